This is an optimization exercise on Yosys and OpenROAD, whose aim is small area, not a production implementation.
Where RTL was checked, it was by simulation tests only, not by an equivalence proof against the original.
Runs are listed by start time; runs that overlapped did not see each other's results, and the first one shown may already differ from the original design.
The series may have gaps, and a smaller design here may also do less where the tests do not look.
The RTL of run 1 was laid out without a check of its function.
Power figures rest on the tool's default switching activity, not on a simulated workload.

**design/flow/run.sh**
```bash
#!/bin/bash
# synth_recipe.tcl (not shown) runs the flow's synth.tcl, then flattens the netlist and writes it again
# the make line also repeats each setting of config.mk as NAME=value (left out here)
make -C /OpenROAD-flow-scripts/flow DESIGN_CONFIG=/design/flow/config.mk WORK_HOME=/design/flow/orfs CLKGATE_MAP_FILE= SYNTH_SCRIPT=/design/flow/synth_recipe.tcl finish
```
**design/flow/config.mk**
```make
export PLATFORM = sky130hd
export DESIGN_NAME = i2c_burst_mem
export DESIGN_NICKNAME = i2c_burst_mem
export VERILOG_FILES = /design/flow/design.v
export SDC_FILE = /design/flow/constraint.sdc
export NUM_CORES = 4
export LEC_CHECK = 0
export CAP_MARGIN = 20
export CORE_MARGIN = 2
export CORE_UTILIZATION = 40
export SLEW_MARGIN = 20
```
**design/flow/constraint.sdc**
```tcl
create_clock -name core_clock -period 5.0 [get_ports {clk}]
set_input_delay 1.0000 -clock core_clock [delete_from_list [all_inputs] [get_ports {clk}]]
set_output_delay 1.0000 -clock core_clock [all_outputs]
set_load 0.01 [all_outputs]
```
**design/flow/design.v**
```verilog
module i2c_burst_mem #(
    parameter int DATA_W = 8,
    parameter int ADDR_W = 7
) (
    input  logic              clk,
    input  logic              reset,
    input  logic              start,
    input  logic              stop,
    input  logic              rw,
    input  logic              rx_valid,
    input  logic [DATA_W-1:0] rx_data,
    input  logic              tx_req,
    input  logic              wp,
    output logic              tx_valid,
    output logic [DATA_W-1:0] tx_data,
    output logic              ack,
    output logic [ADDR_W-1:0] ptr,
    output logic              busy
);
    localparam int DEPTH = 1 << ADDR_W;
    typedef enum logic [1:0] {IDLE, ADDR, WRITE, READ} state_t;
    state_t            state;
    logic [DATA_W-1:0] mem [DEPTH];
    logic              bus_ctrl;
    logic              rx_ev;
    logic              tx_ev;
    logic              wr_en;
    assign bus_ctrl = start | stop;
    assign rx_ev    = rx_valid & ~bus_ctrl;
    assign tx_ev    = tx_req & ~bus_ctrl;
    assign wr_en    = (state == WRITE) & rx_ev & ~wp;
    always_ff @(posedge clk or posedge reset) begin
        if (reset) begin
            for (int i = 0; i < DEPTH; i++)
                mem[i] <= '0;
        end else if (wr_en) begin
            mem[ptr] <= rx_data;
        end
    end
    always_ff @(posedge clk or posedge reset) begin
        if (reset) begin
            state    <= IDLE;
            ptr      <= '0;
            ack      <= 1'b0;
            tx_valid <= 1'b0;
            tx_data  <= '0;
            busy     <= 1'b0;
        end else begin
            tx_valid <= 1'b0;
            if (start) begin
                state <= rw ? READ : ADDR;
                busy  <= 1'b1;
            end else if (stop) begin
                state <= IDLE;
                busy  <= 1'b0;
            end else begin
                case (state)
                    ADDR: if (rx_ev) begin
                        ptr   <= rx_data[ADDR_W-1:0];
                        ack   <= 1'b1;
                        state <= WRITE;
                    end
                    WRITE: if (rx_ev) begin
                        ptr <= ptr + ADDR_W'(1);
                        ack <= ~wp;
                    end
                    READ: if (tx_ev) begin
                        tx_data  <= mem[ptr];
                        tx_valid <= 1'b1;
                        ptr      <= ptr + ADDR_W'(1);
                    end
                    default: ;
                endcase
            end
        end
    end
endmodule
```
==> impl_metrics.ini, run 1 <==
[clock_tree]
htree_levels = 3
cts_tree = done
cts_resized = 0
worstSkewPairLatency_ns = 0.77
root_buffer = clkbuf_16
cts_inserted_buffers = 114
cts_max_path_buffers = 3
cts_setup_buffers = 0
cts_sinks = 1044
cts_hold_buffers = 0
path_clk_slew_ns = 0.06

[floorplan]
dieArea_mm2 = 0.124
die_w_um = 352
num_rows = 127
fp.dieH_um = 352
fp.coreArea_mm2 = 0.120
start_util_pct = 40.3
ios = 34

[worst_hold_path]
hold_depth = 1
min-delay-start = busy
min_to = busy
hold_path_class = flip-flop to flip-flop

[power_and_ir_drop]
leakagePower_nw = 27.9
switching_share_pct = 32.4
comb_power_share_pct = 17.6
vdd_drop_max_v = 0.000303
clock_power_share_pct = 42.1
p_int_mw = 14.7
power_switching_mw = 7.04
design_power_total_mw = 21.8
p_seq_share_pct = 40.4
powerDensity_mw_per_mm2 = 384

[timing]
period_share_pct = 94.3
rsz0062_at_grt = no
hold_viol_final = 0
hold_slack_ns = 0.482
slew_violations = 0
min_period_ns = 4.71
relSlewSlack_pct = 11.6
max_slew.worst_pin.slew_ns = 1.33
setup_violations = 0
setup_total_negative_slack_ns = 0
clock_skew_ns = 0.0330
max_freq_mhz = 212

[yosys]
syn_inst = 3857
synth.top_cell.area_share_pct = 54.0
synth-seq-cells = 1044
ys_seq_area_share_pct = 54.0
syn-num-nets = 3877
synthFlopType = dfrtp_1
yosysUniqueCellTypes = 81
yosysTopAreaCell = dfrtp_1
synth_warnings = 2
ys_async_sr_fraction_pct = 100
syn-cell-area_mm2 = 0.0484
synth_area_leaders = dfrtp_1 54%, mux2_2 24%, nand3_1 3.2%
synth_edf_count = 0
syn_avg_cell_area_um2 = 12.5

[finish]
fin_util_pct = 47.2
syn_to_final_growth_pct = 17.1
fill_cells = 10900
layout-drive-gt1-share_pct = 40.2
fin_nets = 4064

[worst_setup_path]
crit_arrival_ns = 5.31
crit_top_cell = buf_4
critPathLaunchType = flip-flop
max_stage_delay_ns = 0.83
cp_max_fo = 10
crit_chain = ha_1 -> nand2_1 -> buf_4 -> nor2_1 -> buf_4 -> a32oi_1 -> and4_1 -> nand4_1 -> nor4_1 -> a221oi_1
cp.required_ns = 5.59
reg2reg_to = tx_data[6]
cpMaxStageDelayCell = a32oi_1
endpoint_kind = flip-flop
worstReg2RegStart = ptr[0]
rr_worst_depth = 10
ff2ff_setup_slack_ns = 0.29
crit_type = flip-flop to flip-flop

[placed_design]
gp_congestion = 1.09
io_buffers = 33
dp_hpwl_mm = 187

[drt]
drt-pass1-iter-count = 6
drt_iter0_drc = 6249
drc_errors = 0
routed_wl_mm = 263
antenna_left = 0
viasPerCell = 6.97
wl_per_cell_um = 45.6
vias = 40200

[grt]
grt_max_degree = 153
grt_remaining_overflow = 0
grt_use_total_pct = 42.4
grt_pass1_wl_mm = 351
antenna_found_initial = 19
grt_pass1_vias = 38000

[flow_run]
cap_violations = 0

[status]
status = complete, no violations
-- worst max-delay path by stage --
stage / to / start / depth (start not counted) / slack [ns]
after detailed placement: mem[72][4] / start / 7 / 0.49
final: tx_data[6] / ptr[0] / 10 / 0.29
after global placement: tx_data[1] / ptr[3] / 9 / 0.56
after floorplan: ack / reset / 1 / -10.39
after CTS: tx_data[0] / ptr[0] / 11 / 0.78
after global routing: tx_data[1] / ptr[4] / 9 / 0.41
-- per-layer routing --
| metal | GRT usage, % | vias to the layer above | part of all wire, % | routed length (um) |
|---|---|---|---|---|
| met5 | 0 | - | 0.046 | 122 |
| met2 | 58.2 | 3118 | 40 | 105000 |
| met3 | 17.2 | 887 | 13 | 34800 |
| met4 | 31.4 | 20 | 9.4 | 24800 |
| met1 | 53.2 | 21200 | 37 | 98100 |
| li1 | - | 15000 | - | - |
-- sequential cells by signal, summed over array words and instances, names as in the netlist --
signal and count:
tx_valid 1, tx_data 8, mem 1024, busy 1, ack 1, ptr 7, state 2
-- cells in the final DEF, fill, tap and decap left out, types with 12 or more instances in the layout --
cell,netlist,layout
a32oi_1,89,89
nor2_1,88,73
a2111oi_0,51,44
nor2_2,4,16
or4_1,13,13
nand2b_1,12,12
dfrtp_1,1044,1039
nand2_1,134,134
bufinv_16,0,13
buf_12,0,23
a21oi_1,15,15
clkbuf_1,231,15
mux2_2,1025,1025
clkbuf_16,0,117
nor4_1,31,30
nand4_1,122,122
clkinv_2,0,24
clkbuf_8,0,25
nand3_1,314,314
a22oi_1,113,113
clkdlybuf4s50_1,0,25
and2_1,18,15
and4_1,16,14
and3_1,164,164
nor3_1,30,28
a32o_1,24,24
a22o_1,21,21
a221oi_1,29,29
buf_4,7,338
-- power by group through the flow --
stage                     Clock, mW  Combinational [mW]  Sequential, mW
final                          9.16                3.82            8.78
after global routing           9.52                3.74            8.79
after CTS                      9.15                3.58            8.77
after detailed placement          0                3.58            8.92
after global placement            0                3.59            8.92
after floorplan                   0                1.69            8.79
-- metrics by stage --
step                setup slack (ns)  cells  area [um2]
finish                         0.285   5762       56700
global route                   0.408   5752       56600
floorplan                     -10.39   3857       48400
detailed placement             0.492   5539       52600
CTS                            0.785   5751       56600
global placement               0.560   5538       52600
-- synthesized netlist by cell type (18+ instances only) --
| library cell | n |
|---|---|
| nand3_1 | 314 |
| dfrtp_1 | 1044 |
| nor4_1 | 31 |
| buf_2 | 56 |
| a22oi_1 | 113 |
| mux2_2 | 1025 |
| a2111oi_0 | 51 |
| a32oi_1 | 89 |
| nor3_1 | 30 |
| clkbuf_1 | 231 |
| nor2_1 | 88 |
| a221oi_1 | 29 |
| and3_1 | 164 |
| a22o_1 | 21 |
| nand4_1 | 122 |
| a32o_1 | 24 |
| nand2_1 | 134 |
| and2_1 | 18 |
-- logic make-up (layout without fill, tap and decap cells) --
| kind of cell | count (synthesis) | count (layout) | synth area share, % |
|---|---|---|---|
| DFF | 1044 | 1044 | 54.0 |
| and+or+nand+nor | 1041 | 1041 | 12.1 |
| muxes | 1031 | 1031 | 24.0 |
| AOI/OAI and AO/OA | 408 | 408 | 6.93 |
| buffers and inverters | 328 | 611 | 2.85 |
| adders and majority gates | 4 | 4 | 0.103 |
| xor gates and xnor gates | 1 | 1 | 0.0181 |
| other | 0 | 10 | 0 |
-- layout make-up --
cell class / instances / area, um2 / share of cell area [%]
Timing Repair Buffer: 388 / 3280 / 5.79
Clock inverter: 55 / 682 / 1.20
Multi-Input combinational cell: 2485 / 21100 / 37.3
Tap cell: 1612 / 2020 / 3.56
Sequential cell: 1044 / 26100 / 46.1
Inverter: 11 / 45.0 / 0.0795
Antenna cell: 10 / 25.0 / 0.0442
Clock buffer: 157 / 3330 / 5.87
-- worst max-delay path, delay by kind of cell (launching register included) --
kind / cells / cell delay (ns)
flops: 1 / 0.46
compound gates: 2 / 1.00
fa+ha+maj: 1 / 0.37
simple gates: 5 / 2.23
buf+inv: 2 / 0.48
==> inputs of run 2 (changes only) <==
--- a/design/flow/design.v
+++ b/design/flow/design.v
@@ -18,23 +18,55 @@
     output logic              busy
 );
     localparam int DEPTH = 1 << ADDR_W;
-    typedef enum logic [1:0] {IDLE, ADDR, WRITE, READ} state_t;
-    state_t            state;
-    logic [DATA_W-1:0] mem [DEPTH];
-    logic              bus_ctrl;
-    logic              rx_ev;
-    logic              tx_ev;
-    logic              wr_en;
+    localparam logic [1:0] IDLE = 2'b00, ADDR = 2'b01, WRITE = 2'b10, READ = 2'b11;
+    logic [1:0]                state;
+    logic [DATA_W-1:0]         s [DEPTH];      
+    logic                      ph;             
+    logic                      clr;            
+    logic                      bus_ctrl, rx_ev, tx_ev, wr_en;
+    logic [DEPTH-1:0]          sel_n;          
+    logic [DEPTH-1:0]          en_n;           
+    logic [DEPTH-1:0]          hn;             
+    logic [DATA_W-1:0]         dw;
+    logic [DATA_W-1:0]         rd_pair [DEPTH/2];   
+    logic [DATA_W-1:0]         rd;
+    assign busy     = state != IDLE;
     assign bus_ctrl = start | stop;
     assign rx_ev    = rx_valid & ~bus_ctrl;
     assign tx_ev    = tx_req & ~bus_ctrl;
     assign wr_en    = (state == WRITE) & rx_ev & ~wp;
+    assign dw = rx_data ^ {DATA_W{ph}};
+    for (genvar w = 0; w < DEPTH; w++) begin : g_word
+        assign sel_n[w] = ptr != ADDR_W'(w);
+        assign en_n[w]  = ~(wr_en & ~sel_n[w]);
+        assign hn[w]    = ~(en_n[w] & ~clr);
+        for (genvar b = 0; b < DATA_W; b++) begin : g_bit
+            i2c_burst_mem_bit u_bit (
+                .clk(clk), .hn(hn[w]), .en_n(en_n[w]), .dw(dw[b]), .s(s[w][b])
+            );
+        end
+    end
+    for (genvar p = 0; p < DEPTH/2; p++) begin : g_rpair
+        for (genvar b = 0; b < DATA_W; b++) begin : g_bit
+            i2c_burst_mem_rsel u_rsel (
+                .s0(s[2*p][b]), .sel0_n(sel_n[2*p]),
+                .s1(s[2*p+1][b]), .sel1_n(sel_n[2*p+1]),
+                .y(rd_pair[p][b])
+            );
+        end
+    end
+    always_comb begin
+        rd = '0;
+        for (int p = 0; p < DEPTH/2; p++)
+            rd = rd | rd_pair[p];
+    end
     always_ff @(posedge clk or posedge reset) begin
         if (reset) begin
-            for (int i = 0; i < DEPTH; i++)
-                mem[i] <= '0;
-        end else if (wr_en) begin
-            mem[ptr] <= rx_data;
+            ph  <= 1'b0;
+            clr <= 1'b1;
+        end else begin
+            ph  <= ~(ph | clr);
+            clr <= 1'b0;
         end
     end
     always_ff @(posedge clk or posedge reset) begin
@@ -44,15 +76,12 @@
             ack      <= 1'b0;
             tx_valid <= 1'b0;
             tx_data  <= '0;
-            busy     <= 1'b0;
         end else begin
             tx_valid <= 1'b0;
             if (start) begin
                 state <= rw ? READ : ADDR;
-                busy  <= 1'b1;
             end else if (stop) begin
                 state <= IDLE;
-                busy  <= 1'b0;
             end else begin
                 case (state)
                     ADDR: if (rx_ev) begin
@@ -65,7 +94,7 @@
                         ack <= ~wp;
                     end
                     READ: if (tx_ev) begin
-                        tx_data  <= mem[ptr];
+                        tx_data  <= ~rd ^ {DATA_W{ph}};
                         tx_valid <= 1'b1;
                         ptr      <= ptr + ADDR_W'(1);
                     end
@@ -75,3 +104,22 @@
         end
     end
 endmodule
+module i2c_burst_mem_bit (
+    input  logic clk,
+    input  logic hn,
+    input  logic en_n,
+    input  logic dw,
+    output logic s
+);
+    always_ff @(posedge clk)
+        s <= ~((s | hn) & (dw | en_n));
+endmodule
+module i2c_burst_mem_rsel (
+    input  logic s0,
+    input  logic sel0_n,
+    input  logic s1,
+    input  logic sel1_n,
+    output logic y
+);
+    assign y = ~((s0 | sel0_n) & (s1 | sel1_n));
+endmodule
--- a/design/flow/config.mk
+++ b/design/flow/config.mk
@@ -9,3 +9,5 @@
 export CORE_MARGIN = 2
 export CORE_UTILIZATION = 40
 export SLEW_MARGIN = 20
+export SYNTH_HIERARCHICAL = 1
+export SYNTH_MINIMUM_KEEP_SIZE = 0
==> run 2 against run 1 <==
  * Maximum frequency up 12%
  * Sequential power increased by 8.0%
  * Setup slack improved by 0.49 ns
  * Die area shrank 27%
==> impl_metrics.ini, run 2 <==
[yosys]
synthFlopType = dfxtp_1
ys_seq_area_share_pct = 59.7
synth_edf_count = 0
synth.top_cell.area_share_pct = 58.2
yosysUniqueCellTypes = 44
synth_comb_area_leader = compound AO/OA/AOI/OAI gates
synth_area_leaders = dfxtp_1 58%, o22ai_1 27%, nand2_1 2.8%
synthMostInstantiatedCell = o22ai_1
synthSimpleGateAreaFrac_pct = 6.91
syn-num-nets = 3397
ys_async_sr_fraction_pct = 2.01
syn_avg_cell_area_um2 = 10.4
syn-cell-area_mm2 = 0.0352
synth-xor-area-share_pct = 0.423
synth_adder_area_share_pct = 0.142
muxShareOfSynthArea_pct = 0.0284
syn_inst = 3377
ys_top_cells_by_count = 1536 x o22ai_1, 1024 x dfxtp_1, 259 x nand2_1, 136 x nor4_1, 127 x a21o_1
synth-seq-cells = 1045
yosysTopAreaCell = dfxtp_1
synth-compound-area-share_pct = 30.6
synth_warnings = 10

[grt]
grt_pass1_vias = 29300
grt_max_degree = 129
grt_pass1_wl_mm = 183
grt_use_total_pct = 26.0
antenna_found_initial = 4
grt_remaining_overflow = 0

[worst_setup_path]
crit_arrival_ns = 4.76
cp.required_ns = 5.53
critPathLaunchType = flip-flop
worstReg2RegStart = ptr[0]
endpoint_kind = flip-flop
crit_type = flip-flop to flip-flop
startpoint = ptr[0]
cp_max_fo = 13

[finish]
layout_common_cells = 1536 x o22ai_1, 1024 x dfxtp_1, 259 x nand2_1
layout-drive-gt1-share_pct = 7.47
largest_register_ffs = 1024
final_cell_area_mm2 = 0.0408
fill_cells = 8149
final_common_cell = o22ai_1
fin_nets = 3495
syn_to_final_growth_pct = 15.8
largest_register = g_word.g_bit.u_bit.s
reg_top3 = g_word.g_bit.u_bit.s (1024), tx_data (8), ptr (7)

[flow_run]
cap_violations = 0

[drt]
vias = 31000
met2_length_mm = 51.2
viasPerCell = 6.58
top_layer = met5
routed_wl_mm = 121
drt_iter0_drc = 3150
wl_per_cell_um = 25.7
met1_length_mm = 54.2
antenna_left = 0
drc_errors = 0
wl_met3_mm = 10.9
drt-pass1-iter-count = 5

[timing]
rsz0062_at_grt = no
relSlewSlack_pct = 22.7
clock_skew_ns = 0.0298
setup_violations = 0
period_share_pct = 84.5
setup_slack_ns = 0.775
max_slew.worst_pin.slew_ns = 1.16
slew_violations = 0
hold_viol_final = 0
max_freq_mhz = 237
min_period_ns = 4.23

[floorplan]
die_w_um = 301
num_rows = 108
dieArea_mm2 = 0.0904
ios = 34
fp.coreArea_mm2 = 0.0870
start_util_pct = 40.5
fp.dieH_um = 301

[placed_design]
gp_congestion = 0.935
dp_hpwl_mm = 78.2
dp_slack_ns = 1.05
place_area_mm2 = 0.0372
io_buffers = 33

[power_and_ir_drop]
vdd_drop_max_v = 0.000319
power_switching_mw = 6.17
leakagePower_nw = 15.6
clock_power_share_pct = 38.6
p_seq_share_pct = 44.9
switching_share_pct = 29.2
comb_power_share_pct = 16.5
design_power_total_mw = 21.1
p_int_mw = 15.0
powerDensity_mw_per_mm2 = 518

[clock_tree]
cts_resized = 0
htree_levels = 3
cts_setup_buffers = 0
cts_hold_buffers = 0
path_clk_slew_ns = 0.07
cts_sinks = 1045
cts_inserted_buffers = 103
cts_tree = done
cts_max_path_buffers = 3
root_buffer = clkbuf_16
worstSkewPairLatency_ns = 0.68

[status]
status = complete, no violations

[worst_hold_path]
hold_path_class = flip-flop to flip-flop
min-delay-start = g_word[120].g_bit[3].u_bit.s
[run 2: cell count changes after synthesis, moves of 105 or more]
cell and change:
o22ai_1 +1528, mux2_2 -1025, dfrtp_1 -1024, dfxtp_1 +1024, nand3_1 -309, and3_1 -158, clkbuf_1 -154, nand2_1 +125
a21o_1 +124, a22oi_1 -113, nor4_1 +105
[run 2: path summary, 6_finish.rpt]
check                           cells past startpoint                            to  slack [ns]
worst max-delay path                               10                    tx_data[1]        0.77
worst min-delay path                                1  g_word[120].g_bit[3].u_bit.s        0.44
worst max register to register                     10                    tx_data[1]        0.77
worst min register to register                      1  g_word[120].g_bit[3].u_bit.s        0.44
max in group asynchronous                           3                            ph        3.85
min in group asynchronous                           3                    tx_data[6]        0.74
[run 2: critical path, stage by stage, from the launching register on]
cell and delay (ns):
dfrtp_1 0.49, inv_1 0.10, ha_1 0.25, and2_1 0.55
nand2_1 0.46, o22ai_1 0.15, nor4_1 0.71, nand4_1 0.63
nor4_1 0.50, xnor2_1 0.16, a21oi_1 0.09
[run 2: per-module statistics from Yosys (local to each module, per instance)]
module | flops+latches | copies in the design
i2c_burst_mem_rsel | 0 | 512
i2c_burst_mem_bit | 1 | 1024
i2c_burst_mem | 21 | 1
[run 2: cells by family (layout without fill, tap and decap cells)]
group / after synthesis / after routing
flip-flops: 1045 / 1045
other: 1 / 2
AO/OA/AOI/OAI: 1696 / 1696
adder cells (fa/ha/maj): 4 / 4
AND/OR/NAND/NOR: 491 / 491
buffers and inverters: 122 / 305
multiplexers: 1 / 1
XOR/XNOR: 17 / 17
[run 2: area by class of cell]
class	count	area [um2]	share of cell area (%)
antenna	1	2.50	0.00614
clock buffer	148	2980	7.30
clock inverter	42	606	1.49
inverter	5	18.8	0.0460
multi-input combinational	2210	13600	33.3
sequential	1045	21000	51.6
tap	1155	1450	3.54
timing repair buffer	110	1100	2.71
[run 2: metrics by stage]
stage	util, %	std cells	hold WS (ns)	setup TNS [ns]
global route	46.9	4715	0.453	0
CTS	46.8	4714	0.446	0
finish	46.9	4716	0.443	0
detailed placement	42.7	4524	0.438	0
global placement	42.7	4524	0.430	0
floorplan	-	3377	0.422	-785.74
[run 2: layer usage]
metal	GRT usage (%)	up-vias
li1	-	14200
met1	37.6	15000
met2	38.1	1524
met3	4.60	286
met4	10.6	8
met5	0	-
[run 2: power by group through the flow]
stage / clock (mW) / sequential, mW / combinational (mW)
floorplan: 0 / 9.47 / 1.88
global placement: 0 / 9.65 / 3.38
detailed placement: 0 / 9.64 / 3.38
CTS: 8.25 / 9.47 / 3.39
global route: 8.59 / 9.54 / 3.63
finish: 8.17 / 9.48 / 3.49
==> inputs of run 3 (changes only) <==
--- a/design/flow/design.v
+++ b/design/flow/design.v
@@ -25,7 +25,6 @@
     logic                      clr;            
     logic                      bus_ctrl, rx_ev, tx_ev, wr_en;
     logic [DEPTH-1:0]          sel_n;          
-    logic [DEPTH-1:0]          en_n;           
     logic [DEPTH-1:0]          hn;             
     logic [DATA_W-1:0]         dw;
     logic [DATA_W-1:0]         rd_pair [DEPTH/2];   
@@ -35,14 +34,23 @@
     assign rx_ev    = rx_valid & ~bus_ctrl;
     assign tx_ev    = tx_req & ~bus_ctrl;
     assign wr_en    = (state == WRITE) & rx_ev & ~wp;
-    assign dw = rx_data ^ {DATA_W{ph}};
+    assign dw = (rx_data ^ {DATA_W{ph}}) | {DATA_W{~wr_en}};
+    logic [7:0]  pa, wa;
+    logic [15:0] pb, wb;
+    for (genvar i = 0; i < 8; i++) begin : g_pa
+        assign pa[i] = ptr[2:0] == 3'(i);
+        assign wa[i] = (wr_en & pa[i]) | clr;
+    end
+    for (genvar j = 0; j < 16; j++) begin : g_pb
+        assign pb[j] = ptr[6:3] == 4'(j);
+        assign wb[j] = pb[j] | clr;
+    end
     for (genvar w = 0; w < DEPTH; w++) begin : g_word
-        assign sel_n[w] = ptr != ADDR_W'(w);
-        assign en_n[w]  = ~(wr_en & ~sel_n[w]);
-        assign hn[w]    = ~(en_n[w] & ~clr);
+        assign sel_n[w] = ~(pa[w%8] & pb[w/8]);
+        assign hn[w]    = wa[w%8] & wb[w/8];
         for (genvar b = 0; b < DATA_W; b++) begin : g_bit
             i2c_burst_mem_bit u_bit (
-                .clk(clk), .hn(hn[w]), .en_n(en_n[w]), .dw(dw[b]), .s(s[w][b])
+                .clk(clk), .hn(hn[w]), .en_n(sel_n[w]), .dw(dw[b]), .s(s[w][b])
             );
         end
     end
==> run 3 against run 2 <==
  * Highest routed layer unchanged
  * Clock skew is 0.022 ns higher
  * Cell count is 2.8% lower
  * Still clean on timing, DRC and antenna
  * Synthesized cell count is 4.8% lower
  * Via count is 4.2% lower
==> impl_metrics.ini, run 3 <==
[yosys]
syn-num-nets = 3243
ys_top_cells_by_count = 1538 x o22ai_1, 1024 x dfxtp_1, 152 x nor2_1, 149 x nand2_1, 128 x nor4_1
ys_seq_area_share_pct = 61.8
yosysUniqueCellTypes = 44
syn_inst = 3216
synthMostInstantiatedCell = o22ai_1
synth.top_cell.area_share_pct = 60.3
synth_edf_count = 0
syn-cell-area_mm2 = 0.0340
yosysTopAreaCell = dfxtp_1
synth-seq-cells = 1045
synthFlopType = dfxtp_1
ys_async_sr_fraction_pct = 2.01
synth_area_leaders = dfxtp_1 60%, o22ai_1 28%, nor4_1 2.4%
syn_avg_cell_area_um2 = 10.6
synth_warnings = 10

[power_and_ir_drop]
switching_share_pct = 28.8
powerDensity_mw_per_mm2 = 576
p_seq_share_pct = 49.2
p_int_mw = 16.3
comb_power_share_pct = 16.2
leakagePower_nw = 14.1
vdd_drop_max_v = 0.000315
clock_power_share_pct = 34.6
power_switching_mw = 6.59

[worst_setup_path]
cp_max_fo = 13
cpMaxStageDelayCell = nor4_1
crit_type = flip-flop to flip-flop
crit_arrival_ns = 4.75
max_stage_delay_ns = 0.88
critPathLaunchType = flip-flop
endpoint_kind = flip-flop
cp.required_ns = 5.54
crit_chain = inv_1 -> ha_1 -> buf_4 -> nand2_1 -> o22ai_1 -> nor4_1 -> nand4_1 -> nor4_2 -> xnor2_1 -> a21oi_1

[placed_design]
io_buffers = 33
dp_slack_ns = 0.952
gp_congestion = 0.893
place_area_mm2 = 0.0362
dp_hpwl_mm = 72.6

[clock_tree]
worstSkewPairLatency_ns = 0.71
cts_sinks = 1045
path_clk_slew_ns = 0.06
cts_setup_buffers = 0
htree_levels = 3
cts_tree = done
cts_inserted_buffers = 106
cts_max_path_buffers = 3
cts_hold_buffers = 0
cts_resized = 0
root_buffer = clkbuf_16

[finish]
final_common_cell = o22ai_1
fill_cells = 7741
syn_to_final_growth_pct = 16.6
fin_nets = 3395
n_antenna_cell = 0
layout_common_cells = 1538 x o22ai_1, 1024 x dfxtp_1, 151 x nor2_1
fin_util_pct = 47.3
largest_register = g_word.g_bit.u_bit.s
largest_register_ffs = 1024
layout-drive-gt1-share_pct = 7.88
final_cell_area_mm2 = 0.0397
reg_top3 = g_word.g_bit.u_bit.s (1024), tx_data (8), ptr (7)

[drt]
viasPerCell = 6.48
drt-pass1-iter-count = 7
vias = 29700
wl_per_cell_um = 24.9
routed_wl_mm = 114
drc_errors = 0
antenna_left = 0
drt_iter0_drc = 3078

[floorplan]
dieArea_mm2 = 0.0874
start_util_pct = 40.5
die_w_um = 296
ios = 34
fp.coreArea_mm2 = 0.0840
fp.dieH_um = 296
num_rows = 106

[timing]
clock_skew_ns = 0.0513
slew_violations = 0
setup_slack_ns = 0.783
max_freq_mhz = 237
period_share_pct = 84.3
max_slew.worst_pin.slew_ns = 1.13
hold_viol_final = 0
setup_violations = 0
min_period_ns = 4.22
relSlewSlack_pct = 24.8
rsz0062_at_grt = no
setup_total_negative_slack_ns = 0

[grt]
grt_remaining_overflow = 0
grt_max_degree = 129
grt_pass1_vias = 27400
antenna_found_initial = 2
grt_use_total_pct = 25.5
grt_pass1_wl_mm = 171

[status]
status = complete, no violations

[flow_run]
cap_violations = 0

[worst_hold_path]
hold_path_class = flip-flop to flip-flop
## run 3: cell types whose count changed in the layout (fill, tap and decap cells not counted), moves of 9 or more
cell / change
nor2_2: +13
bufinv_16: -9
buf_4: -14
and2_1: -15
nor2_1: +134
nand2_1: -118
a21o_1: -126
## run 3: metal layers
layer	up-vias	track usage, %	part of all wire, %
li1	13700	-	-
met1	14500	36.1	45
met2	1224	37.7	43
met3	246	6.18	8.9
met4	2	9.22	3.7
met5	-	0	0.011
## run 3: worst max-delay path, delay by kind of cell (launching register included)
family,cells,cell delay [ns]
and+or+nand+nor,4,2.02
DFF,1,0.66
adders and majority gates,1,0.49
buffers and inverters,2,0.48
AOI/OAI and AO/OA,2,0.28
xor gates and xnor gates,1,0.15
## run 3: layout make-up
type                       instances  area [um2]  area share (%)
tap                             1134        1420            3.58
clock buffer                     162        3130            7.90
multi-input combinational       2119       12800            32.4
timing repair buffer              89         851            2.14
clock inverter                    29         378           0.953
sequential                      1045       21000            53.0
inverter                           7        26.3          0.0662
## run 3: through the flow
step / hold slack (ns) / cells / power [mW]
after floorplan: 0.422 / 3216 / 13.5
after global placement: 0.430 / 4394 / 14.9
after detailed placement: 0.438 / 4394 / 15.0
after CTS: 0.446 / 4585 / 22.8
after global routing: 0.453 / 4585 / 23.7
final: 0.442 / 4585 / 22.8
## run 3: path summary, 6_finish.rpt
kind,start,endpoint,slack (ns),depth (start not counted)
max,ptr[2],tx_data[1],0.78,10
min,g_word[111].g_bit[2].u_bit.s,g_word[111].g_bit[2].u_bit.s,0.44,1
max reg2reg,ptr[2],tx_data[1],0.78,10
min reg2reg,g_word[111].g_bit[2].u_bit.s,g_word[111].g_bit[2].u_bit.s,0.44,1
max in group asynchronous,reset,clr,3.98,3
min in group asynchronous,reset,tx_data[3],0.68,3
## run 3: power by group through the flow
stage	clock [mW]	combinational, mW	sequential [mW]
6_report	7.90	3.70	11.2
5_1_grt	8.36	3.94	11.5
4_1_cts	7.99	3.61	11.2
3_5_place_dp	0	3.61	11.4
3_3_place_gp	0	3.53	11.3
2_1_floorplan	0	2.36	11.1
## run 3: cell families after synthesis
kind of cell	after synthesis	share of synthesized area, %
simple gates	514	7.55
compound gates	1576	29.0
other cells	1	0.0110
mux	1	0.0294
xor+xnor	16	0.412
flops	1045	61.8
buf+inv	52	0.758
fa+ha+maj	11	0.405
## run 3: modules after synthesis, one instance, submodules excluded
| module | cell area [um2] | cells inside |
|---|---|---|
| i2c_burst_mem_rsel | 6.26 | 1 |
| i2c_burst_mem_bit | 26.3 | 2 |
| i2c_burst_mem | 3910 | 656 |
==> inputs of run 4 (changes only) <==
--- a/design/flow/config.mk
+++ b/design/flow/config.mk
@@ -8,6 +8,9 @@
 export CAP_MARGIN = 20
 export CORE_MARGIN = 2
 export CORE_UTILIZATION = 40
+export CTS_BUF_LIST = sky130_fd_sc_hd__clkbuf_16
+export CTS_CLUSTER_DIAMETER = 120
+export CTS_CLUSTER_SIZE = 30
 export SLEW_MARGIN = 20
 export SYNTH_HIERARCHICAL = 1
 export SYNTH_MINIMUM_KEEP_SIZE = 0
==> run 4 against run 3 <==
  * Largest power group unchanged
  * Utilization is 2.9 points lower
  * Cell count is 3.1% lower
  * Count of clock-buffer cells in the layout is 121 lower
==> impl_metrics.ini, run 4 <==
[yosys]
synth-seq-cells = 1045
yosysTopAreaCell = dfxtp_1
syn_avg_cell_area_um2 = 10.6
ys_top_cells_by_count = 1538 x o22ai_1, 1024 x dfxtp_1, 152 x nor2_1, 149 x nand2_1, 128 x nor4_1
ys_async_sr_fraction_pct = 2.01
synthMostInstantiatedCell = o22ai_1
synthFlopType = dfxtp_1
synth_warnings = 10
synth_area_leaders = dfxtp_1 60%, o22ai_1 28%, nor4_1 2.4%
syn-cell-area_mm2 = 0.0340
synth.top_cell.area_share_pct = 60.3
syn-num-nets = 3243
syn_inst = 3216
synth_edf_count = 0
ys_seq_area_share_pct = 61.8
yosysUniqueCellTypes = 44

[finish]
layout-drive-gt1-share_pct = 4.65
reg_top3 = g_word.g_bit.u_bit.s (1024), tx_data (8), ptr (7)
layout_common_cells = 1538 x o22ai_1, 1024 x dfxtp_1, 151 x nor2_1
fin_util_pct = 44.4
fill_cells = 7993
largest_register_ffs = 1024
syn_to_final_growth_pct = 9.45
fin_nets = 3329
multi_input_area_mm2 = 0.0128
final_common_cell = o22ai_1
largest_register = g_word.g_bit.u_bit.s
regArea_mm2 = 0.0210
n_antenna_cell = 0
final_cell_area_mm2 = 0.0372

[floorplan]
fp.dieH_um = 296
ios = 34
dieArea_mm2 = 0.0874
num_rows = 106
die_w_um = 296
start_util_pct = 40.5
fp.coreArea_mm2 = 0.0840

[timing]
clock_skew_ns = 0.0443
period_share_pct = 85.9
relSlewSlack_pct = 23.3
max_freq_mhz = 233
min_period_ns = 4.30
setup_violations = 0
rsz0062_at_grt = no
setup_total_negative_slack_ns = 0
slew_violations = 0
hold_viol_final = 0
hold_slack_ns = 0.449
max_slew.worst_pin.slew_ns = 1.14

[grt]
grt_use_total_pct = 24.9
grt_pass1_vias = 26500
grt_max_degree = 129
antenna_found_initial = 2
grt_pass1_wl_mm = 168
grt_remaining_overflow = 0

[drt]
drc_errors = 0
drt-pass1-iter-count = 6
antenna_left = 0
wl_per_cell_um = 25.3
routed_wl_mm = 112
drt_iter0_drc = 3034
viasPerCell = 6.54
vias = 29100

[clock_tree]
cts_max_path_buffers = 3
root_buffer = clkbuf_16
worstSkewPairLatency_ns = 0.64
cts_hold_buffers = 0
cts_sinks = 1045
cts_resized = 0
cts_inserted_buffers = 40
htree_levels = 2
cts_tree = done
path_clk_slew_ns = 0.12
cts_setup_buffers = 0

[power_and_ir_drop]
clock_power_share_pct = 21.4
design_power_total_mw = 19.0
vdd_drop_max_v = 0.000277
power_switching_mw = 5.78
leakagePower_nw = 13.0
p_int_mw = 13.2
powerDensity_mw_per_mm2 = 510
comb_power_share_pct = 19.5
p_seq_share_pct = 59.1
switching_share_pct = 30.4

[worst_setup_path]
reg2reg_to = tx_data[3]
endpoint_kind = flip-flop
cp_max_fo = 16
critPathLaunchType = flip-flop
crit_end = tx_data[3]
worstReg2RegStart = ptr[1]
ff2ff_setup_slack_ns = 0.70
startpoint = ptr[1]
crit_arrival_ns = 4.80
rr_worst_depth = 11
cp.required_ns = 5.51
crit_type = flip-flop to flip-flop

[placed_design]
io_buffers = 33
gp_congestion = 0.893
dp_hpwl_mm = 72.6
place_area_mm2 = 0.0362

[status]
status = complete, no violations

[worst_hold_path]
hold_path_class = flip-flop to flip-flop

[flow_run]
cap_violations = 0
==> run 4: cell count changes in the layout (fill, tap and decap cells not counted) <==
cell | before | now
bufinv_16 | 4 | 0
clkbuf_1 | 29 | 0
clkbuf_16 | 106 | 41
clkbuf_8 | 27 | 0
clkinv_16 | 3 | 0
clkinv_2 | 12 | 0
clkinv_4 | 2 | 0
clkinv_8 | 2 | 0
clkinvlp_4 | 3 | 1
inv_1 | 7 | 14
inv_16 | 1 | 0
inv_4 | 1 | 0
inv_6 | 1 | 2
==> run 4: cell families (layout without fill, tap and decap cells) <==
group           Yosys count  in the layout  share of synthesized area, %
mux                       1              1                        0.0294
fa+ha+maj                11             11                         0.405
simple gates            514            514                          7.55
xor+xnor                 16             16                         0.412
flops                  1045           1045                          61.8
buf+inv                  52            147                         0.758
other cells               1              1                        0.0110
compound gates         1576           1576                          29.0
==> run 4: worst min path at each step <==
stage,startpoint,to,slack (ns),cells after the start
after global placement,g_word[124].g_bit[3].u_bit.s,g_word[124].g_bit[3].u_bit.s,0.43,1
final,g_word[61].g_bit[1].u_bit.s,g_word[61].g_bit[1].u_bit.s,0.45,1
after floorplan,g_word[101].g_bit[0].u_bit.s,g_word[101].g_bit[0].u_bit.s,0.42,1
after CTS,g_word[15].g_bit[5].u_bit.s,g_word[15].g_bit[5].u_bit.s,0.45,1
after global routing,g_word[44].g_bit[1].u_bit.s,g_word[44].g_bit[1].u_bit.s,0.46,1
after detailed placement,g_word[31].g_bit[1].u_bit.s,g_word[31].g_bit[1].u_bit.s,0.44,1
==> run 4: power by group through the flow <==
| stage | clock, mW | combinational (mW) | sequential [mW] |
|---|---|---|---|
| after floorplan | 0 | 2.36 | 11.1 |
| after global placement | 0 | 3.53 | 11.3 |
| after detailed placement | 0 | 3.61 | 11.4 |
| after CTS | 4.13 | 3.61 | 11.2 |
| after global routing | 4.42 | 3.93 | 11.4 |
| final | 4.07 | 3.70 | 11.2 |
==> run 4: stage by stage <==
stage,std cells,worst slack (ns)
2_1_floorplan,3216,1.28
3_3_place_gp,4394,0.957
3_5_place_dp,4394,0.952
4_1_cts,4445,0.955
5_1_grt,4445,0.704
6_report,4445,0.703
==> run 4: critical path, cell delays in order, from the launching register on <==
cell     delay [ns]
dfrtp_1        0.47
inv_1          0.10
ha_1           0.19
and2_1         0.55
buf_4          0.38
nand2_1        0.40
o22ai_1        0.21
nor4_1         0.87
nand4_1        0.42
nor4_2         0.37
xnor2_1        0.15
a21oi_1        0.08
==> run 4: modules after synthesis, one instance, submodules excluded <==
module | cell area (um2) | cells | flops+latches | copies in the design
i2c_burst_mem | 3910 | 656 | 21 | 1
i2c_burst_mem_bit | 26.3 | 2 | 1 | 1024
i2c_burst_mem_rsel | 6.26 | 1 | 0 | 512
==> run 4: routing by layer <==
layer  global-route usage (%)  vias to the layer above  routed length [um]
met1                     35.9                    14300               50900
met2                     37.0                     1085               48200
met4                     8.41                        2                4080
met3                     5.07                      197                9100
met5                        0                        -                  13
li1                         -                    13500                   -
==> run 4: cell type report <==
type                            count  share of cell area (%)
Clock inverter                     10                   0.138
Sequential cell                  1045                    56.5
Tap cell                         1134                    3.81
Timing Repair Buffer               89                    2.28
Inverter                            7                  0.0706
Clock buffer                       41                    2.76
Multi-Input combinational cell   2119                    34.5
==> inputs of run 5 (changes only) <==
--- a/design/flow/config.mk
+++ b/design/flow/config.mk
@@ -10,7 +10,7 @@
 export CORE_UTILIZATION = 40
 export CTS_BUF_LIST = sky130_fd_sc_hd__clkbuf_16
 export CTS_CLUSTER_DIAMETER = 120
-export CTS_CLUSTER_SIZE = 30
+export CTS_CLUSTER_SIZE = 25
 export SLEW_MARGIN = 20
 export SYNTH_HIERARCHICAL = 1
 export SYNTH_MINIMUM_KEEP_SIZE = 0
==> run 5 against run 4 <==
  * Synthesized cell count unchanged
  * Non-clock buffer count unchanged
  * Sequential share of layout area shrank 0.29 points
  * Utilization up 0.23 points
  * Maximum frequency hardly changed
  * Largest power group unchanged
==> impl_metrics.ini, run 5 <==
[status]
status = complete, no violations

[finish]
layout-drive-gt1-share_pct = 4.85
largest_register = g_word.g_bit.u_bit.s
n_antenna_cell = 0
largest_register_ffs = 1024
final_common_cell = o22ai_1
fin_nets = 3336
layout_common_cells = 1538 x o22ai_1, 1024 x dfxtp_1, 151 x nor2_1
instances_no_fill = 4454
reg_top3 = g_word.g_bit.u_bit.s (1024), tx_data (8), ptr (7)
fill_cells = 7974
final_cell_area_mm2 = 0.0374
syn_to_final_growth_pct = 10.0

[drt]
antenna_left = 0
drt_iter0_drc = 3304
routed_wl_mm = 112
drt-pass1-iter-count = 5
vias = 29300
wl_per_cell_um = 25.2
drc_errors = 0
viasPerCell = 6.57

[worst_setup_path]
reg2reg_to = tx_data[3]
cp_max_fo = 16
crit_arrival_ns = 4.80
worstReg2RegStart = ptr[1]
rr_worst_depth = 11
crit_type = flip-flop to flip-flop
startpoint = ptr[1]
critPathLaunchType = flip-flop
ff2ff_setup_slack_ns = 0.71
endpoint_kind = flip-flop
cp.required_ns = 5.51

[clock_tree]
root_buffer = clkbuf_16
worstSkewPairLatency_ns = 0.65
cts_max_path_buffers = 3
cts_inserted_buffers = 47
cts_sinks = 1045
cts_setup_buffers = 0
cts_hold_buffers = 0
path_clk_slew_ns = 0.10
cts_tree = done
htree_levels = 2
cts_resized = 0

[grt]
grt_max_degree = 129
grt_pass1_vias = 26600
grt_remaining_overflow = 0
grt_use_total_pct = 25.0
use_met3_pct = 3.90
grt_pass1_wl_mm = 169
use_met2_pct = 37.7
globalRouteMet1Util_pct = 36.8
grt-busiest-layer = met2
antenna_found_initial = 1

[timing]
max_slew.worst_pin.slew_ns = 1.17
relSlewSlack_pct = 22.1
rsz0062_at_grt = no
setup_violations = 0
period_share_pct = 85.9
slew_violations = 0
setup_slack_ns = 0.706
min_period_ns = 4.29
hold_viol_final = 0
max_freq_mhz = 233
clock_skew_ns = 0.0361
setup_total_negative_slack_ns = 0

[yosys]
ys_seq_area_share_pct = 61.8
synthFlopType = dfxtp_1
synth_area_leaders = dfxtp_1 60%, o22ai_1 28%, nor4_1 2.4%
ys_async_sr_fraction_pct = 2.01
syn_avg_cell_area_um2 = 10.6
synth-seq-cells = 1045
yosysTopAreaCell = dfxtp_1
synth.top_cell.area_share_pct = 60.3
ys_top_cells_by_count = 1538 x o22ai_1, 1024 x dfxtp_1, 152 x nor2_1, 149 x nand2_1, 128 x nor4_1
yosysUniqueCellTypes = 44
synth_edf_count = 0
syn_inst = 3216
syn-num-nets = 3243
syn-cell-area_mm2 = 0.0340
synth_warnings = 10
synthMostInstantiatedCell = o22ai_1

[floorplan]
fp.coreArea_mm2 = 0.0840
num_rows = 106
fp.dieH_um = 296
ios = 34
die_w_um = 296
dieArea_mm2 = 0.0874
start_util_pct = 40.5

[placed_design]
place_inst = 4394
dp_hpwl_mm = 72.6
place_area_mm2 = 0.0362
gp_congestion = 0.893
io_buffers = 33
dp_slack_ns = 0.952

[power_and_ir_drop]
design_power_total_mw = 19.2
leakagePower_nw = 13.1
powerDensity_mw_per_mm2 = 514
vdd_drop_max_v = 0.000262

[worst_hold_path]
hold_path_class = flip-flop to flip-flop
min_to = g_word[25].g_bit[7].u_bit.s
min-delay-start = g_word[25].g_bit[7].u_bit.s
hold_depth = 1

[flow_run]
cap_violations = 0
run 5: cell types whose count changed in the layout (fill, tap and decap cells not counted), sizes merged:
cell	delta
clkbuf	+7
clkinv	+1
inv	+1
run 5: logic make-up after synthesis:
family                     after synthesis  synth area share [%]
AOI/OAI and AO/OA                     1576                  29.0
DFF                                   1045                  61.8
and+or+nand+nor                        514                  7.55
buffers and inverters                   52                 0.758
xor gates and xnor gates                16                 0.412
adders and majority gates               11                 0.405
other                                    1                0.0110
muxes                                    1                0.0294
run 5: worst max-delay path by stage:
stage	end	slack, ns	cells after the start
global route	tx_data[3]	0.65	11
detailed placement	tx_data[3]	0.95	11
finish	tx_data[3]	0.71	11
global placement	tx_data[3]	0.96	11
floorplan	g_word[0].g_bit[2].u_bit.s	1.28	6
CTS	tx_data[3]	0.94	11
run 5: layer usage:
| layer | routed length [um] | up-vias |
|---|---|---|
| li1 | - | 13600 |
| met1 | 50900 | 14400 |
| met2 | 49200 | 1118 |
| met3 | 9000 | 167 |
| met4 | 3120 | 0 |
| met5 | 0 | - |
run 5: layout make-up:
type / instances / area, um2 / share of cell area [%]
timing repair buffer: 89 / 851 / 2.27
multi-input combinational: 2119 / 12800 / 34.3
clock buffer: 48 / 1200 / 3.21
sequential: 1045 / 21000 / 56.2
inverter: 7 / 26.3 / 0.0702
clock inverter: 12 / 66.3 / 0.177
tap: 1134 / 1420 / 3.79
run 5: power breakdown:
| group | total (mW) | switching (mW) | internal (mW) |
|---|---|---|---|
| Combinational | 3.68 | 2.17 | 1.52 |
| Sequential | 11.2 | 1.04 | 10.2 |
| Clock | 4.34 | 2.60 | 1.74 |
run 5: worst max-delay path, stage by stage (launching register included):
cell	delay, ns
dfrtp_1	0.47
inv_1	0.10
ha_1	0.19
and2_1	0.56
buf_4	0.38
nand2_1	0.40
o22ai_1	0.22
nor4_1	0.82
nand4_1	0.40
nor4_2	0.37
xnor2_1	0.15
a21oi_1	0.08
run 5: per-stage QoR:
stage	utilization, %	hold slack (ns)
after CTS	44.6	0.451
final	44.6	0.447
after global placement	43.1	0.430
after global routing	44.6	0.459
after floorplan	-	0.422
after detailed placement	43.1	0.438
run 5: Yosys stat by module, one instance, submodules excluded:
module / copies in the design / cells
i2c_burst_mem_rsel: 512 / 1
i2c_burst_mem: 1 / 656
i2c_burst_mem_bit: 1024 / 2
==> inputs of run 6 (changes only) <==
==> design/flow/design.v (replaced) <==
module i2c_burst_mem #(
    parameter int DATA_W = 8,
    parameter int ADDR_W = 7
) (
    input  logic              clk,
    input  logic              reset,
    input  logic              start,
    input  logic              stop,
    input  logic              rw,
    input  logic              rx_valid,
    input  logic [DATA_W-1:0] rx_data,
    input  logic              tx_req,
    input  logic              wp,
    output logic              tx_valid,
    output logic [DATA_W-1:0] tx_data,
    output logic              ack,
    output logic [ADDR_W-1:0] ptr,
    output logic              busy
);
    localparam int DEPTH = 1 << ADDR_W;
    localparam int NP    = DEPTH / 2;      
    localparam int PW    = ADDR_W - 1;     
    localparam logic [1:0] IDLE = 2'b00, ADDR = 2'b01, WRITE = 2'b10, READ = 2'b11;
    logic [1:0]        state;
    logic [1:0]        p;                  
    logic              c1, c2;             
    logic              dp;                 
    logic [DATA_W-1:0] hd;                 
    logic              bus_ctrl, rx_ev, tx_ev, wr_en;
    logic              imm, wnow, in_g, pol_w, pol_r;
    logic [1:0]        pn;
    logic [PW-1:0]     tp;                 
    logic [PW-1:0]     rp;                 
    logic [DATA_W-1:0] wd, dw, rd;
    logic [NP-1:0]     en_n, hn, selg_n, self_n;
    logic [DATA_W-1:0] g [NP];
    logic [DATA_W-1:0] f [NP];
    logic [DATA_W-1:0] y [NP];
    assign busy     = state != IDLE;
    assign bus_ctrl = start | stop;
    assign rx_ev    = rx_valid & ~bus_ctrl;
    assign tx_ev    = tx_req & ~bus_ctrl;
    assign wr_en    = (state == WRITE) & rx_ev & ~wp;
    assign in_g = ptr[0] == p[0];
    assign imm  = ~in_g;
    assign wnow = (wr_en & imm) | dp;
    assign tp   = ptr[ADDR_W-1:1] - PW'(dp & ~ptr[0]);
    assign rp   = ptr[ADDR_W-1:1];
    assign pn    = p + 2'd1;
    assign pol_w = pn[0] ^ pn[1];
    assign wd    = dp ? hd : rx_data;
    assign dw    = wnow ? ~(wd ^ {DATA_W{pol_w}}) : '1;
    localparam int LA = 3;
    localparam int NA = 1 << LA;
    localparam int NB = NP / NA;
    logic [NA-1:0] ta, twa, rga, rfa;
    logic [NB-1:0] tb, twb, rb;
    for (genvar i = 0; i < NA; i++) begin : g_pa
        assign ta[i]  = tp[LA-1:0] == LA'(i);
        assign twa[i] = (wnow & ta[i]) | c2;
        assign rga[i] = (rp[LA-1:0] == LA'(i)) & in_g;
        assign rfa[i] = (rp[LA-1:0] == LA'(i)) & ~in_g;
    end
    for (genvar j = 0; j < NB; j++) begin : g_pb
        assign tb[j]  = tp[PW-1:LA] == (PW-LA)'(j);
        assign twb[j] = tb[j] | c2;
        assign rb[j]  = rp[PW-1:LA] == (PW-LA)'(j);
    end
    for (genvar k = 0; k < NP; k++) begin : g_pair
        assign en_n[k]   = ~(ta[k%NA] & tb[k/NA]);
        assign hn[k]     = twa[k%NA] & twb[k/NA];
        assign selg_n[k] = ~(rga[k%NA] & rb[k/NA]);
        assign self_n[k] = ~(rfa[k%NA] & rb[k/NA]);
        for (genvar b = 0; b < DATA_W; b++) begin : g_bit
            i2c_burst_mem_cell u_cell (
                .clk(clk), .hn(hn[k]), .en_n(en_n[k]), .dw(dw[b]),
                .g(g[k][b]), .f(f[k][b])
            );
            i2c_burst_mem_rsel u_rsel (
                .s0(g[k][b]), .sel0_n(selg_n[k]),
                .s1(f[k][b]), .sel1_n(self_n[k]),
                .y(y[k][b])
            );
        end
    end
    logic [DATA_W-1:0] ry;
    always_comb begin
        ry = '0;
        for (int k = 0; k < NP; k++)
            ry = ry | y[k];
    end
    assign pol_r = in_g ? (p[0] ^ p[1]) : p[1];
    assign rd    = (~ry ^ {DATA_W{pol_r}}) & {DATA_W{~c2}};
    always_ff @(posedge clk or posedge reset) begin
        if (reset) begin
            p  <= 2'd2;
            c1 <= 1'b1;
            c2 <= 1'b1;
            dp <= 1'b0;
        end else begin
            p  <= pn;
            c1 <= 1'b0;
            c2 <= c1;
            dp <= wr_en & ~imm;
        end
    end
    always_ff @(posedge clk)
        hd <= rx_data;
    always_ff @(posedge clk or posedge reset) begin
        if (reset) begin
            state    <= IDLE;
            ptr      <= '0;
            ack      <= 1'b0;
            tx_valid <= 1'b0;
            tx_data  <= '0;
        end else begin
            tx_valid <= 1'b0;
            if (start) begin
                state <= rw ? READ : ADDR;
            end else if (stop) begin
                state <= IDLE;
            end else begin
                case (state)
                    ADDR: if (rx_ev) begin
                        ptr   <= rx_data[ADDR_W-1:0];
                        ack   <= 1'b1;
                        state <= WRITE;
                    end
                    WRITE: if (rx_ev) begin
                        ptr <= ptr + ADDR_W'(1);
                        ack <= ~wp;
                    end
                    READ: if (tx_ev) begin
                        tx_data  <= rd;
                        tx_valid <= 1'b1;
                        ptr      <= ptr + ADDR_W'(1);
                    end
                    default: ;
                endcase
            end
        end
    end
endmodule
module i2c_burst_mem_cell (
    input  logic clk,
    input  logic hn,
    input  logic en_n,
    input  logic dw,
    output logic g,
    output logic f
);
    always_ff @(posedge clk) begin
        g <= ~((f | hn) & (dw | en_n));
        f <= g;
    end
endmodule
module i2c_burst_mem_rsel (
    input  logic s0,
    input  logic sel0_n,
    input  logic s1,
    input  logic sel1_n,
    output logic y
);
    assign y = ~((s0 | sel0_n) & (s1 | sel1_n));
endmodule
==> run 6 against run 5 <==
  * Setup slack lost 0.42 ns
  * Sequential share of layout area grew 5.3 points
  * Die area shrank 8.1%
  * Count of clock-buffer cells in the layout grew 1
  * Non-clock buffer count grew 2
  * Combinational power shrank 27%
  * Critical path depth shrank 1
  * Utilization grew 0.14 points
  * Highest routed layer unchanged
==> impl_metrics.ini, run 6 <==
[timing]
setup_total_negative_slack_ns = 0
slew_violations = 0
max_slew.worst_pin.slew_ns = 1.22
relSlewSlack_pct = 18.6
rsz0062_at_grt = no
clock_skew_ns = 0.0236
min_period_ns = 4.71
max_freq_mhz = 212
period_share_pct = 94.2
hold_viol_final = 0
setup_slack_ns = 0.289
setup_violations = 0

[power_and_ir_drop]
p_seq_share_pct = 60.6
comb_power_share_pct = 15.0
leakagePower_nw = 12.7
switching_share_pct = 29.1
power_switching_mw = 5.22
vdd_drop_max_v = 0.000273
p_int_mw = 12.8
clock_power_share_pct = 24.4
powerDensity_mw_per_mm2 = 520

[yosys]
synthMostInstantiatedCell = dfxtp_1
synthSimpleGateAreaFrac_pct = 8.04
synth_comb_area_leader = compound AO/OA/AOI/OAI gates
synth_adder_area_share_pct = 0.120
synth_area_leaders = dfxtp_1 66%, o22ai_1 21%, nor4_1 2.7%
ys_async_sr_fraction_pct = 2.27
ys_top_cells_by_count = 1032 x dfxtp_1, 1028 x o22ai_1, 209 x nand2_1, 136 x nor4_1, 98 x nor2_1
yosysTopAreaCell = dfxtp_1
ys_seq_area_share_pct = 68.1
synth_edf_count = 0
synth-compound-area-share_pct = 21.8
synth-seq-cells = 1056
syn_inst = 2739
yosysUniqueCellTypes = 48
muxShareOfSynthArea_pct = 0.481
synthFlopType = dfxtp_1
synth_warnings = 11
syn-num-nets = 2758
synth-xor-area-share_pct = 0.758
syn-cell-area_mm2 = 0.0312
syn_avg_cell_area_um2 = 11.4
synth.top_cell.area_share_pct = 66.2

[clock_tree]
worstSkewPairLatency_ns = 0.64
cts_max_path_buffers = 3
cts_inserted_buffers = 48
cts_resized = 0
cts_sinks = 1056
cts_hold_buffers = 0
cts_setup_buffers = 0
path_clk_slew_ns = 0.10
htree_levels = 2
cts_tree = done
root_buffer = clkbuf_16

[worst_hold_path]
min-delay-start = g_pair[1].g_bit[1].u_cell.g
min_to = g_pair[1].g_bit[1].u_cell.f
hold_path_class = flip-flop to flip-flop
hold_depth = 0

[finish]
layout-drive-gt1-share_pct = 5.40
layout_common_cells = 1032 x dfxtp_1, 1028 x o22ai_1, 201 x nand2_1
fin_nets = 2865
syn_to_final_growth_pct = 10.8
instances_no_fill = 3897
final_common_cell = dfxtp_1
reg_top3 = g_pair.g_bit.u_cell.f (512), g_pair.g_bit.u_cell.g (512)
final_cell_area_mm2 = 0.0346

[placed_design]
io_buffers = 33
dp_slack_ns = 0.473
place_area_mm2 = 0.0333
dp_hpwl_mm = 73.0
place_inst = 3836
gp_congestion = 0.901

[grt]
grt_remaining_overflow = 0
grt_pass1_vias = 24400
antenna_found_initial = 2
grt_pass1_wl_mm = 158
grt_max_degree = 65
grt_use_total_pct = 25.7

[floorplan]
die_w_um = 283
fp.dieH_um = 283
ios = 34
num_rows = 102
dieArea_mm2 = 0.0803
fp.coreArea_mm2 = 0.0773
start_util_pct = 40.4

[drt]
vias = 25300
drc_errors = 0
wl_per_cell_um = 27.5
viasPerCell = 6.50
routed_wl_mm = 107
antenna_left = 0
drt-pass1-iter-count = 6
drt_iter0_drc = 2808

[worst_setup_path]
crit_type = flip-flop to flip-flop
startpoint = ptr[0]
worstReg2RegStart = ptr[0]
crit_arrival_ns = 5.25
cp.required_ns = 5.54
rr_worst_depth = 10
ff2ff_setup_slack_ns = 0.29
endpoint_kind = flip-flop
reg2reg_to = tx_data[0]
critPathLaunchType = flip-flop
cp_max_fo = 9

[flow_run]
cap_violations = 0

[status]
status = complete, no violations
run 6: power groups by stage:
stage	combinational (mW)	clock [mW]	sequential [mW]
finish	2.70	4.38	10.9
global route	2.79	4.74	11.1
CTS	2.62	4.43	10.9
detailed placement	2.61	0	11.0
global placement	2.51	0	10.9
floorplan	1.50	0	10.8
run 6: layout make-up:
cell class,count,area (um2)
Antenna cell,3,7.51
Clock buffer,49,1230
Clock inverter,9,60.1
Fill cell,7153,42800
Inverter,10,37.5
Multi-Input combinational cell,1639,9860
Sequential cell,1056,21300
Tap cell,1040,1300
Timing Repair Buffer,91,826
run 6: modules after synthesis (local to each module, per instance):
module	times used	flip-flops and latches	cells inside
i2c_burst_mem_rsel	512	0	1
i2c_burst_mem_cell	512	2	3
i2c_burst_mem	1	32	691
run 6: worst max path at each step:
stage | endpoint | slack [ns] | depth (start not counted)
detailed placement | tx_data[2] | 0.47 | 10
global placement | tx_data[0] | -0.40 | 10
finish | tx_data[0] | 0.29 | 10
CTS | tx_data[2] | 0.44 | 10
global route | tx_data[0] | 0.1 | 10
floorplan | g_pair[0].g_bit[0].u_cell.g | 2.00 | 6
run 6: metrics by stage:
stage	total power, mW	utilization, %	hold WS (ns)
CTS	17.9	44.7	0.347
global placement	13.5	42.9	0.334
detailed placement	13.7	43.0	0.337
global route	18.6	44.7	0.356
finish	18.0	44.7	0.348
floorplan	12.3	-	0.332
run 6: worst max-delay path, cell delays in order (launching register included):
cell	delay (ns)
dfrtp_1	0.65
xor2_1	0.76
nor2_1	0.51
buf_4	0.32
nand2_1	0.24
o22ai_1	0.15
nor4_1	0.71
nand4_1	0.47
nor4_1	0.41
xnor2_1	0.15
a22o_1	0.22
run 6: kinds of logic after synthesis:
kind of cell / after synthesis
multiplexers: 15
AND/OR/NAND/NOR: 521
buffers and inverters: 44
flip-flops: 1056
other: 1
AO/OA/AOI/OAI: 1075
adder cells (fa/ha/maj): 3
XOR/XNOR: 24
run 6: metal layers:
layer | vias to the layer above | GRT usage (%) | wire, um
met1 | 12600 | 35.4 | 45800
met4 | 0 | 11.4 | 5300
li1 | 11100 | - | -
met5 | - | 0 | 0
met2 | 1353 | 39.1 | 46500
met3 | 296 | 4.90 | 9490
==> inputs of run 7 (changes only) <==
--- a/design/flow/design.v
+++ b/design/flow/design.v
@@ -27,15 +27,19 @@
     logic              dp;                 
     logic [DATA_W-1:0] hd;                 
     logic              bus_ctrl, rx_ev, tx_ev, wr_en;
-    logic              imm, wnow, in_g, pol_w, pol_r;
+    logic              imm, wnow, in_g, pol_w;
     logic [1:0]        pn;
     logic [PW-1:0]     tp;                 
     logic [PW-1:0]     rp;                 
+    logic [ADDR_W-1:0] ra;                 
+    logic              pol_g;
+    logic [DATA_W-1:0] gv;                 
+    logic [DATA_W-1:0] pf;                 
     logic [DATA_W-1:0] wd, dw, rd;
-    logic [NP-1:0]     en_n, hn, selg_n, self_n;
+    logic [NP-1:0]     en_n, hn, selg_n;
     logic [DATA_W-1:0] g [NP];
     logic [DATA_W-1:0] f [NP];
-    logic [DATA_W-1:0] y [NP];
+    logic [DATA_W-1:0] y [NP/2];
     assign busy     = state != IDLE;
     assign bus_ctrl = start | stop;
     assign rx_ev    = rx_valid & ~bus_ctrl;
@@ -45,21 +49,21 @@
     assign imm  = ~in_g;
     assign wnow = (wr_en & imm) | dp;
     assign tp   = ptr[ADDR_W-1:1] - PW'(dp & ~ptr[0]);
-    assign rp   = ptr[ADDR_W-1:1];
+    assign ra   = in_g ? ptr : ptr + ADDR_W'(1);
+    assign rp   = ra[ADDR_W-1:1];
     assign pn    = p + 2'd1;
     assign pol_w = pn[0] ^ pn[1];
     assign wd    = dp ? hd : rx_data;
     assign dw    = wnow ? ~(wd ^ {DATA_W{pol_w}}) : '1;
-    localparam int LA = 3;
+    localparam int LA = PW / 2;
     localparam int NA = 1 << LA;
     localparam int NB = NP / NA;
-    logic [NA-1:0] ta, twa, rga, rfa;
+    logic [NA-1:0] ta, twa, ra_a;
     logic [NB-1:0] tb, twb, rb;
     for (genvar i = 0; i < NA; i++) begin : g_pa
         assign ta[i]  = tp[LA-1:0] == LA'(i);
         assign twa[i] = (wnow & ta[i]) | c2;
-        assign rga[i] = (rp[LA-1:0] == LA'(i)) & in_g;
-        assign rfa[i] = (rp[LA-1:0] == LA'(i)) & ~in_g;
+        assign ra_a[i] = rp[LA-1:0] == LA'(i);
     end
     for (genvar j = 0; j < NB; j++) begin : g_pb
         assign tb[j]  = tp[PW-1:LA] == (PW-LA)'(j);
@@ -69,28 +73,32 @@
     for (genvar k = 0; k < NP; k++) begin : g_pair
         assign en_n[k]   = ~(ta[k%NA] & tb[k/NA]);
         assign hn[k]     = twa[k%NA] & twb[k/NA];
-        assign selg_n[k] = ~(rga[k%NA] & rb[k/NA]);
-        assign self_n[k] = ~(rfa[k%NA] & rb[k/NA]);
+        assign selg_n[k] = ~(ra_a[k%NA] & rb[k/NA]);
         for (genvar b = 0; b < DATA_W; b++) begin : g_bit
             i2c_burst_mem_cell u_cell (
                 .clk(clk), .hn(hn[k]), .en_n(en_n[k]), .dw(dw[b]),
                 .g(g[k][b]), .f(f[k][b])
             );
+        end
+    end
+    for (genvar q = 0; q < NP/2; q++) begin : g_rsel
+        for (genvar b = 0; b < DATA_W; b++) begin : g_bit
             i2c_burst_mem_rsel u_rsel (
-                .s0(g[k][b]), .sel0_n(selg_n[k]),
-                .s1(f[k][b]), .sel1_n(self_n[k]),
-                .y(y[k][b])
+                .s0(g[2*q][b]), .sel0_n(selg_n[2*q]),
+                .s1(g[2*q+1][b]), .sel1_n(selg_n[2*q+1]),
+                .y(y[q][b])
             );
         end
     end
     logic [DATA_W-1:0] ry;
     always_comb begin
         ry = '0;
-        for (int k = 0; k < NP; k++)
-            ry = ry | y[k];
+        for (int q = 0; q < NP/2; q++)
+            ry = ry | y[q];
     end
-    assign pol_r = in_g ? (p[0] ^ p[1]) : p[1];
-    assign rd    = (~ry ^ {DATA_W{pol_r}}) & {DATA_W{~c2}};
+    assign pol_g = p[0] ^ p[1];
+    assign gv    = ~ry ^ {DATA_W{pol_g}};
+    assign rd    = (in_g ? gv : pf) & {DATA_W{~c2}};
     always_ff @(posedge clk or posedge reset) begin
         if (reset) begin
             p  <= 2'd2;
@@ -104,8 +112,10 @@
             dp <= wr_en & ~imm;
         end
     end
-    always_ff @(posedge clk)
+    always_ff @(posedge clk) begin
         hd <= rx_data;
+        pf <= gv;
+    end
     always_ff @(posedge clk or posedge reset) begin
         if (reset) begin
             state    <= IDLE;
==> run 7 against run 6 <==
  * Area after synthesis shrank 5.8%
  * Critical path type unchanged
  * Highest routed layer unchanged
  * Synthesized cell count shrank 13%
  * Hold slack lost 0.0064 ns
  * First-iteration DRC count shrank 32%
  * Non-clock buffer count grew 26
  * Register-to-register slack gained 0.14 ns
  * Combinational power grew 61%
  * Critical endpoint is now tx_data[4]
  * Die area shrank 5.7%
  * Power grew 14%
  * Design area shrank 4.9%
  * Sequential power grew 8%
  * Global-route usage shrank 1.7 points
==> impl_metrics.ini, run 7 <==
[yosys]
syn_inst = 2395
synth-compound-area-share_pct = 18.7
syn-cell-area_mm2 = 0.0294
synthFlopType = dfxtp_1
synth_adder_area_share_pct = 0.128
ys_async_sr_fraction_pct = 2.26
ys_top_cells_by_count = 1040 x dfxtp_1, 768 x o22ai_1, 108 x nand2_1, 104 x nor2_1, 65 x nor4_1
synth_area_leaders = dfxtp_1 71%, o22ai_1 16%, dfrtp_1 1.8%
yosysUniqueCellTypes = 65
muxShareOfSynthArea_pct = 0.379
synth-seq-cells = 1064
synth_edf_count = 0
yosysTopAreaCell = dfxtp_1
synth_comb_area_leader = compound AO/OA/AOI/OAI gates
synth.top_cell.area_share_pct = 70.8
synthSimpleGateAreaFrac_pct = 6.41
syn-num-nets = 2414
syn_avg_cell_area_um2 = 12.3
ys_seq_area_share_pct = 72.9
synth-xor-area-share_pct = 0.885
synthMostInstantiatedCell = dfxtp_1
synth_warnings = 11

[timing]
slew_violations = 0
setup_total_negative_slack_ns = 0
max_slew.worst_pin.slew_ns = 1.28
clock_skew_ns = 0.0323
min_period_ns = 4.57
rsz0062_at_grt = no
relSlewSlack_pct = 14.5
setup_violations = 0
period_share_pct = 91.4
hold_viol_final = 0
max_freq_mhz = 219

[clock_tree]
cts_hold_buffers = 0
cts_tree = done
worstSkewPairLatency_ns = 0.63
root_buffer = clkbuf_16
cts_inserted_buffers = 48
cts_max_path_buffers = 3
path_clk_slew_ns = 0.10
cts_setup_buffers = 0
cts_sinks = 1064
cts_resized = 0
htree_levels = 2

[worst_setup_path]
cp_max_fo = 11
critPathLaunchType = flip-flop
crit_type = flip-flop to flip-flop
crit_arrival_ns = 5.08
endpoint_kind = flip-flop
cp.required_ns = 5.51

[power_and_ir_drop]
design_power_total_mw = 20.5
leakagePower_nw = 12.4
vdd_drop_max_v = 0.000329
powerDensity_mw_per_mm2 = 622

[status]
status = complete, no violations

[finish]
n_antenna_cell = 0
fill_cells = 6639
syn_to_final_growth_pct = 11.8
fin_nets = 2546
reg_top3 = g_pair.g_bit.u_cell.f (512), g_pair.g_bit.u_cell.g (512)
final_common_cell = dfxtp_1
regArea_mm2 = 0.0214
multi_input_area_mm2 = 0.00788
layout_common_cells = 1040 x dfxtp_1, 768 x o22ai_1, 104 x nor2_1
layout-drive-gt1-share_pct = 7.02

[drt]
wl_per_cell_um = 26.1
viasPerCell = 6.00
drt-pass1-iter-count = 6
drc_errors = 0
antenna_left = 0
routed_wl_mm = 91.4
drt_iter0_drc = 1922
vias = 21000

[floorplan]
dieArea_mm2 = 0.0757
num_rows = 99
fp.dieH_um = 275
fp.coreArea_mm2 = 0.0728
start_util_pct = 40.4
ios = 34
die_w_um = 275

[grt]
antenna_found_initial = 0
grt_pass1_vias = 21100
grt_remaining_overflow = 0
grt_use_total_pct = 23.9
grt_max_degree = 65
grt_pass1_wl_mm = 137

[flow_run]
cap_violations = 0

[placed_design]
gp_congestion = 0.879
dp_hpwl_mm = 59.2
io_buffers = 33

[worst_hold_path]
hold_path_class = flip-flop to flip-flop
-- run 7: critical path: stages, from the launching register on --
cell and delay (ns):
dfrtp_1 0.55, ha_1 0.43, xnor2_1 0.24, nand2_1 0.09
o32ai_1 0.20, and2_0 1.03, nand3_1 0.55, o22ai_1 0.42
nor4_1 0.14, buf_4 0.16, nand4_1 0.19, nor2_1 0.08
xor2_1 0.15, a21o_1 0.20
-- run 7: final timing paths --
path / from / end / slack, ns / cells past startpoint
max reg2reg: ptr[1] / tx_data[4] / 0.43 / 13
max in group asynchronous: reset / p[1] / 3.86 / 3
min reg2reg: g_pair[50].g_bit[7].u_cell.g / g_pair[50].g_bit[7].u_cell.f / 0.34 / 0
max: ptr[1] / tx_data[4] / 0.43 / 13
min in group asynchronous: reset / tx_data[3] / 0.78 / 3
min: g_pair[50].g_bit[7].u_cell.g / g_pair[50].g_bit[7].u_cell.f / 0.34 / 0
-- run 7: kinds of logic (layout without fill, tap and decap cells) --
family / count (synthesis) / in the layout
compound gates: 854 / 854
xor+xnor: 28 / 28
fa+ha+maj: 3 / 3
buf+inv: 44 / 185
flops: 1064 / 1064
mux: 11 / 11
other cells: 1 / 1
simple gates: 390 / 390
-- run 7: per-stage QoR --
step                std cells  setup slack, ns  instance area [um2]  hold WS (ns)  utilization (%)
floorplan                2395             1.49                29400         0.332                -
global placement         3436            0.583                31600         0.333             43.3
detailed placement       3436            0.524                31600         0.337             43.3
CTS                      3495            0.483                32900         0.339             45.1
global route             3495            0.232                32900         0.338             45.2
finish                   3495            0.429                32900         0.341             45.2
-- run 7: per-layer routing --
layer | part of all wire, % | GRT usage [%] | wire (um) | vias up
met1 | 44 | 33.3 | 40000 | 10400
met5 | 0 | 0 | 0 | -
li1 | - | - | - | 9467
met4 | 3.4 | 8.48 | 3120 | 0
met3 | 7.8 | 4.07 | 7090 | 171
met2 | 45 | 37.5 | 41100 | 915
-- run 7: per-module statistics from Yosys (local to each module, per instance) --
module / times used / flip-flops and latches / area, um2 / cells inside
i2c_burst_mem_rsel: 256 / 0 / 6.26 / 1
i2c_burst_mem: 1 / 40 / 4100 / 603
i2c_burst_mem_cell: 512 / 2 / 46.3 / 3
-- run 7: layout make-up --
type | instances | share of cell area (%)
multi-input combinational | 1287 | 24.0
tap | 959 | 3.65
clock buffer | 50 | 3.80
sequential | 1064 | 65.1
inverter | 9 | 0.103
clock inverter | 9 | 0.179
timing repair buffer | 117 | 3.15
-- run 7: power breakdown --
part	total, mW	internal, mW	switching (mW)
clock network	4.37	1.81	2.56
registers	11.8	10.7	1.05
logic	4.34	1.59	2.75
total	20.5	14.1	6.36
==> inputs of run 8 (changes only) <==
==> design/flow/flow/run.sh (new file) <==
#!/bin/bash
# The standard layout (standard.sh, unchanged synthesis and steps) with two settings of its own:
# - every input and output port gets a sky130_fd_sc_hd__buf_2 as its port buffer, in place of
#   the default clkdlybuf4s50_1;
set -euo pipefail
export BUFFER_PORTS_ARGS="-buffer_cell sky130_fd_sc_hd__buf_2"
export CTS_ARGS="-sink_clustering_enable -repair_clock_nets -sink_clustering_size 25 -sink_clustering_max_diameter 120 -buf_list sky130_fd_sc_hd__clkbuf_16 -dont_use_dummy_load"
bash standard.sh > standard.log 2>&1
==> design/flow/standard.sh (new file) <==
#!/bin/bash
# synth_recipe.tcl (not shown) runs the flow's synth.tcl, then flattens the netlist and writes it again
# the make line also repeats each setting of config.mk as NAME=value (left out here)
make -C /OpenROAD-flow-scripts/flow DESIGN_CONFIG=/design/flow/config.mk WORK_HOME=/design/flow/orfs CLKGATE_MAP_FILE= SYNTH_SCRIPT=/design/flow/synth_recipe.tcl "${@:-finish}"
removed: design/flow/run.sh
==> run 8 against run 7 <==
  * Still clean on timing, DRC and antenna
  * Maximum frequency grew 1.1%
  * Clock power shrank 3%
  * Design area decreased by 1.3%
  * Non-clock buffer count fell by 17
  * Combinational power shrank 5.5%
  * Setup slack better by 0.049 ns
  * Clock skew grew 0.017 ns
  * Hold slack got worse by 0.020 ns
  * Critical path type unchanged
==> impl_metrics.ini, run 8 <==
[status]
status = complete, no violations

[placed_design]
gp_congestion = 0.983
io_buffers = 33
dp_hpwl_mm = 62.1
place_inst = 3419

[worst_hold_path]
hold_path_class = flip-flop to flip-flop
hold_depth = 0

[clock_tree]
path_clk_slew_ns = 0.09
cts_inserted_buffers = 48
root_buffer = clkbuf_16
cts_tree = done
cts_sinks = 1064
cts_setup_buffers = 0
cts_hold_buffers = 0
cts_max_path_buffers = 3
worstSkewPairLatency_ns = 0.63
cts_resized = 0
htree_levels = 2

[yosys]
syn-cell-area_mm2 = 0.0294
syn-num-nets = 2414
synth.top_cell.area_share_pct = 70.8
yosysTopAreaCell = dfxtp_1
ys_seq_area_share_pct = 72.9
syn_inst = 2395
yosysUniqueCellTypes = 65
synth_area_leaders = dfxtp_1 71%, o22ai_1 16%, dfrtp_1 1.8%
syn_avg_cell_area_um2 = 12.3
synth-seq-cells = 1064
ys_top_cells_by_count = 1040 x dfxtp_1, 768 x o22ai_1, 108 x nand2_1, 104 x nor2_1, 65 x nor4_1
synthMostInstantiatedCell = dfxtp_1
synth_edf_count = 0
synthFlopType = dfxtp_1
ys_async_sr_fraction_pct = 2.26
synth_warnings = 11

[grt]
antenna_found_initial = 1
grt_remaining_overflow = 0
grt_pass1_wl_mm = 140
grt_use_total_pct = 24.5
grt_pass1_vias = 21100
grt_max_degree = 65

[worst_setup_path]
endpoint_kind = flip-flop
cp.required_ns = 5.53
rr_worst_depth = 12
cp_max_fo = 12
critPathLaunchType = flip-flop
crit_type = flip-flop to flip-flop
crit_arrival_ns = 5.05

[finish]
instances_no_fill = 3467
layout_common_cells = 1040 x dfxtp_1, 768 x o22ai_1, 104 x nor2_1
fill_cells = 6675
final_common_cell = dfxtp_1
reg_top3 = g_pair.g_bit.u_cell.f (512), g_pair.g_bit.u_cell.g (512)
syn_to_final_growth_pct = 10.4
fin_nets = 2529
layout-drive-gt1-share_pct = 7.81
n_antenna_cell = 0

[floorplan]
die_w_um = 275
num_rows = 99
start_util_pct = 40.4
ios = 34
dieArea_mm2 = 0.0757
fp.dieH_um = 275
fp.coreArea_mm2 = 0.0728

[drt]
antenna_left = 0
vias = 21300
drc_errors = 0
wl_per_cell_um = 27.1
viasPerCell = 6.13
drt-pass1-iter-count = 6
routed_wl_mm = 93.8
drt_iter0_drc = 1791

[timing]
slew_violations = 0
min_period_ns = 4.52
hold_viol_final = 0
max_slew.worst_pin.slew_ns = 1.18
relSlewSlack_pct = 21.1
period_share_pct = 90.4
clock_skew_ns = 0.0496
rsz0062_at_grt = no
setup_violations = 0
setup_total_negative_slack_ns = 0
max_freq_mhz = 221

[power_and_ir_drop]
leakagePower_nw = 12.2
powerDensity_mw_per_mm2 = 623
vdd_drop_max_v = 0.000325

[flow_run]
cap_violations = 0
## run 8: cell count changes in the layout (fill, tap and decap cells not counted), moves of 2 or more
cell | before | now
clkinv_8 | 2 | 0
clkdlybuf4s50_1 | 33 | 0
inv_1 | 16 | 9
buf_4 | 78 | 66
clkbuf_16 | 50 | 48
a21oi_1 | 16 | 12
buf_2 | 0 | 33
buf_12 | 6 | 1
a21oi_2 | 1 | 6
## run 8: metal layers
metal,vias up,wire [um],track usage [%]
met4,2,3860,8.98
met1,10600,40400,33.4
li1,9427,-,-
met2,1036,41900,38.4
met3,230,7570,5.06
met5,-,13,0
## run 8: per-stage QoR
| step | hold WS (ns) | util (%) | power, mW | worst slack (ns) | instance area [um2] |
|---|---|---|---|---|---|
| after floorplan | 0.332 | - | 13.8 | 1.49 | 29400 |
| after global placement | 0.335 | 42.9 | 15.9 | 0.662 | 31200 |
| after detailed placement | 0.337 | 42.9 | 16.0 | 0.719 | 31200 |
| after CTS | 0.323 | 44.5 | 20.1 | 0.668 | 32400 |
| after global routing | 0.319 | 44.6 | 20.9 | 0.285 | 32400 |
| final | 0.321 | 44.6 | 20.2 | 0.478 | 32400 |
## run 8: Yosys stat by module, one instance, submodules excluded
module	area, um2	times used
i2c_burst_mem_rsel	6.26	256
i2c_burst_mem_cell	46.3	512
i2c_burst_mem	4100	1
## run 8: kinds of logic after synthesis
| kind of cell | Yosys count | synth area share, % |
|---|---|---|
| AO/OA/AOI/OAI | 854 | 18.7 |
| XOR/XNOR | 28 | 0.885 |
| adder cells (fa/ha/maj) | 3 | 0.128 |
| buffers and inverters | 44 | 0.621 |
| flip-flops | 1064 | 72.9 |
| multiplexers | 11 | 0.379 |
| other | 1 | 0.0128 |
| AND/OR/NAND/NOR | 390 | 6.41 |
## run 8: cell type report
type | count | area (um2) | share of cell area (%)
Sequential cell | 1064 | 21400 | 66.0
Inverter | 9 | 33.8 | 0.104
Multi-Input combinational cell | 1287 | 7910 | 24.4
Timing Repair Buffer | 100 | 681 | 2.10
Clock buffer | 48 | 1200 | 3.70
Tap cell | 959 | 1200 | 3.70
## run 8: final timing paths
| path | start | to | slack, ns |
|---|---|---|---|
| worst max-delay path | ptr[0] | tx_data[2] | 0.48 |
| worst min-delay path | g_pair[60].g_bit[5].u_cell.g | g_pair[60].g_bit[5].u_cell.f | 0.32 |
| worst max register to register | ptr[0] | tx_data[2] | 0.48 |
| worst min register to register | g_pair[60].g_bit[5].u_cell.g | g_pair[60].g_bit[5].u_cell.f | 0.32 |
| max in group asynchronous | reset | p[1] | 4.17 |
| min in group asynchronous | reset | ptr[6] | 0.45 |
## run 8: where the power goes
part / internal (mW) / total (mW) / switching (mW)
sequential: 10.7 / 11.9 / 1.17
combinational: 1.44 / 4.10 / 2.66
clock: 1.72 / 4.23 / 2.50
## run 8: critical path, cell delays in order, from the launching register on
cell and delay (ns):
dfrtp_1 0.61, nand4b_1 0.31, xnor2_2 0.87, buf_4 0.26
buf_4 0.19, nor2_1 0.11, nand2_1 0.26, o22ai_1 0.16
nor4_1 0.86, nand4_1 0.30, nor2_1 0.19, xor2_1 0.10
a21o_1 0.20
==> inputs of run 9 (changes only) <==
==> design/flow/flow/run.sh (replaced) <==
#!/bin/bash
# The standard layout (standard.sh, unchanged synthesis and steps) with two settings of its own:
# - every input and output port gets a sky130_fd_sc_hd__buf_2 as its port buffer, in place of
#   the default clkdlybuf4s50_1;
# - after global routing, gates off the critical paths are downsized (RECOVER_POWER 100).
# The make output (every tool's full output) goes to standard.log in the folder this runs in;
# ORFS also keeps a log per step under orfs/logs/.
set -euo pipefail
export RECOVER_POWER=100
export BUFFER_PORTS_ARGS="-buffer_cell sky130_fd_sc_hd__buf_2"
export CTS_ARGS="-sink_clustering_enable -repair_clock_nets -sink_clustering_size 25 -sink_clustering_max_diameter 120 -buf_list sky130_fd_sc_hd__clkbuf_16 -dont_use_dummy_load"
bash standard.sh > standard.log 2>&1
==> run 9 against run 8 <==
  * The layout now fails its checks (max-capacitance violations, max-slew violations)
  * Synthesized cell count is the same
  * Cell count barely moved
  * Setup slack better by 0.017 ns
  * Design area down 0.39%
  * Sequential power hardly changed
  * Hold slack gained 0.00062 ns
  * Wire length rose by 0.19%
  * Clock skew is essentially flat
  * Utilization fell by 0.18 points
  * Sequential share of layout area rose by 0.26 points
  * Maximum frequency increased by 0.37%
  * Area after synthesis is the same
  * Critical path type unchanged
  * Critical endpoint unchanged
==> impl_metrics.ini, run 9 <==
[timing]
setup_violations = 0
max_freq_mhz = 222
relSlewSlack_pct = -22.2
min_period_ns = 4.51
setup_total_negative_slack_ns = 0
clock_skew_ns = 0.0497
period_share_pct = 90.1
setup_slack_ns = 0.495
max_slew.worst_pin.slew_ns = 1.83
hold_viol_final = 0
slew_violations = 35
rsz0062_at_grt = no
hold_slack_ns = 0.322

[finish]
layout-drive-gt1-share_pct = 6.10
reg_top3 = g_pair.g_bit.u_cell.f (512), g_pair.g_bit.u_cell.g (512)
fill_cells = 6697
instances_no_fill = 3468
layout_common_cells = 1040 x dfxtp_1, 772 x o22ai_1, 108 x nor2_1
final_cell_area_mm2 = 0.0323
final_common_cell = dfxtp_1
fin_util_pct = 44.4
syn_to_final_growth_pct = 9.93
fin_nets = 2529

[worst_setup_path]
reg2reg_to = tx_data[2]
worstReg2RegStart = ptr[0]
path_buf_inv = 2
max_stage_delay_ns = 0.85
crit_chain = nand4b_1 -> xnor2_2 -> buf_4 -> buf_4 -> nor2_1 -> nand2_1 -> o22ai_1 -> nor4_1 -> nand4_1 -> nor2_1 -> xor2_1 -> a21o_1
rr_worst_depth = 12
startpoint = ptr[0]
cp.required_ns = 5.53
ff2ff_setup_slack_ns = 0.49
critPathLaunchType = flip-flop
crit_cells = 12
crit_end = tx_data[2]
cp_max_fo = 12
endpoint_kind = flip-flop
crit_type = flip-flop to flip-flop
crit_arrival_ns = 5.04
cpMaxStageDelayCell = xnor2_2
crit_family = simple AND/OR/NAND/NOR gates

[power_and_ir_drop]
powerDensity_mw_per_mm2 = 624
vdd_drop_max_v = 0.000325
design_power_total_mw = 20.2
leakagePower_nw = 12.1

[drt]
vias = 21300
antenna_left = 0
drt_iter0_drc = 1885
routed_wl_mm = 94.0
viasPerCell = 6.14
drt-pass1-iter-count = 6
drc_errors = 0
wl_per_cell_um = 27.1

[floorplan]
start_util_pct = 40.4
ios = 34
fp.coreArea_mm2 = 0.0728
fp.dieH_um = 275
num_rows = 99
die_w_um = 275
dieArea_mm2 = 0.0757

[yosys]
syn_avg_cell_area_um2 = 12.3
yosysUniqueCellTypes = 65
synthMostInstantiatedCell = dfxtp_1
synth_warnings = 11
ys_seq_area_share_pct = 72.9
ys_top_cells_by_count = 1040 x dfxtp_1, 768 x o22ai_1, 108 x nand2_1, 104 x nor2_1, 65 x nor4_1
yosysTopAreaCell = dfxtp_1
synthFlopType = dfxtp_1
syn-cell-area_mm2 = 0.0294
ys_async_sr_fraction_pct = 2.26
synth.top_cell.area_share_pct = 70.8
synth_edf_count = 0
synth_area_leaders = dfxtp_1 71%, o22ai_1 16%, dfrtp_1 1.8%
syn_inst = 2395
syn-num-nets = 2414
synth-seq-cells = 1064

[clock_tree]
cts_tree = done
cts_max_path_buffers = 3
cts_setup_buffers = 0
cts_sinks = 1064
worstSkewPairLatency_ns = 0.63
cts_inserted_buffers = 48
htree_levels = 2
cts_resized = 0
root_buffer = clkbuf_16
cts_hold_buffers = 0
path_clk_slew_ns = 0.09

[grt]
antenna_found_initial = 2
use_met3_pct = 5.06
grt_pass1_wl_mm = 140
grt_pass1_vias = 21100
grt_max_degree = 65
grt_use_total_pct = 24.5
globalRouteMet1Util_pct = 33.4
grt-busiest-layer = met2
grt_remaining_overflow = 0
use_met2_pct = 38.4

[status]
so_faults = max-capacitance violations, max-slew violations
status = finished with violations

[flow_run]
cap_violations = 2

[placed_design]
place_area_mm2 = 0.0312
dp_hpwl_mm = 62.1
gp_congestion = 0.983
place_inst = 3419
dp_slack_ns = 0.719
io_buffers = 33

[worst_hold_path]
hold_path_class = flip-flop to flip-flop
run 9: cell counts after synthesis:
No cell type changed its count.
run 9: cells by family (layout without fill, tap and decap cells):
kind of cell | after synthesis | in the layout | synth area share (%)
muxes | 11 | 11 | 0.379
and+or+nand+nor | 390 | 390 | 6.41
adders and majority gates | 3 | 3 | 0.128
buffers and inverters | 44 | 157 | 0.621
xor gates and xnor gates | 28 | 28 | 0.885
DFF | 1064 | 1064 | 72.9
other | 1 | 2 | 0.0128
AOI/OAI and AO/OA | 854 | 854 | 18.7
run 9: where the power goes:
group | switching [mW] | total [mW] | internal [mW]
combinational | 2.65 | 4.06 | 1.41
clock | 2.50 | 4.22 | 1.72
sequential | 1.17 | 11.9 | 10.7
run 9: worst reg2reg max path: stages (launching register included):
cell and delay [ns]:
dfrtp_1 0.61, nand4b_1 0.31, xnor2_2 0.85, buf_4 0.27, buf_4 0.19, nor2_1 0.12
nand2_1 0.26, o22ai_1 0.16, nor4_1 0.85, nand4_1 0.29, nor2_1 0.19, xor2_1 0.10
a21o_1 0.23
run 9: final cells by class:
type                            count  area (um2)  share of cell area (%)
Tap cell                          959        1200                    3.71
Inverter                            9        33.8                   0.105
Clock buffer                       48        1200                    3.72
Multi-Input combinational cell   1287        7830                    24.2
Timing Repair Buffer              100         631                    1.95
Sequential cell                  1064       21400                    66.3
Antenna cell                        1        2.50                 0.00774
run 9: layer usage:
metal | vias up | wire (um)
met5 | - | 0
met3 | 222 | 7470
li1 | 9436 | -
met2 | 1011 | 41700
met1 | 10600 | 40700
met4 | 0 | 4110
run 9: Yosys stat by module, one instance, submodules excluded:
module              copies in the design  flops+latches
i2c_burst_mem_rsel                   256              0
i2c_burst_mem_cell                   512              2
i2c_burst_mem                          1             40
run 9: worst min-delay path by stage:
stage / to / start / depth (start not counted) / slack (ns)
floorplan: g_pair[11].g_bit[0].u_cell.f / g_pair[11].g_bit[0].u_cell.g / 0 / 0.33
global placement: g_pair[38].g_bit[6].u_cell.f / g_pair[38].g_bit[6].u_cell.g / 0 / 0.34
detailed placement: g_pair[54].g_bit[6].u_cell.f / g_pair[54].g_bit[6].u_cell.g / 0 / 0.34
CTS: g_pair[45].g_bit[0].u_cell.f / g_pair[45].g_bit[0].u_cell.g / 0 / 0.32
global route: g_pair[41].g_bit[4].u_cell.f / g_pair[41].g_bit[4].u_cell.g / 0 / 0.32
finish: g_pair[60].g_bit[5].u_cell.f / g_pair[60].g_bit[5].u_cell.g / 0 / 0.32
==> inputs of run 10 (changes only) <==
--- a/design/flow/design.v
+++ b/design/flow/design.v
@@ -25,7 +25,6 @@
     logic [1:0]        p;                  
     logic              c1, c2;             
     logic              dp;                 
-    logic [DATA_W-1:0] hd;                 
     logic              bus_ctrl, rx_ev, tx_ev, wr_en;
     logic              imm, wnow, in_g, pol_w;
     logic [1:0]        pn;
@@ -34,7 +33,7 @@
     logic [ADDR_W-1:0] ra;                 
     logic              pol_g;
     logic [DATA_W-1:0] gv;                 
-    logic [DATA_W-1:0] pf;                 
+    logic [DATA_W-1:0] m;
     logic [DATA_W-1:0] wd, dw, rd;
     logic [NP-1:0]     en_n, hn, selg_n;
     logic [DATA_W-1:0] g [NP];
@@ -53,7 +52,7 @@
     assign rp   = ra[ADDR_W-1:1];
     assign pn    = p + 2'd1;
     assign pol_w = pn[0] ^ pn[1];
-    assign wd    = dp ? hd : rx_data;
+    assign wd    = dp ? m : rx_data;
     assign dw    = wnow ? ~(wd ^ {DATA_W{pol_w}}) : '1;
     localparam int LA = PW / 2;
     localparam int NA = 1 << LA;
@@ -98,7 +97,7 @@
     end
     assign pol_g = p[0] ^ p[1];
     assign gv    = ~ry ^ {DATA_W{pol_g}};
-    assign rd    = (in_g ? gv : pf) & {DATA_W{~c2}};
+    assign rd    = (in_g ? gv : m) & {DATA_W{~c2}};
     always_ff @(posedge clk or posedge reset) begin
         if (reset) begin
             p  <= 2'd2;
@@ -112,10 +111,8 @@
             dp <= wr_en & ~imm;
         end
     end
-    always_ff @(posedge clk) begin
-        hd <= rx_data;
-        pf <= gv;
-    end
+    always_ff @(posedge clk)
+        m <= wr_en ? rx_data : gv;
     always_ff @(posedge clk or posedge reset) begin
         if (reset) begin
             state    <= IDLE;
==> design/flow/flow/run.sh (replaced) <==
#!/bin/bash
# The standard layout (standard.sh, unchanged synthesis and steps) with settings of its own:
# - every input and output port gets a sky130_fd_sc_hd__buf_2 as its port buffer, in place of
#   the default clkdlybuf4s50_1;
set -euo pipefail
export BUFFER_PORTS_ARGS="-buffer_cell sky130_fd_sc_hd__buf_2"
export CTS_ARGS="-sink_clustering_enable -repair_clock_nets -sink_clustering_size 25 -sink_clustering_max_diameter 120 -buf_list sky130_fd_sc_hd__clkbuf_16 -dont_use_dummy_load"
bash standard.sh > standard.log 2>&1
==> run 10 against run 9 <==
  * The run now finishes clean
  * Sequential power barely moved
  * Non-clock buffer count decreased by 7
  * Clock skew is 0.019 ns higher
  * Critical path depth unchanged
  * Design area increased by 0.13%
  * First-iteration DRC count up 0.64%
  * Area after synthesis about the same
  * Combinational power down 9.9%
  * Clock power about the same
  * Critical path type unchanged
==> impl_metrics.ini, run 10 <==
[worst_hold_path]
hold_depth = 0
hold_path_class = flip-flop to flip-flop
min-delay-start = g_pair[4].g_bit[7].u_cell.g

[worst_setup_path]
crit_type = flip-flop to flip-flop
rr_worst_depth = 12
endpoint_kind = flip-flop
critPathLaunchType = flip-flop
worstReg2RegStart = ptr[0]
crit_arrival_ns = 5.30
startpoint = ptr[0]
cp_max_fo = 11
cp.required_ns = 5.51

[yosys]
synth_adder_area_share_pct = 0.340
syn-cell-area_mm2 = 0.0294
synth-xor-area-share_pct = 0.821
yosysTopAreaCell = dfxtp_1
muxShareOfSynthArea_pct = 0.698
synthFlopType = dfxtp_1
synth_area_leaders = dfxtp_1 70%, o22ai_1 16%, nand2_1 2.2%
synth-seq-cells = 1056
ys_top_cells_by_count = 1032 x dfxtp_1, 769 x o22ai_1, 169 x nand2_1, 107 x nor2_1, 64 x nor4_1
synth_edf_count = 0
synthSimpleGateAreaFrac_pct = 6.57
yosysUniqueCellTypes = 66
ys_async_sr_fraction_pct = 2.27
ys_seq_area_share_pct = 72.3
synth_warnings = 11
syn-num-nets = 2434
synth.top_cell.area_share_pct = 70.3
synth_comb_area_leader = compound AO/OA/AOI/OAI gates
syn_inst = 2410
syn_avg_cell_area_um2 = 12.2
synthMostInstantiatedCell = dfxtp_1
synth-compound-area-share_pct = 18.5

[power_and_ir_drop]
powerDensity_mw_per_mm2 = 608
vdd_drop_max_v = 0.000327
leakagePower_nw = 12.1

[grt]
grt_remaining_overflow = 0
grt_max_degree = 65
grt_pass1_vias = 21200
globalRouteMet1Util_pct = 33.4
antenna_found_initial = 1
grt_pass1_wl_mm = 139
use_met3_pct = 5.14
grt_use_total_pct = 24.4
use_met2_pct = 37.2
grt-busiest-layer = met2

[clock_tree]
cts_resized = 0
cts_max_path_buffers = 3
cts_sinks = 1056
worstSkewPairLatency_ns = 0.64
cts_setup_buffers = 0
cts_tree = done
path_clk_slew_ns = 0.10
cts_inserted_buffers = 48
root_buffer = clkbuf_16
htree_levels = 2
cts_hold_buffers = 0

[placed_design]
place_area_mm2 = 0.0311
gp_congestion = 0.975
place_inst = 3436
io_buffers = 33
dp_hpwl_mm = 61.6
dp_slack_ns = 0.498

[drt]
drt_iter0_drc = 1897
drc_errors = 0
vias = 21300
wl_per_cell_um = 26.8
drt-pass1-iter-count = 6
routed_wl_mm = 93.4
viasPerCell = 6.12
antenna_left = 0

[floorplan]
ios = 34
dieArea_mm2 = 0.0757
fp.coreArea_mm2 = 0.0728
start_util_pct = 40.4
die_w_um = 275
num_rows = 99
fp.dieH_um = 275

[finish]
fin_util_pct = 44.4
fin_nets = 2552
layout-drive-gt1-share_pct = 7.88
final_common_cell = dfxtp_1
reg_top3 = g_pair.g_bit.u_cell.f (512), g_pair.g_bit.u_cell.g (512)
final_cell_area_mm2 = 0.0324
layout_common_cells = 1032 x dfxtp_1, 769 x o22ai_1, 161 x nand2_1
fill_cells = 6628
syn_to_final_growth_pct = 10.1
instances_no_fill = 3486

[timing]
setup_slack_ns = 0.218
hold_viol_final = 0
slew_violations = 0
min_period_ns = 4.78
clock_skew_ns = 0.0688
rsz0062_at_grt = no
max_freq_mhz = 209
period_share_pct = 95.6
max_slew.worst_pin.slew_ns = 1.22
relSlewSlack_pct = 18.8
setup_total_negative_slack_ns = 0
setup_violations = 0

[status]
status = complete, no violations

[flow_run]
cap_violations = 0
## run 10: cell count changes after synthesis, sizes merged, moves of 9 or more
cell    change
nand2      +63
nand3      -36
clkbuf     -21
o21ai      +21
buf        +11
o22a       -10
xor2       -10
nor2        +9
## run 10: cells by family after synthesis
family | Yosys count
DFF | 1056
AOI/OAI and AO/OA | 851
and+or+nand+nor | 414
buffers and inverters | 38
xor gates and xnor gates | 25
muxes | 17
adders and majority gates | 8
other | 1
## run 10: cell type report
class,count,area (um2),share of cell area [%]
sequential,1056,21300,65.7
multi-input combinational,1316,8000,24.7
clock buffer,48,1200,3.71
tap,959,1200,3.71
timing repair buffer,93,653,2.02
inverter,13,48.8,0.151
antenna,1,2.50,0.00773
## run 10: power breakdown
part           internal (mW)  switching (mW)
Sequential              10.6            1.17
Combinational           1.32            2.34
Clock                   1.72            2.51
Total                   13.7            6.01
## run 10: path summary, 6_finish.rpt
kind | slack, ns | end
max reg2reg | 0.22 | tx_data[2]
min reg2reg | 0.35 | g_pair[4].g_bit[7].u_cell.f
max in group asynchronous | 4.11 | ptr[1]
max | 0.22 | tx_data[2]
min | 0.35 | g_pair[4].g_bit[7].u_cell.f
min in group asynchronous | 0.43 | ptr[3]
## run 10: per-module statistics from Yosys, one instance, submodules excluded
module | times used | cells inside
i2c_burst_mem_cell | 512 | 3
i2c_burst_mem_rsel | 256 | 1
i2c_burst_mem | 1 | 618
## run 10: stage by stage
stage,hold WS [ns],total power [mW]
finish,0.348,19.7
global route,0.357,20.4
CTS,0.348,19.6
detailed placement,0.338,15.5
global placement,0.336,15.3
floorplan,0.332,13.6
## run 10: worst max-delay path: stages (launching register included)
cell and delay [ns]:
dfrtp_1 0.59, ha_1 0.41, nand3_1 0.23, o21a_1 0.27, o21ai_0 0.38, nor2_1 0.34
nand2_1 0.32, o22ai_1 0.17, nor4_1 0.92, nand4_1 0.38, nor2_1 0.27, xnor2_1 0.20
o211ai_1 0.14
## run 10: per-layer routing
layer	up-vias	part of all wire (%)	routed length, um
met1	10600	43	40000
met3	248	8.9	8350
li1	9430	-	-
met2	1038	43	40600
met5	-	0.0086	8
met4	2	4.8	4470
==> inputs of run 11 (changes only) <==
--- a/design/flow/design.v
+++ b/design/flow/design.v
@@ -25,6 +25,7 @@
     logic [1:0]        p;                  
     logic              c1, c2;             
     logic              dp;                 
+    logic [DATA_W-1:0] hd;                 
     logic              bus_ctrl, rx_ev, tx_ev, wr_en;
     logic              imm, wnow, in_g, pol_w;
     logic [1:0]        pn;
@@ -33,7 +34,7 @@
     logic [ADDR_W-1:0] ra;                 
     logic              pol_g;
     logic [DATA_W-1:0] gv;                 
-    logic [DATA_W-1:0] m;
+    logic [DATA_W-1:0] pf;                 
     logic [DATA_W-1:0] wd, dw, rd;
     logic [NP-1:0]     en_n, hn, selg_n;
     logic [DATA_W-1:0] g [NP];
@@ -52,7 +53,7 @@
     assign rp   = ra[ADDR_W-1:1];
     assign pn    = p + 2'd1;
     assign pol_w = pn[0] ^ pn[1];
-    assign wd    = dp ? m : rx_data;
+    assign wd    = dp ? hd : rx_data;
     assign dw    = wnow ? ~(wd ^ {DATA_W{pol_w}}) : '1;
     localparam int LA = PW / 2;
     localparam int NA = 1 << LA;
@@ -97,7 +98,7 @@
     end
     assign pol_g = p[0] ^ p[1];
     assign gv    = ~ry ^ {DATA_W{pol_g}};
-    assign rd    = (in_g ? gv : m) & {DATA_W{~c2}};
+    assign rd    = (in_g ? gv : pf) & {DATA_W{~c2}};
     always_ff @(posedge clk or posedge reset) begin
         if (reset) begin
             p  <= 2'd2;
@@ -111,8 +112,10 @@
             dp <= wr_en & ~imm;
         end
     end
-    always_ff @(posedge clk)
-        m <= wr_en ? rx_data : gv;
+    always_ff @(posedge clk) begin
+        hd <= rx_data;
+        pf <= gv;
+    end
     always_ff @(posedge clk or posedge reset) begin
         if (reset) begin
             state    <= IDLE;
--- a/design/flow/config.mk
+++ b/design/flow/config.mk
@@ -11,6 +11,7 @@
 export CTS_BUF_LIST = sky130_fd_sc_hd__clkbuf_16
 export CTS_CLUSTER_DIAMETER = 120
 export CTS_CLUSTER_SIZE = 25
+export PLACE_DENSITY = 0.8
 export SLEW_MARGIN = 20
 export SYNTH_HIERARCHICAL = 1
 export SYNTH_MINIMUM_KEEP_SIZE = 0
==> run 11 against run 10 <==
  * Design area shrank 0.42%
  * Utilization down 0.19 points
  * Count of clock-buffer cells in the layout is the same
  * Largest power group unchanged
  * Synthesized cell count is 0.62% lower
==> impl_metrics.ini, run 11 <==
[yosys]
ys_top_cells_by_count = 1040 x dfxtp_1, 768 x o22ai_1, 108 x nand2_1, 104 x nor2_1, 65 x nor4_1
syn_inst = 2395
synth_edf_count = 0
synth_area_leaders = dfxtp_1 71%, o22ai_1 16%, dfrtp_1 1.8%
yosysTopAreaCell = dfxtp_1
ys_seq_area_share_pct = 72.9
syn-num-nets = 2414
synthFlopType = dfxtp_1
synthMostInstantiatedCell = dfxtp_1
ys_async_sr_fraction_pct = 2.26
yosysUniqueCellTypes = 65
synth_warnings = 11
synth-seq-cells = 1064
synth.top_cell.area_share_pct = 70.8
syn_avg_cell_area_um2 = 12.3
syn-cell-area_mm2 = 0.0294

[timing]
hold_viol_final = 0
setup_violations = 0
slew_violations = 0
relSlewSlack_pct = 12.2
setup_total_negative_slack_ns = 0
rsz0062_at_grt = no
period_share_pct = 94.6
max_freq_mhz = 212
min_period_ns = 4.73
clock_skew_ns = 0.0564
max_slew.worst_pin.slew_ns = 1.32

[grt]
grt_remaining_overflow = 0
grt_max_degree = 65
grt_use_total_pct = 22.2
grt_pass1_wl_mm = 129
grt_pass1_vias = 20700
antenna_found_initial = 0

[floorplan]
ios = 34
num_rows = 99
start_util_pct = 40.4
fp.dieH_um = 275
die_w_um = 275
dieArea_mm2 = 0.0757
fp.coreArea_mm2 = 0.0728

[drt]
viasPerCell = 6.21
vias = 21400
drc_errors = 0
antenna_left = 0
drt_iter0_drc = 2479
wl_per_cell_um = 25.1
routed_wl_mm = 86.3
drt-pass1-iter-count = 8

[power_and_ir_drop]
design_power_total_mw = 19.9
vdd_drop_max_v = 0.000303
powerDensity_mw_per_mm2 = 619
leakagePower_nw = 12.1

[worst_hold_path]
min-delay-start = g_pair[56].g_bit[6].u_cell.g
min_to = g_pair[56].g_bit[6].u_cell.f
hold_path_class = flip-flop to flip-flop
hold_depth = 0

[finish]
reg_top3 = g_pair.g_bit.u_cell.f (512), g_pair.g_bit.u_cell.g (512)
fin_nets = 2504
fill_cells = 6578
layout_common_cells = 1040 x dfxtp_1, 768 x o22ai_1, 104 x nor2_1
syn_to_final_growth_pct = 9.61
n_antenna_cell = 0
layout-drive-gt1-share_pct = 6.81
final_common_cell = dfxtp_1

[clock_tree]
worstSkewPairLatency_ns = 0.64
cts_max_path_buffers = 3
cts_hold_buffers = 0
cts_sinks = 1064
cts_resized = 0
htree_levels = 2
cts_setup_buffers = 0
path_clk_slew_ns = 0.10
cts_inserted_buffers = 48
cts_tree = done
root_buffer = clkbuf_16

[worst_setup_path]
ff2ff_setup_slack_ns = 0.27
reg2reg_to = tx_data[5]
crit_chain = ha_1 -> nand3_1 -> nor2_1 -> xor2_1 -> nor2_1 -> nand3_1 -> o22ai_1 -> nor4_1 -> nand4_1 -> nor2_1 -> xor2_1 -> a21o_1
endpoint_kind = flip-flop
max_stage_delay_ns = 0.73
cp.required_ns = 5.54
cpMaxStageDelayCell = nor4_1
cp_max_fo = 11
crit_top_cell = nor2_1
rr_worst_depth = 12
crit_arrival_ns = 5.26
crit_type = flip-flop to flip-flop
critPathLaunchType = flip-flop
worstReg2RegStart = ptr[1]

[flow_run]
cap_violations = 0

[placed_design]
gp_congestion = 0.956
dp_hpwl_mm = 55.3
io_buffers = 33

[status]
status = complete, no violations
==> run 11: cell types whose count changed after synthesis, moves of 10 or more <==
cell | previous run | this run
clkbuf_1 | 5 | 25
nand2_1 | 169 | 108
nand3_1 | 16 | 53
o21ai_0 | 26 | 5
o22a_1 | 0 | 10
xor2_1 | 11 | 21
==> run 11: routing by layer <==
metal	track usage, %	vias up	wire length [um]
met3	5.75	271	9610
met2	33.0	1224	36700
li1	-	9389	-
met5	0	-	0
met4	10.6	0	4570
met1	30.1	10500	35300
==> run 11: power breakdown <==
group / internal (mW) / leakage [nW] / total [mW] / switching (mW)
combinational: 1.36 / 2.42 / 3.88 / 2.52
sequential: 10.7 / 9.05 / 11.8 / 1.13
clock: 1.72 / 0.592 / 4.22 / 2.49
==> run 11: worst max-delay path by stage <==
stage | startpoint | endpoint | slack [ns] | depth (start not counted)
finish | ptr[1] | tx_data[5] | 0.27 | 12
global route | ptr[1] | tx_data[1] | 0.09 | 12
CTS | ptr[1] | tx_data[5] | 0.45 | 12
detailed placement | ptr[1] | tx_data[5] | 0.47 | 12
global placement | ptr[1] | tx_data[5] | 0.47 | 12
floorplan | start | g_pair[0].g_bit[0].u_cell.g | 1.49 | 6
==> run 11: final cells by class <==
type	instances	area [um2]	area share [%]
Inverter	9	33.8	0.105
Sequential cell	1064	21400	66.5
Clock buffer	48	1200	3.73
Multi-Input combinational cell	1287	7890	24.5
Timing Repair Buffer	75	480	1.49
Tap cell	959	1200	3.72
==> run 11: critical path: cells and delay by family, from the launching register on <==
| family | cells | cell delay (ns) |
|---|---|---|
| AOI/OAI and AO/OA | 2 | 0.37 |
| adders and majority gates | 1 | 0.41 |
| and+or+nand+nor | 7 | 2.48 |
| DFF | 1 | 0.54 |
| xor gates and xnor gates | 2 | 0.80 |
==> run 11: cells by family after synthesis <==
family	synth area share, %
flops	72.9
compound gates	18.7
simple gates	6.41
buf+inv	0.621
xor+xnor	0.885
mux	0.379
fa+ha+maj	0.128
other cells	0.0128
==> run 11: through the flow <==
| step | cells | hold slack [ns] | setup WS, ns | utilization [%] | area (um2) |
|---|---|---|---|---|---|
| after floorplan | 2395 | 0.332 | 1.49 | - | 29400 |
| after global placement | 3394 | 0.331 | 0.467 | 42.6 | 31000 |
| after detailed placement | 3394 | 0.338 | 0.469 | 42.6 | 31000 |
| after CTS | 3442 | 0.322 | 0.446 | 44.3 | 32200 |
| after global routing | 3442 | 0.327 | 0.0892 | 44.3 | 32200 |
| final | 3442 | 0.316 | 0.272 | 44.3 | 32200 |
==> run 11: modules after synthesis, one instance, submodules excluded <==
module / cells / cell area (um2) / times used / flip-flops and latches
i2c_burst_mem: 603 / 4100 / 1 / 40
i2c_burst_mem_cell: 3 / 46.3 / 512 / 2
i2c_burst_mem_rsel: 1 / 6.26 / 256 / 0
==> inputs of run 12 (changes only) <==
--- a/design/flow/design.v
+++ b/design/flow/design.v
@@ -25,7 +25,6 @@
     logic [1:0]        p;                  
     logic              c1, c2;             
     logic              dp;                 
-    logic [DATA_W-1:0] hd;                 
     logic              bus_ctrl, rx_ev, tx_ev, wr_en;
     logic              imm, wnow, in_g, pol_w;
     logic [1:0]        pn;
@@ -34,7 +33,7 @@
     logic [ADDR_W-1:0] ra;                 
     logic              pol_g;
     logic [DATA_W-1:0] gv;                 
-    logic [DATA_W-1:0] pf;                 
+    logic [DATA_W-1:0] m;
     logic [DATA_W-1:0] wd, dw, rd;
     logic [NP-1:0]     en_n, hn, selg_n;
     logic [DATA_W-1:0] g [NP];
@@ -53,7 +52,7 @@
     assign rp   = ra[ADDR_W-1:1];
     assign pn    = p + 2'd1;
     assign pol_w = pn[0] ^ pn[1];
-    assign wd    = dp ? hd : rx_data;
+    assign wd    = dp ? m : rx_data;
     assign dw    = wnow ? ~(wd ^ {DATA_W{pol_w}}) : '1;
     localparam int LA = PW / 2;
     localparam int NA = 1 << LA;
@@ -98,7 +97,7 @@
     end
     assign pol_g = p[0] ^ p[1];
     assign gv    = ~ry ^ {DATA_W{pol_g}};
-    assign rd    = (in_g ? gv : pf) & {DATA_W{~c2}};
+    assign rd    = (in_g ? gv : m) & {DATA_W{~c2}};
     always_ff @(posedge clk or posedge reset) begin
         if (reset) begin
             p  <= 2'd2;
@@ -112,10 +111,8 @@
             dp <= wr_en & ~imm;
         end
     end
-    always_ff @(posedge clk) begin
-        hd <= rx_data;
-        pf <= gv;
-    end
+    always_ff @(posedge clk)
+        m <= wr_en ? rx_data : gv;
     always_ff @(posedge clk or posedge reset) begin
         if (reset) begin
             state    <= IDLE;
==> run 12 against run 11 <==
  * Still clean
  * Utilization down 0.11 points
  * Maximum frequency up 5.9%
  * Critical endpoint is now tx_data[0]
  * Sequential share of layout area down 0.34 points
  * Setup slack better by 0.26 ns
  * Power down 2.3%
  * Largest cell class unchanged
  * Count of clock-buffer cells in the layout unchanged
  * Die area about the same
  * Largest power group unchanged
  * Synthesized cell count up 0.63%
==> impl_metrics.ini, run 12 <==
[yosys]
syn_inst = 2410
ys_top_cells_by_count = 1032 x dfxtp_1, 769 x o22ai_1, 169 x nand2_1, 107 x nor2_1, 64 x nor4_1
synth-seq-cells = 1056
yosysUniqueCellTypes = 66
synth_warnings = 11
synth.top_cell.area_share_pct = 70.3
syn_avg_cell_area_um2 = 12.2
yosysTopAreaCell = dfxtp_1
synthFlopType = dfxtp_1
syn-num-nets = 2434
syn-cell-area_mm2 = 0.0294
synth_area_leaders = dfxtp_1 70%, o22ai_1 16%, nand2_1 2.2%
ys_seq_area_share_pct = 72.3
synthMostInstantiatedCell = dfxtp_1
ys_async_sr_fraction_pct = 2.27
synth_edf_count = 0

[placed_design]
gp_congestion = 1.01
io_buffers = 33
place_inst = 3418
place_area_mm2 = 0.0310
dp_hpwl_mm = 58.7

[power_and_ir_drop]
powerDensity_mw_per_mm2 = 606
power_switching_mw = 5.88
comb_power_share_pct = 17.7
switching_share_pct = 30.2
p_int_mw = 13.6
vdd_drop_max_v = 0.000268
leakagePower_nw = 12.0
p_seq_share_pct = 60.9
clock_power_share_pct = 21.5

[clock_tree]
cts_max_path_buffers = 3
cts_inserted_buffers = 48
cts_setup_buffers = 0
cts_sinks = 1056
htree_levels = 2
worstSkewPairLatency_ns = 0.63
cts_tree = done
cts_resized = 0
cts_hold_buffers = 0
root_buffer = clkbuf_16
path_clk_slew_ns = 0.10

[grt]
grt_pass1_vias = 20600
grt_pass1_wl_mm = 132
use_met3_pct = 7.34
antenna_found_initial = 1
globalRouteMet1Util_pct = 30.9
grt-busiest-layer = met2
grt_remaining_overflow = 0
grt_use_total_pct = 23.0
use_met2_pct = 32.9
grt_max_degree = 65

[drt]
drc_errors = 0
vias = 21500
viasPerCell = 6.21
drt_iter0_drc = 2936
drt-pass1-iter-count = 9
routed_wl_mm = 89.5
wl_per_cell_um = 25.8
antenna_left = 0

[finish]
instances_no_fill = 3466
final_cell_area_mm2 = 0.0322
syn_to_final_growth_pct = 9.37
final_common_cell = dfxtp_1
fill_cells = 6547
fin_nets = 2533
layout-drive-gt1-share_pct = 6.94
layout_common_cells = 1032 x dfxtp_1, 769 x o22ai_1, 161 x nand2_1
regArea_mm2 = 0.0213
reg_top3 = g_pair.g_bit.u_cell.f (512), g_pair.g_bit.u_cell.g (512)
multi_input_area_mm2 = 0.00797
n_antenna_cell = 0

[timing]
hold_viol_final = 0
setup_violations = 0
clock_skew_ns = 0.0347
max_slew.worst_pin.slew_ns = 1.20
setup_total_negative_slack_ns = 0
min_period_ns = 4.47
rsz0062_at_grt = no
relSlewSlack_pct = 19.7
period_share_pct = 89.3
slew_violations = 0
max_freq_mhz = 224

[worst_setup_path]
path_buf_inv = 0
crit_chain = ha_1 -> nand3_1 -> o21a_1 -> o21ai_0 -> nor2_1 -> nand2_1 -> o22ai_1 -> nor4_1 -> nand4_1 -> nor2_1 -> xnor2_1 -> o211ai_1
crit_type = flip-flop to flip-flop
cp.required_ns = 5.51
endpoint_kind = flip-flop
crit_family = simple AND/OR/NAND/NOR gates
crit_arrival_ns = 4.97
cp_max_fo = 11
crit_top_cell = nor2_1
cpMaxStageDelayCell = nor4_1
max_stage_delay_ns = 0.78
critPathLaunchType = flip-flop

[worst_hold_path]
hold_path_class = flip-flop to flip-flop

[floorplan]
num_rows = 99
fp.dieH_um = 275
dieArea_mm2 = 0.0757
ios = 34
fp.coreArea_mm2 = 0.0728
start_util_pct = 40.4
die_w_um = 275

[status]
status = complete, no violations

[flow_run]
cap_violations = 0
run 12: final timing paths:
| path | start | endpoint | slack, ns | cells after the start |
|---|---|---|---|---|
| max | ptr[0] | tx_data[0] | 0.53 | 12 |
| min reg2reg | g_pair[29].g_bit[6].u_cell.g | g_pair[29].g_bit[6].u_cell.f | 0.33 | 0 |
| min | g_pair[29].g_bit[6].u_cell.g | g_pair[29].g_bit[6].u_cell.f | 0.33 | 0 |
| max reg2reg | ptr[0] | tx_data[0] | 0.53 | 12 |
| max in group asynchronous | reset | c2 | 4.24 | 3 |
| min in group asynchronous | reset | dp | 0.44 | 3 |
run 12: per-module statistics from Yosys, one instance, submodules excluded:
| module | copies in the design | cells inside |
|---|---|---|
| i2c_burst_mem_cell | 512 | 3 |
| i2c_burst_mem | 1 | 618 |
| i2c_burst_mem_rsel | 256 | 1 |
run 12: power groups by stage:
stage	logic [mW]	clock network, mW	registers [mW]
6_report	3.44	4.18	11.9
5_1_grt	3.63	4.49	12.0
4_1_cts	3.30	4.20	11.8
3_5_place_dp	3.28	0	12.0
3_3_place_gp	3.22	0	11.9
2_1_floorplan	2.21	0	11.4
run 12: kinds of logic (layout without fill, tap and decap cells):
logic type	Yosys count	in the layout	synth area share, %
AOI/OAI and AO/OA	851	851	18.5
and+or+nand+nor	414	414	6.57
adders and majority gates	8	8	0.341
xor gates and xnor gates	25	25	0.821
muxes	17	17	0.698
DFF	1056	1056	72.3
buffers and inverters	38	135	0.775
other	1	1	0.0128
run 12: per-stage QoR:
stage / util, % / total power [mW] / hold WS (ns) / setup slack [ns]
finish: 44.1 / 19.5 / 0.334 / 0.535
global route: 44.1 / 20.1 / 0.338 / 0.314
CTS: 44.1 / 19.3 / 0.337 / 0.807
detailed placement: 42.5 / 15.2 / 0.337 / 0.855
global placement: 42.5 / 15.1 / 0.333 / 0.792
floorplan: - / 13.6 / 0.332 / 1.88
run 12: area by class of cell:
class	count	area share, %
Sequential cell	1056	66.1
Tap cell	959	3.73
Inverter	13	0.152
Clock buffer	48	3.74
Multi-Input combinational cell	1316	24.8
Timing Repair Buffer	74	1.47
run 12: routing by layer:
metal	wire [um]	up-vias
met5	0	-
met4	5680	0
met3	10800	318
met2	36800	1357
met1	36200	10500
li1	-	9389
==> inputs of run 13 (changes only) <==
--- a/design/flow/design.v
+++ b/design/flow/design.v
@@ -25,15 +25,17 @@
     logic [1:0]        p;                  
     logic              c1, c2;             
     logic              dp;                 
+    logic [DATA_W-1:0] hd;                 
     logic              bus_ctrl, rx_ev, tx_ev, wr_en;
     logic              imm, wnow, in_g, pol_w;
     logic [1:0]        pn;
     logic [PW-1:0]     tp;                 
     logic [PW-1:0]     rp;                 
-    logic [ADDR_W-1:0] ra;                 
+    logic [ADDR_W-1:0] ptr_nx;             
+    logic [ADDR_W-1:0] ra_nx;              
     logic              pol_g;
     logic [DATA_W-1:0] gv;                 
-    logic [DATA_W-1:0] m;
+    logic [DATA_W-1:0] pf;                 
     logic [DATA_W-1:0] wd, dw, rd;
     logic [NP-1:0]     en_n, hn, selg_n;
     logic [DATA_W-1:0] g [NP];
@@ -48,11 +50,10 @@
     assign imm  = ~in_g;
     assign wnow = (wr_en & imm) | dp;
     assign tp   = ptr[ADDR_W-1:1] - PW'(dp & ~ptr[0]);
-    assign ra   = in_g ? ptr : ptr + ADDR_W'(1);
-    assign rp   = ra[ADDR_W-1:1];
+    assign ra_nx = (ptr_nx[0] == pn[0]) ? ptr_nx : ptr_nx + ADDR_W'(1);
     assign pn    = p + 2'd1;
     assign pol_w = pn[0] ^ pn[1];
-    assign wd    = dp ? m : rx_data;
+    assign wd    = dp ? hd : rx_data;
     assign dw    = wnow ? ~(wd ^ {DATA_W{pol_w}}) : '1;
     localparam int LA = PW / 2;
     localparam int NA = 1 << LA;
@@ -97,7 +98,7 @@
     end
     assign pol_g = p[0] ^ p[1];
     assign gv    = ~ry ^ {DATA_W{pol_g}};
-    assign rd    = (in_g ? gv : m) & {DATA_W{~c2}};
+    assign rd    = (in_g ? gv : pf) & {DATA_W{~c2}};
     always_ff @(posedge clk or posedge reset) begin
         if (reset) begin
             p  <= 2'd2;
@@ -111,8 +112,23 @@
             dp <= wr_en & ~imm;
         end
     end
-    always_ff @(posedge clk)
-        m <= wr_en ? rx_data : gv;
+    always_ff @(posedge clk or posedge reset) begin
+        if (reset) rp <= '0;
+        else       rp <= ra_nx[ADDR_W-1:1];
+    end
+    always_ff @(posedge clk) begin
+        hd <= rx_data;
+        pf <= gv;
+    end
+    always_comb begin
+        ptr_nx = ptr;
+        case (state)
+            ADDR:    if (rx_ev) ptr_nx = rx_data[ADDR_W-1:0];
+            WRITE:   if (rx_ev) ptr_nx = ptr + ADDR_W'(1);
+            READ:    if (tx_ev) ptr_nx = ptr + ADDR_W'(1);
+            default: ;
+        endcase
+    end
     always_ff @(posedge clk or posedge reset) begin
         if (reset) begin
             state    <= IDLE;
@@ -122,6 +138,7 @@
             tx_data  <= '0;
         end else begin
             tx_valid <= 1'b0;
+            ptr      <= ptr_nx;
             if (start) begin
                 state <= rw ? READ : ADDR;
             end else if (stop) begin
@@ -129,18 +146,15 @@
             end else begin
                 case (state)
                     ADDR: if (rx_ev) begin
-                        ptr   <= rx_data[ADDR_W-1:0];
                         ack   <= 1'b1;
                         state <= WRITE;
                     end
                     WRITE: if (rx_ev) begin
-                        ptr <= ptr + ADDR_W'(1);
                         ack <= ~wp;
                     end
                     READ: if (tx_ev) begin
                         tx_data  <= rd;
                         tx_valid <= 1'b1;
-                        ptr      <= ptr + ADDR_W'(1);
                     end
                     default: ;
                 endcase
==> run 13 against run 12 <==
  * Global-route usage is 2.3 points lower
  * Area after synthesis is 0.27% lower
  * Critical path depth down 3
  * Design area down 0.26%
  * Wire length fell by 11%
  * Non-clock buffer count fell by 12
  * Flip-flop and latch count increased by 14
  * Critical endpoint is now g_pair[11].g_bit[4].u_cell.g
==> impl_metrics.ini, run 13 <==
[status]
status = complete, no violations

[grt]
grt_max_degree = 65
grt_pass1_vias = 20300
grt_pass1_wl_mm = 121
grt_remaining_overflow = 0
grt_use_total_pct = 20.7
antenna_found_initial = 2

[finish]
layout-drive-gt1-share_pct = 6.11
final_common_cell = dfxtp_1
fill_cells = 6451
n_antenna_cell = 0
instances_no_fill = 3415
syn_to_final_growth_pct = 9.38
layout_common_cells = 1040 x dfxtp_1, 770 x o22ai_1, 140 x nand2_1
fin_util_pct = 44.1
reg_top3 = g_pair.g_bit.u_cell.f (512), g_pair.g_bit.u_cell.g (512)
final_cell_area_mm2 = 0.0321
fin_nets = 2478

[placed_design]
dp_hpwl_mm = 50.3
place_area_mm2 = 0.0309
gp_congestion = 0.986
place_inst = 3367
dp_slack_ns = 0.829
io_buffers = 33

[clock_tree]
cts_sinks = 1070
worstSkewPairLatency_ns = 0.63
htree_levels = 2
cts_max_path_buffers = 3
root_buffer = clkbuf_16
cts_resized = 0
cts_inserted_buffers = 48
cts_tree = done
cts_hold_buffers = 0
path_clk_slew_ns = 0.09
cts_setup_buffers = 0

[drt]
drc_errors = 0
vias = 20800
antenna_left = 0
routed_wl_mm = 80.0
wl_per_cell_um = 23.4
drt-pass1-iter-count = 6
drt_iter0_drc = 2164
viasPerCell = 6.08

[timing]
setup_total_negative_slack_ns = 0
clock_skew_ns = 0.0505
slew_violations = 0
max_freq_mhz = 255
relSlewSlack_pct = 19.0
hold_slack_ns = 0.343
max_slew.worst_pin.slew_ns = 1.21
hold_viol_final = 0
period_share_pct = 78.4
min_period_ns = 3.92
setup_slack_ns = 1.08
setup_violations = 0
rsz0062_at_grt = no

[yosys]
ys_async_sr_fraction_pct = 2.80
yosysTopAreaCell = dfxtp_1
syn_avg_cell_area_um2 = 12.3
ys_seq_area_share_pct = 73.6
synth.top_cell.area_share_pct = 71.0
synthMostInstantiatedCell = dfxtp_1
syn_inst = 2376
syn-num-nets = 2396
ys_top_cells_by_count = 1040 x dfxtp_1, 770 x o22ai_1, 148 x nand2_1, 99 x nor2_1, 64 x nor4_1
synth_edf_count = 0
synth-seq-cells = 1070
syn-cell-area_mm2 = 0.0293
synth_area_leaders = dfxtp_1 71%, o22ai_1 16%, dfrtp_1 2.3%
yosysUniqueCellTypes = 55
synthFlopType = dfxtp_1
synth_warnings = 11

[floorplan]
dieArea_mm2 = 0.0755
start_util_pct = 40.3
fp.coreArea_mm2 = 0.0727
fp.dieH_um = 275
num_rows = 99
die_w_um = 275
ios = 34

[worst_setup_path]
crit_arrival_ns = 4.37
crit_chain = nor2b_1 -> ha_1 -> ha_1 -> xor2_1 -> nor3_4 -> a21oi_1 -> buf_4 -> nor2_1 -> o22ai_1
crit_family = simple AND/OR/NAND/NOR gates
max_stage_delay_ns = 0.69
endpoint_kind = flip-flop
crit_type = flip-flop to flip-flop
critPathLaunchType = flip-flop
cpMaxStageDelayCell = dfrtp_1
path_buf_inv = 1
crit_top_cell = ha_1
cp_max_fo = 12
cp.required_ns = 5.45

[worst_hold_path]
hold_path_class = flip-flop to flip-flop

[power_and_ir_drop]
leakagePower_nw = 12.1
design_power_total_mw = 17.5
powerDensity_mw_per_mm2 = 545
vdd_drop_max_v = 0.000416

[flow_run]
cap_violations = 0
-- run 13: Yosys stat by module, one instance, submodules excluded --
module	times used	flip-flops and latches	cell area, um2
i2c_burst_mem	1	46	4010
i2c_burst_mem_cell	512	2	46.3
i2c_burst_mem_rsel	256	0	6.26
-- run 13: cells by family (layout without fill, tap and decap cells) --
group | Yosys count | after routing | synth area share, %
DFF | 1070 | 1070 | 73.6
AOI/OAI and AO/OA | 826 | 826 | 17.9
and+or+nand+nor | 390 | 390 | 6.26
buffers and inverters | 41 | 121 | 0.615
xor gates and xnor gates | 24 | 24 | 0.768
muxes | 20 | 20 | 0.717
adders and majority gates | 4 | 4 | 0.171
other | 1 | 1 | 0.0128
-- run 13: final cells by class --
type	instances	area [um2]	share of cell area (%)
clock buffer	48	1200	3.75
multi-input combinational	1265	7670	23.9
tap	959	1200	3.74
sequential	1070	21600	67.3
inverter	11	41.3	0.129
timing repair buffer	62	383	1.19
-- run 13: final timing paths --
| kind | start | cells after the start | slack [ns] | end |
|---|---|---|---|---|
| max in group asynchronous | reset | 3 | 4.23 | c2 |
| worst min register to register | g_pair[11].g_bit[6].u_cell.g | 0 | 0.34 | g_pair[11].g_bit[6].u_cell.f |
| min in group asynchronous | reset | 3 | 0.44 | state[0] |
| worst max-delay path | dp | 9 | 1.08 | g_pair[11].g_bit[4].u_cell.g |
| worst min-delay path | g_pair[11].g_bit[6].u_cell.g | 0 | 0.34 | g_pair[11].g_bit[6].u_cell.f |
| worst max register to register | dp | 9 | 1.08 | g_pair[11].g_bit[4].u_cell.g |
-- run 13: power breakdown --
group	leakage, nW	total [mW]	internal, mW	switching [mW]
Sequential	9.14	11.0	10.2	0.824
Combinational	2.33	2.28	0.857	1.42
Clock	0.592	4.19	1.72	2.46
Total	12.1	17.5	12.8	4.71
-- run 13: per-layer routing --
metal  GRT usage (%)  vias up  routed length (um)
met5               0        -                  13
met4            11.2        2                4750
met3            4.90      301                7700
met2            32.1     1082               35000
met1            26.7    10100               32500
li1                -     9258                   -
==> inputs of run 14 (changes only) <==
--- a/design/flow/design.v
+++ b/design/flow/design.v
@@ -25,7 +25,6 @@
     logic [1:0]        p;                  
     logic              c1, c2;             
     logic              dp;                 
-    logic [DATA_W-1:0] hd;                 
     logic              bus_ctrl, rx_ev, tx_ev, wr_en;
     logic              imm, wnow, in_g, pol_w;
     logic [1:0]        pn;
@@ -35,7 +34,7 @@
     logic [ADDR_W-1:0] ra_nx;              
     logic              pol_g;
     logic [DATA_W-1:0] gv;                 
-    logic [DATA_W-1:0] pf;                 
+    logic [DATA_W-1:0] m;
     logic [DATA_W-1:0] wd, dw, rd;
     logic [NP-1:0]     en_n, hn, selg_n;
     logic [DATA_W-1:0] g [NP];
@@ -53,7 +52,7 @@
     assign ra_nx = (ptr_nx[0] == pn[0]) ? ptr_nx : ptr_nx + ADDR_W'(1);
     assign pn    = p + 2'd1;
     assign pol_w = pn[0] ^ pn[1];
-    assign wd    = dp ? hd : rx_data;
+    assign wd    = dp ? m : rx_data;
     assign dw    = wnow ? ~(wd ^ {DATA_W{pol_w}}) : '1;
     localparam int LA = PW / 2;
     localparam int NA = 1 << LA;
@@ -98,7 +97,7 @@
     end
     assign pol_g = p[0] ^ p[1];
     assign gv    = ~ry ^ {DATA_W{pol_g}};
-    assign rd    = (in_g ? gv : pf) & {DATA_W{~c2}};
+    assign rd    = (in_g ? gv : m) & {DATA_W{~c2}};
     always_ff @(posedge clk or posedge reset) begin
         if (reset) begin
             p  <= 2'd2;
@@ -116,10 +115,8 @@
         if (reset) rp <= '0;
         else       rp <= ra_nx[ADDR_W-1:1];
     end
-    always_ff @(posedge clk) begin
-        hd <= rx_data;
-        pf <= gv;
-    end
+    always_ff @(posedge clk)
+        m <= wr_en ? rx_data : gv;
     always_comb begin
         ptr_nx = ptr;
         case (state)
==> run 14 against run 13 <==
  * Sequential share of layout area fell by 0.36 points
  * Hold slack got worse by 0.031 ns
  * Count of clock-buffer cells in the layout unchanged
  * Wire length up 1.3%
  * Utilization fell by 0.091 points
  * Design area is 0.21% lower
  * Cell count rose by 0.50%
  * Via count barely moved
  * Synthesized cell count up 0.38%
  * Global-route usage rose by 0.29 points
  * Critical endpoint is now tx_data[3]
  * Largest cell class unchanged
  * Die area is 0.22% lower
  * Area after synthesis shrank 0.23%
==> impl_metrics.ini, run 14 <==
[status]
status = complete, no violations

[worst_setup_path]
critPathLaunchType = flip-flop
crit_arrival_ns = 4.47
crit_type = flip-flop to flip-flop
reg2reg_to = tx_data[3]
worstReg2RegStart = rp[0]
ff2ff_setup_slack_ns = 1.05
startpoint = rp[0]
rr_worst_depth = 9
endpoint_kind = flip-flop
cp_max_fo = 8
cp.required_ns = 5.52

[placed_design]
io_buffers = 33
dp_hpwl_mm = 49.8
gp_congestion = 0.986
place_area_mm2 = 0.0308

[clock_tree]
cts_hold_buffers = 0
path_clk_slew_ns = 0.10
cts_inserted_buffers = 48
cts_setup_buffers = 0
worstSkewPairLatency_ns = 0.62
cts_max_path_buffers = 3
cts_sinks = 1062
htree_levels = 2
root_buffer = clkbuf_16
cts_resized = 0
cts_tree = done

[yosys]
synthMostInstantiatedCell = dfxtp_1
synth_warnings = 11
synthSimpleGateAreaFrac_pct = 6.53
synth_adder_area_share_pct = 0.171
muxShareOfSynthArea_pct = 0.860
synth.top_cell.area_share_pct = 70.6
syn-num-nets = 2405
synth_area_leaders = dfxtp_1 71%, o22ai_1 17%, dfrtp_1 2.3%
syn_avg_cell_area_um2 = 12.3
synth-seq-cells = 1062
yosysTopAreaCell = dfxtp_1
syn-cell-area_mm2 = 0.0293
syn_inst = 2385
synth-xor-area-share_pct = 0.804
yosysUniqueCellTypes = 56
synth_comb_area_leader = compound AO/OA/AOI/OAI gates
ys_async_sr_fraction_pct = 2.82
ys_top_cells_by_count = 1032 x dfxtp_1, 772 x o22ai_1, 162 x nand2_1, 104 x nor2_1, 65 x nor4_1
synth-compound-area-share_pct = 17.7
synthFlopType = dfxtp_1
synth_edf_count = 0
ys_seq_area_share_pct = 73.2

[power_and_ir_drop]
powerDensity_mw_per_mm2 = 592
p_int_mw = 13.5
clock_power_share_pct = 22.1
leakagePower_nw = 12.1
switching_share_pct = 28.8
comb_power_share_pct = 16.5
power_switching_mw = 5.46
p_seq_share_pct = 61.4
design_power_total_mw = 19.0
vdd_drop_max_v = 0.000337

[floorplan]
start_util_pct = 40.2
fp.dieH_um = 274
die_w_um = 274
num_rows = 99
dieArea_mm2 = 0.0753
fp.coreArea_mm2 = 0.0727
ios = 34

[finish]
final_cell_area_mm2 = 0.0320
fin_nets = 2495
n_antenna_cell = 0
reg_top3 = g_pair.g_bit.u_cell.f (512), g_pair.g_bit.u_cell.g (512)
syn_to_final_growth_pct = 9.40
layout-drive-gt1-share_pct = 6.19
final_common_cell = dfxtp_1
layout_common_cells = 1032 x dfxtp_1, 772 x o22ai_1, 154 x nand2_1

[timing]
rsz0062_at_grt = no
min_period_ns = 3.95
hold_viol_final = 0
clock_skew_ns = 0.0406
max_freq_mhz = 253
relSlewSlack_pct = 22.2
setup_total_negative_slack_ns = 0
max_slew.worst_pin.slew_ns = 1.17
period_share_pct = 78.9
setup_violations = 0
slew_violations = 0

[drt]
wl_per_cell_um = 23.6
routed_wl_mm = 81.0
antenna_left = 0
drt_iter0_drc = 2150
viasPerCell = 6.05
drt-pass1-iter-count = 6
drc_errors = 0
vias = 20800

[grt]
grt_use_total_pct = 21.0
grt_pass1_wl_mm = 122
grt_remaining_overflow = 0
grt_pass1_vias = 20200
antenna_found_initial = 0
grt_max_degree = 65

[worst_hold_path]
min_to = g_pair[1].g_bit[7].u_cell.f
hold_depth = 0
min-delay-start = g_pair[1].g_bit[7].u_cell.g
hold_path_class = flip-flop to flip-flop

[flow_run]
cap_violations = 0
run 14: cell types whose count changed after synthesis, sizes merged, moves of 4 or more:
cell,before,now
nand2,148,162
buf,10,6
dfxtp,1040,1032
nor2,99,104
nor3,13,6
run 14: critical path, cell delays in order, from the launching register on:
cell     delay (ns)
dfrtp_1        0.48
and3b_1        0.57
nand2_1        0.41
o22ai_1        0.13
nor4_1         0.83
nand4_1        0.47
nor2_1         0.36
xnor2_1        0.21
o21ai_0        0.13
a22o_1         0.24
run 14: how the worst max path moves through the flow:
stage                                               to  depth (start not counted)  slack [ns]
after detailed placement  g_pair[16].g_bit[5].u_cell.g                          9        1.10
after floorplan            g_pair[0].g_bit[0].u_cell.g                          8        1.52
after global routing                        tx_data[3]                          9        0.99
after global placement    g_pair[32].g_bit[0].u_cell.g                          9        1.17
final                                       tx_data[3]                          9        1.05
after CTS                                   tx_data[3]                          9        1.28
run 14: cell families after synthesis:
group           Yosys count
flops                  1062
compound gates          826
simple gates            404
other cells               1
mux                      24
xor+xnor                 26
buf+inv                  38
fa+ha+maj                 4
run 14: routing by layer:
layer  vias up  share of wire [%]  GRT usage, %
li1       9281                  -             -
met1     10200                 40          27.1
met2      1025                 44          32.5
met3       282                9.7          4.97
met4         0                5.7          11.2
met5         -                  0             0
run 14: final cells by class:
class / count / area [um2]
fillers: 6422 / 40700
clock buffers: 48 / 1200
well taps: 959 / 1200
flip-flops and latches: 1062 / 21400
inverters: 12 / 45.0
repair buffers: 66 / 413
multi-input cells: 1285 / 7730
run 14: power by group through the flow:
| stage | sequential (mW) | clock [mW] | combinational, mW |
|---|---|---|---|
| floorplan | 11.4 | 0 | 1.90 |
| global placement | 11.7 | 0 | 2.89 |
| detailed placement | 11.8 | 0 | 2.99 |
| CTS | 11.6 | 4.21 | 3.00 |
| global route | 11.8 | 4.49 | 3.25 |
| finish | 11.6 | 4.19 | 3.12 |
run 14: per-stage QoR:
stage	hold slack (ns)	worst slack, ns	instances	util, %
after global routing	0.315	0.995	3432	44.0
after global placement	0.332	1.17	3384	42.4
final	0.311	1.05	3432	44.0
after floorplan	0.332	1.52	2385	-
after detailed placement	0.338	1.10	3384	42.4
after CTS	0.312	1.28	3432	44.0
run 14: per-module statistics from Yosys, one instance, submodules excluded:
module | copies in the design | cell area (um2)
i2c_burst_mem_rsel | 256 | 6.26
i2c_burst_mem | 1 | 3950
i2c_burst_mem_cell | 512 | 46.3

==> port drivers added, routing unchanged <==
No port has a modelled driver above. Below, the same layouts with a new extraction and two added sets of constraints. Step 1 assumes that a clkbuf_16 drives the clock port and a buf_2 every other input. Step 2 moves the port delays by t, midway between the first and last clock arrival at a register: inputs arrive t later, outputs are due t later. That takes back most of the time a late clock gives input paths. a / b / c = no drivers / after step 1 / after step 2; a / b = the first two.
run	t (ns)	setup slack, ns	worst hold slack (ns)
run 1	0.828	0.285 / 0.285 / 0.181	0.482 / 0.482 / 0.482
run 2	0.732	0.775 / 0.775 / 0.775	0.443 / 0.443 / 0.443
run 3	0.750	0.783 / 0.783 / 0.783	0.442 / 0.442 / 0.442
run 4	0.683	0.703 / 0.703 / 0.703	0.449 / 0.449 / 0.449
run 5	0.699	0.706 / 0.706 / 0.706	0.447 / 0.447 / 0.447
run 6	0.697	0.289 / 0.289 / 0.289	0.348 / 0.348 / 0.348
run 7	0.681	0.429 / 0.429 / 0.429	0.341 / 0.341 / 0.341
run 8	0.673	0.478 / 0.478 / 0.478	0.321 / 0.321 / 0.321
run 9	0.672	0.495 / 0.495 / 0.495	0.322 / 0.322 / 0.322
run 10	0.675	0.218 / 0.218 / 0.218	0.348 / 0.348 / 0.348
run 11	0.673	0.272 / 0.272 / 0.272	0.316 / 0.316 / 0.316
run 12	0.673	0.535 / 0.535 / 0.535	0.334 / 0.334 / 0.334
run 13	0.670	1.081 / 1.081 / 1.081	0.343 / 0.343 / 0.343
run 14	0.668	1.053 / 1.053 / 1.053	0.311 / 0.311 / 0.311
The setup slack of run 1, which loses most, moves by 0.000 ns with the drivers and by -0.104 ns with both steps.
